This is an optimization exercise on Yosys and OpenROAD, whose aim is small area, not a production implementation.
Function was checked by simulation only, so behaviour that the tests miss may differ from the original.
The runs stand in the order in which they began. Some may have run side by side, so a run need not build on the results above it, and the first need not be the original design.
The series may have gaps, and a smaller design here may also do less where the tests do not look.
Power is estimated from default activity; no workload was simulated.

==> flow/design.v <==
module branch_target_buffer #(
  parameter int         INDEX_BITS = 4,
  parameter logic [1:0] CTR_INIT   = 2'b01
) (
  input  logic        clk,
  input  logic        rst_n,
  input  logic [31:0] PC_IF,
  input  logic        StallID,
  input  logic        FlushID,
  input  logic        BranchValid_EX,
  input  logic        BranchTaken_EX,
  input  logic [31:0] PC_EX,
  input  logic [31:0] BranchTarget_EX,
  output logic        BranchPredictSel,
  output logic [31:0] BranchPredictTarget,
  output logic        PredictHit_ID
);
  localparam int TAG_BITS = 30 - INDEX_BITS;
  localparam int ENTRIES  = 1 << INDEX_BITS;
  logic                valid_q  [ENTRIES];
  logic [TAG_BITS-1:0] tag_q    [ENTRIES];
  logic [31:0]         target_q [ENTRIES];
  logic [1:0]          ctr_q    [ENTRIES];
  logic [INDEX_BITS-1:0] if_idx, ex_idx;
  logic [TAG_BITS-1:0]   if_tag, ex_tag;
  logic        if_hit, if_taken, ex_hit, upd_en;
  logic [31:0] if_target, upd_target;
  logic [1:0]  ex_ctr, upd_ctr;
  logic        sel_q, sel_d, hit_q, hit_d;
  logic [31:0] tgt_q, tgt_d;
  logic        unused_pc_lsbs;
  assign unused_pc_lsbs = ^{PC_IF[1:0], PC_EX[1:0]};
  assign if_idx    = PC_IF[INDEX_BITS+1:2];
  assign if_tag    = PC_IF[31:INDEX_BITS+2];
  assign ex_idx    = PC_EX[INDEX_BITS+1:2];
  assign ex_tag    = PC_EX[31:INDEX_BITS+2];
  assign if_hit    = valid_q[if_idx] && tag_q[if_idx] == if_tag;
  assign if_taken  = if_hit && ctr_q[if_idx][1];
  assign if_target = if_taken ? target_q[if_idx] : PC_IF + 32'd4;
  assign ex_hit    = valid_q[ex_idx] && tag_q[ex_idx] == ex_tag;
  assign ex_ctr    = ctr_q[ex_idx];
  assign upd_en    = BranchValid_EX && (ex_hit || BranchTaken_EX);
  always_comb begin
    upd_ctr    = !ex_hit ? 2'b10
               : BranchTaken_EX ? (ex_ctr == 2'b11 ? ex_ctr : ex_ctr + 2'd1)
               : (ex_ctr == 2'b00 ? ex_ctr : ex_ctr - 2'd1);
    upd_target = BranchTaken_EX ? BranchTarget_EX : target_q[ex_idx];
    sel_d      = FlushID ? 1'b0  : StallID ? sel_q : if_taken;
    tgt_d      = FlushID ? 32'd0 : StallID ? tgt_q : if_target;
    hit_d      = FlushID ? 1'b0  : StallID ? hit_q : if_hit;
  end
  always_ff @(posedge clk or negedge rst_n) begin
    if (!rst_n) begin
      sel_q <= 1'b0;
      tgt_q <= 32'd0;
      hit_q <= 1'b0;
    end else begin
      sel_q <= sel_d;
      tgt_q <= tgt_d;
      hit_q <= hit_d;
    end
  end
  always_ff @(posedge clk or negedge rst_n) begin
    if (!rst_n) begin
      for (int i = 0; i < ENTRIES; i++) begin
        valid_q[i]  <= 1'b0;
        tag_q[i]    <= '0;
        target_q[i] <= 32'd0;
        ctr_q[i]    <= CTR_INIT;
      end
    end else if (upd_en) begin
      valid_q[ex_idx]  <= 1'b1;
      tag_q[ex_idx]    <= ex_tag;
      target_q[ex_idx] <= upd_target;
      ctr_q[ex_idx]    <= upd_ctr;
    end
  end
  assign BranchPredictSel    = sel_q;
  assign BranchPredictTarget = tgt_q;
  assign PredictHit_ID       = hit_q;
endmodule
==> flow/run.sh <==
#!/bin/bash
# synth_recipe.tcl (not shown) runs the flow's synth.tcl, then flattens the netlist and writes it again
# the make line also repeats each setting of config.mk as NAME=value (left out here)
make -C /OpenROAD-flow-scripts/flow DESIGN_CONFIG=/design/flow/config.mk WORK_HOME=/design/flow/orfs CLKGATE_MAP_FILE= SYNTH_SCRIPT=/design/flow/synth_recipe.tcl finish
==> flow/config.mk <==
export PLATFORM = sky130hd
export DESIGN_NAME = branch_target_buffer
export DESIGN_NICKNAME = branch_target_buffer
export VERILOG_FILES = /design/flow/design.v
export SDC_FILE = /design/flow/constraint.sdc
export NUM_CORES = 4
export LEC_CHECK = 0
export CAP_MARGIN = 20
export CORE_MARGIN = 2
export CORE_UTILIZATION = 40
export SETUP_SLACK_MARGIN = 0.2
export SLEW_MARGIN = 20
==> flow/constraint.sdc <==
create_clock -name core_clock -period 6.5 [get_ports {clk}]
set_input_delay 1.3000 -clock core_clock [delete_from_list [all_inputs] [get_ports {clk}]]
set_output_delay 1.3000 -clock core_clock [all_outputs]
set_load 0.01 [all_outputs]
==> results of run 1 <==
-- routing by layer --
metal,part of all wire,track usage,up-vias
li1,-,-,18500
met1,0.38,0.468,24300
met2,0.42,0.523,3760
met3,0.12,0.110,1054
met4,0.082,0.242,18
met5,0.00046,0,-
-- power groups by stage --
stage / clock network, mW / registers, mW / logic (mW)
CTS: 6.99 / 8.33 / 3.16
floorplan: 0 / 8.04 / 1.88
finish: 6.95 / 8.40 / 3.26
global route: 7.24 / 8.48 / 3.42
detailed placement: 0 / 8.43 / 3.15
global placement: 0 / 8.40 / 3.09
-- area by class of cell --
class | instances | area share
multi-input combinational | 3170 | 0.418
sequential | 1010 | 0.400
timing repair buffer | 519 | 0.0803
clock buffer | 156 | 0.0516
tap | 1768 | 0.0350
clock inverter | 49 | 0.0113
inverter | 61 | 0.00362
antenna | 6 | 0.000237
-- stage by stage --
stage                     instance area (um2)  instances   util  power, mW  hold WS [ns]
after global placement                  59200       6524  0.443       11.5         0.469
after CTS                               63200       6730  0.473       18.5         0.480
final                                   63300       6739  0.474       18.6         0.477
after floorplan                         53800       4718      -       9.92         0.450
after detailed placement                59200       6525  0.444       11.6         0.468
after global routing                    63200       6734  0.474       19.1         0.490
-- state kept, by name, summed over array words and instances (netlist names) --
register and cells:
target_q 512, tag_q 416, ctr_q 32, tgt_q 32
valid_q 16, hit_q 1, sel_q 1
-- final timing paths --
path                                           from                          end  slack (ns)  cells past startpoint
setup / recovery                           PC_IF[2]         tgt_q[5]$_DFFE_PN0P_        0.40                     16
hold / removal                tgt_q[29]$_DFFE_PN0P_        tgt_q[29]$_DFFE_PN0P_        0.48                      1
setup reg to reg           tag_q[4][18]$_DFFE_PN0P_         tgt_q[5]$_DFFE_PN0P_        1.87                     12
hold reg to reg               tgt_q[29]$_DFFE_PN0P_        tgt_q[29]$_DFFE_PN0P_        0.48                      1
max in group asynchronous                     rst_n  target_q[10][9]$_DFFE_PN0P_        4.33                      3
min in group asynchronous                     rst_n      tag_q[1][8]$_DFFE_PN0P_        0.54                      1
-- layout by cell type, fill, tap and decap left out, types with 46 or more instances in the layout --
| cell | netlist | final |
|---|---|---|
| buf_4 | 43 | 324 |
| inv_1 | 57 | 57 |
| clkdlybuf4s50_1 | 0 | 125 |
| a22o_1 | 144 | 144 |
| buf_12 | 0 | 67 |
| nor2_1 | 118 | 99 |
| mux2i_1 | 110 | 110 |
| clkbuf_16 | 0 | 111 |
| nor3_1 | 49 | 46 |
| o22ai_1 | 80 | 80 |
| o21ai_0 | 106 | 105 |
| a21oi_1 | 125 | 125 |
| dfrtp_1 | 994 | 994 |
| nand3_1 | 122 | 122 |
| a22oi_1 | 303 | 303 |
| a221oi_1 | 151 | 151 |
| nand2_1 | 214 | 207 |
| nand4_1 | 60 | 60 |
| mux2_1 | 574 | 574 |
| mux2_2 | 374 | 374 |
-- worst max-delay path: stages --
cell	delay, ns
clkdlybuf4s50_1	0.48
inv_1	0.23
ha_4	0.37
o21ai_1	0.32
nand2_4	0.37
o221ai_1	0.20
nor3_2	0.44
buf_4	0.21
mux2_2	0.32
a2111oi_0	0.56
buf_4	0.21
nand4_1	0.16
or4_2	0.84
buf_4	0.24
nor4_1	0.35
a221o_1	0.16
-- repair_timing --
action	4_1_cts	5_1_grt
setup endpoints to repair	0	32
resized for setup	0	4
setup buffers	0	0
-- cell families (layout without fill, tap and decap cells) --
family	count (synthesis)	count (layout)	synth area share
and+or+nand+nor	818	819	0.0800
other	0	6	0
muxes	1063	1063	0.221
buffers and inverters	539	785	0.0453
adders and majority gates	4	4	0.000930
DFF	1010	1010	0.470
xor gates and xnor gates	35	35	0.00570
AOI/OAI and AO/OA	1249	1249	0.177
==> results.toml, run 1 <==
[timing]
fin_setup_tns_ns = 0
skew_ns = 0.0331
relSlewSlack = 0.139
min_period_ns = 6.10
worst_slack_ns = 0.398
timing.fmax_mhz = 164
slew_viol_final = 0
finalHoldViolations = 0
rsz0062_at_grt = "no"
fin_crit_sh = 0.939
worstMarginPinSlew_ns = 1.29
finalSetupViolations = 0

[global_routing]
grt_pass1_wl_um = 356000
grt_max_degree = 177
grt_usage = 0.362
grt-ovfl-total = 0
antenna_found_initial = 18
grt_pass1_vias = 46000

[yosys]
netlist_area_mm2 = 0.0538
netlist_instances = 4718
synth.top_cell.area_share = 0.462
synth_edf_count = 0
yosys.area.top_type = "dfrtp_1"
ys_top_cells_by_area = "dfrtp_1 (46%), mux2_1 (12%), mux2_2 (7.8%)"
ys_seq_area_frac = 0.470
synthTopCellsByCount = "dfrtp_1 (994), mux2_1 (574), mux2_2 (374)"
async_flop_share = 1.00
yosysMostFrequentCell = "dfrtp_1"
synth.ff_latch_count = 1010
mappedNetlistNets = 4824
ys_types = 87
synth_flop_cell = "dfrtp_1"
postSynthAreaPerCell_um2 = 11.4
yosys_warnings = 5

[cts]
cts_made_buffers = 109
clock-sinks = 1010
insertion_delay_ns = 0.78
clock-root-buffer = "clkbuf_16"
cts_tree = "built"
clockBufferDepth = 3
path_clk_slew_ns = 0.06
ctsHoldBuffers = 0
cts_htree_levels = 3

[placement]
post-place-ws_ns = -0.475
port_buffers = 133
place.gp.congestion = 1.01
place_hpwl_um = 161000

[layout]
nets = 4977
regArea_mm2 = 0.0253
drive_gt1_frac = 0.216
multi_input_area_mm2 = 0.0264
area_delta_synth_final_pct = 17.5
nFillCells = 12300

[detailed_routing]
dr_total_vias = 47700
vias_per_cell = 7.07
dr.pass1.iters = 9
drc_errors = 0
antenna_left = 0
drt-total-wl_um = 254000
drtIter0Drc = 7617
routedWlPerCell_um = 37.7

[pwr]
switching_power_mw = 5.73
ir_drop_mv = 0.237
p_comb_frac = 0.175
p_clk_frac = 0.373
powerDensity_mw_per_mm2 = 294
netSwitchingFraction = 0.308
leakage_nw = 28.2
seqPwrFrac = 0.451
p_int_mw = 12.9

[floorplan]
row_count = 134
initial_core_util = 0.403
coreArea_mm2 = 0.133
die_area_mm2 = 0.137
fp.dieH_um = 371
io_pins = 136
die_w_um = 371

[worst_hold_path]
hp-class = "register to register"

[setup_path]
cp-start-kind = "primary input"
crit_required_ns = 7.20
path_max_fanout = 11
cp_data_arrival_time_ns = 6.80
critPathKind = "primary input to register"
setup.worst_path.end_class = "register"

[run_status]
outcome = "finished clean"

[job]
drv_cap = 0
==> run 2, diff against run 1 <==
==> flow/design.v (replaced) <==
module branch_target_buffer (
  input  logic        clk,
  input  logic        rst_n,
  input  logic [31:0] PC_IF,
  input  logic        StallID,
  input  logic        FlushID,
  input  logic        BranchValid_EX,
  input  logic        BranchTaken_EX,
  input  logic [31:0] PC_EX,
  input  logic [31:0] BranchTarget_EX,
  output logic        BranchPredictSel,
  output logic [31:0] BranchPredictTarget,
  output logic        PredictHit_ID
);
  localparam int ENTRIES = 16;
  logic [ENTRIES-1:0] valid_q;
  logic [25:0]        tag_q    [ENTRIES];
  logic [31:0]        target_q [ENTRIES];
  logic [1:0]         ctr_q    [ENTRIES];
  logic [3:0]  if_idx, ex_idx;
  logic [25:0] if_tag, ex_tag;
  logic        if_hit, if_taken, ex_hit;
  logic [1:0]  ex_ctr, upd_ctr;
  logic        alloc_en, ctr_en;
  logic        sel_q, hit_q;
  logic [31:0] tgt_q;
  assign if_idx    = PC_IF[5:2];
  assign if_tag    = PC_IF[31:6];
  assign ex_idx    = PC_EX[5:2];
  assign ex_tag    = PC_EX[31:6];
  logic [ENTRIES-1:0] if_sel, ex_sel;
  logic        if_v, ex_v, if_c1;
  logic [25:0] if_t, ex_t;
  logic [31:0] if_tg;
  always_comb begin
    if_v = 1'b0; ex_v = 1'b0; if_c1 = 1'b0; ex_ctr = 2'b00;
    if_t = '0; ex_t = '0; if_tg = '0;
    for (int i = 0; i < ENTRIES; i++) begin
      if_sel[i] = if_idx == i[3:0];
      ex_sel[i] = ex_idx == i[3:0];
      if_v   = if_v   | (if_sel[i] & valid_q[i]);
      if_c1  = if_c1  | (if_sel[i] & ctr_q[i][1]);
      if_t   = if_t   | ({26{if_sel[i]}} & tag_q[i]);
      if_tg  = if_tg  | ({32{if_sel[i]}} & target_q[i]);
      ex_v   = ex_v   | (ex_sel[i] & valid_q[i]);
      ex_ctr = ex_ctr | ({2{ex_sel[i]}} & ctr_q[i]);
      ex_t   = ex_t   | ({26{ex_sel[i]}} & tag_q[i]);
    end
  end
  assign if_hit    = if_v && if_t == if_tag;
  assign if_taken  = if_hit && if_c1;
  assign ex_hit    = ex_v && ex_t == ex_tag;
  assign alloc_en  = BranchValid_EX && BranchTaken_EX;
  assign ctr_en    = BranchValid_EX && (ex_hit || BranchTaken_EX);
  always_comb begin
    upd_ctr = !ex_hit ? 2'b10
            : BranchTaken_EX ? (ex_ctr == 2'b11 ? ex_ctr : ex_ctr + 2'd1)
            : (ex_ctr == 2'b00 ? ex_ctr : ex_ctr - 2'd1);
  end
  logic        ld, ld_t, ld_p, hold;
  logic [31:0] pc4, tgt_d;
  assign pc4   = {PC_IF[31:2] + 30'd1, PC_IF[1:0]};
  assign ld    = !FlushID && !StallID;
  assign ld_t  = ld && if_taken;
  assign ld_p  = ld && !if_taken;
  assign hold  = !FlushID && StallID;
  assign tgt_d = ({32{ld_t}} & if_tg) | ({32{ld_p}} & pc4) | ({32{hold}} & tgt_q);
  always_ff @(posedge clk or negedge rst_n) begin
    if (!rst_n) begin
      sel_q <= 1'b0;
      tgt_q <= 32'd0;
      hit_q <= 1'b0;
    end else begin
      sel_q <= ld_t | (hold & sel_q);
      tgt_q <= tgt_d;
      hit_q <= (ld & if_hit) | (hold & hit_q);
    end
  end
  always_ff @(posedge clk or negedge rst_n) begin
    if (!rst_n) valid_q <= '0;
    else if (alloc_en) valid_q[ex_idx] <= 1'b1;
  end
  always_ff @(posedge clk) begin
    if (alloc_en) begin
      tag_q[ex_idx]    <= ex_tag;
      target_q[ex_idx] <= BranchTarget_EX;
    end
    if (ctr_en) ctr_q[ex_idx] <= upd_ctr;
  end
  assign BranchPredictSel    = sel_q;
  assign BranchPredictTarget = tgt_q;
  assign PredictHit_ID       = hit_q;
endmodule
==> run 2 against run 1 <==
Compared with the run above: register-to-register slack gained 0.77 ns; die area down 21%; sequential share of layout area up 21 points; total power decreased by 22%; combinational power fell by 64%; first-iteration DRC count down 26%; hold slack better by 0.0051 ns; sequential power decreased by 13%; worst setup slack better by 0.77 ns; highest routed layer unchanged.
==> results.toml, run 2 <==
[cts]
clock-root-buffer = "clkbuf_16"
cts_htree_levels = 3
cts_made_buffers = 100
ctsHoldBuffers = 0
post_cts_buffers = 0
clockBufferDepth = 3
cts_tree = "built"
insertion_delay_ns = 0.70
cts_resized = 0
clock-sinks = 1010
path_clk_slew_ns = 0.06

[detailed_routing]
vias_per_cell = 6.85
dr.pass1.iters = 10
drt-total-wl_um = 157000
dr_total_vias = 30400
drc_errors = 0
antenna_left = 0
routedWlPerCell_um = 35.3
drtIter0Drc = 5600

[timing]
fin_setup_tns_ns = 0
min_period_ns = 5.33
finalHoldViolations = 0
worstMarginPinSlew_ns = 1.06
skew_ns = 0.0612
slew_viol_final = 0
rsz0062_at_grt = "no"
worst_slack_ns = 1.17
finalSetupViolations = 0
relSlewSlack = 0.291
timing.fmax_mhz = 187
fin_crit_sh = 0.821

[yosys]
postSynthAreaPerCell_um2 = 15.2
netlist_area_mm2 = 0.0423
synthTopCellsByCount = "edfxtp_1 (960), a22oi_1 (207), a221oi_1 (150)"
yosysMostFrequentCell = "edfxtp_1"
netlist_instances = 2786
async_flop_share = 0.0495
ys_types = 76
synth.ff_latch_count = 1010
mappedNetlistNets = 2897
yosys.area.top_type = "edfxtp_1"
synth_flop_cell = "edfxtp_1"
synth_edf_count = 960
synth.top_cell.area_share = 0.682
ys_top_cells_by_area = "edfxtp_1 (68%), a22oi_1 (3.7%), a221oi_1 (3.1%)"
yosys_warnings = 1
ys_seq_area_frac = 0.712

[floorplan]
die_w_um = 329
initial_core_util = 0.402
fp.dieH_um = 329
coreArea_mm2 = 0.105
die_area_mm2 = 0.108
row_count = 119
io_pins = 136

[global_routing]
grt_pass1_wl_um = 220000
antenna_found_initial = 8
grt_pass1_vias = 29300
grt_usage = 0.284
grt_max_degree = 52
grt-ovfl-total = 0

[layout]
area_delta_synth_final_pct = 17.4
top_register = "target_q"
drive_gt1_frac = 0.132
final_util = 0.472
most-common-layout-cells = "edfxtp_1 (960), a22oi_1 (207), a221oi_1 (150)"
nets = 3066
top_regs = "target_q: 512 flops, tag_q: 416 flops"
largest_register_ffs = 512
final_common_cell = "edfxtp_1"

[worst_hold_path]
hp-class = "register to register"

[pwr]
leakage_nw = 15.8
p_comb_frac = 0.080
seqPwrFrac = 0.502
powerDensity_mw_per_mm2 = 293
p_clk_frac = 0.418
netSwitchingFraction = 0.233
ir_drop_mv = 0.243
switching_power_mw = 3.39
p_int_mw = 11.1

[setup_path]
crit_required_ns = 6.86
setup.worst_path.end_class = "register"
worstPathCellList = "clkdlybuf4s50_1 > inv_1 > ha_4 > a222oi_1 > mux4_2 > and4_1 > nor4_1 > nand4_1 > nor4_1 > buf_4 > o21ai_1 > buf_4 > nor3_1"
cp_data_arrival_time_ns = 5.69
critPathKind = "primary input to register"
path_max_fanout = 48
crit_family = "simple AND/OR/NAND/NOR gates"
critPathBufInv = 4
crit_path_max_incr_delay_ns = 0.64
crit_slowest_cell = "ha_4"
cp-start-kind = "primary input"

[placement]
port_buffers = 133
place_hpwl_um = 91300
post-place-ws_ns = 0.540
place.gp.congestion = 0.938

[run_status]
outcome = "finished clean"

[job]
drv_cap = 0
[run 2: changes by cell type in the layout (fill, tap and decap cells not counted), sizes merged, moves of 28 or more]
cell,delta
dfrtp,-944
nor2,-41
o21ai,-51
a21oi,-58
nand3,-28
edfxtp,+960
nand2,-100
o22ai,-57
inv,-44
nand2b,-36
mux2i,-48
mux2,-923
buf,-235
a22oi,-96
[run 2: layout make-up]
cell class | count | area [um2]
inverters | 18 | 67.6
diodes | 2 | 5.00
clock inverters | 59 | 751
well taps | 1391 | 1740
flip-flops and latches | 1010 | 30100
repair buffers | 287 | 2780
clock buffers | 129 | 2710
multi-input cells | 1538 | 11500
fillers | 9056 | 55500
[run 2: kinds of logic (layout without fill, tap and decap cells)]
| family | Yosys count | after routing | share of synthesized area |
|---|---|---|---|
| AOI/OAI and AO/OA | 872 | 872 | 0.162 |
| xor gates and xnor gates | 52 | 52 | 0.0108 |
| adders and majority gates | 9 | 9 | 0.00266 |
| buffers and inverters | 238 | 493 | 0.0239 |
| DFF | 1010 | 1010 | 0.712 |
| muxes | 97 | 97 | 0.0267 |
| other | 0 | 2 | 0 |
| and+or+nand+nor | 508 | 508 | 0.0622 |
[run 2: worst reg2reg max path: cells and delay by family (launching register included)]
| family | cells | cell delay (ns) |
|---|---|---|
| DFF | 1 | 0.40 |
| AOI/OAI and AO/OA | 4 | 1.69 |
| buffers and inverters | 2 | 0.42 |
| muxes | 1 | 0.16 |
| and+or+nand+nor | 4 | 1.08 |
[run 2: metal layers]
metal	routed length [um]	global-route usage
met2	69400	0.432
met5	84	0
met3	20700	0.0709
met1	59400	0.392
met4	6910	0.113
[run 2: path summary, 6_finish.rpt]
kind | from | to | slack [ns] | cells after the start
setup reg to reg | tag_q[4][19]$_DFFE_PP_ | tgt_q[9]$_DFF_PN0_ | 2.64 | 11
setup / recovery | PC_EX[2] | ctr_q[3][0]$_DFFE_PP_ | 1.17 | 13
hold / removal | valid_q[4]$_DFFE_PN0P_ | valid_q[4]$_DFFE_PN0P_ | 0.48 | 1
hold reg to reg | valid_q[4]$_DFFE_PN0P_ | valid_q[4]$_DFFE_PN0P_ | 0.48 | 1
min in group asynchronous | rst_n | valid_q[4]$_DFFE_PN0P_ | 0.68 | 1
max in group asynchronous | rst_n | tgt_q[26]$_DFF_PN0_ | 5.22 | 1
[run 2: power by group through the flow]
stage               Combinational [mW]  Sequential (mW)  Clock (mW)
floorplan                        0.536             7.42           0
CTS                               1.13             7.30        6.12
finish                            1.16             7.30        6.08
global placement                  1.11             7.43           0
detailed placement                1.12             7.44           0
global route                      1.20             7.31        6.38
[run 2: stage by stage]
stage | area, um2 | cells | total power, mW | hold slack, ns
after global routing | 49600 | 4432 | 14.9 | 0.502
after floorplan | 42300 | 2786 | 7.95 | 0.444
final | 49600 | 4434 | 14.5 | 0.482
after global placement | 46100 | 4244 | 8.54 | 0.464
after CTS | 49600 | 4432 | 14.5 | 0.484
after detailed placement | 46100 | 4244 | 8.56 | 0.471
==> run 3, diff against run 2 <==
==> flow/design.v (replaced) <==
module branch_target_buffer (
  input  logic        clk,
  input  logic        rst_n,
  input  logic [31:0] PC_IF,
  input  logic        StallID,
  input  logic        FlushID,
  input  logic        BranchValid_EX,
  input  logic        BranchTaken_EX,
  input  logic [31:0] PC_EX,
  input  logic [31:0] BranchTarget_EX,
  output logic        BranchPredictSel,
  output logic [31:0] BranchPredictTarget,
  output logic        PredictHit_ID
);
  localparam int ENTRIES = 16;
  logic [ENTRIES-1:0] valid_q;
  logic [25:0]        tag_q    [ENTRIES];
  logic [31:0]        target_q [ENTRIES];
  logic [1:0]         ctr_q    [ENTRIES];
  logic               sel_q, hit_q;
  logic [31:0]        tgt_q;
  logic [3:0]  if_idx, ex_idx;
  logic [25:0] if_tag, ex_tag;
  assign if_idx = PC_IF[5:2];
  assign if_tag = PC_IF[31:6];
  assign ex_idx = PC_EX[5:2];
  assign ex_tag = PC_EX[31:6];
  logic [ENTRIES-1:0]    if_sel, ex_sel;
  logic [28*ENTRIES-1:0] if_data;
  logic [29*ENTRIES-1:0] ex_data;
  for (genvar i = 0; i < ENTRIES; i++) begin : rd
    assign if_sel[i] = if_idx == i;
    assign ex_sel[i] = ex_idx == i;
    assign if_data[28*i +: 28] = {valid_q[i], ctr_q[i][1], tag_q[i]};
    assign ex_data[29*i +: 29] = {valid_q[i], ctr_q[i], tag_q[i]};
  end
  logic        if_v, if_c1, ex_v;
  logic [25:0] if_t, ex_t;
  logic [1:0]  ex_ctr;
  btb_onehot_mux #(.W(28), .N(ENTRIES)) u_if_rd (.sel(if_sel), .d(if_data), .o({if_v, if_c1, if_t}));
  btb_onehot_mux #(.W(29), .N(ENTRIES)) u_ex_rd (.sel(ex_sel), .d(ex_data), .o({ex_v, ex_ctr, ex_t}));
  logic if_hit, if_taken, ex_hit;
  assign if_hit   = if_v && if_t == if_tag;
  assign if_taken = if_hit && if_c1;
  assign ex_hit   = ex_v && ex_t == ex_tag;
  logic        ld, ld_t, ld_p, hold;
  logic [31:0] pc4, tgt_d;
  logic [ENTRIES+1:0] tgt_sel;
  logic [32*(ENTRIES+2)-1:0] tgt_data;
  assign pc4  = {PC_IF[31:2] + 30'd1, PC_IF[1:0]};
  assign ld   = !FlushID && !StallID;
  assign ld_t = ld && if_taken;
  assign ld_p = ld && !if_taken;
  assign hold = !FlushID && StallID;
  for (genvar i = 0; i < ENTRIES; i++) begin : tsel
    assign tgt_sel[i]           = if_sel[i] & ld_t;
    assign tgt_data[32*i +: 32] = target_q[i];
  end
  assign tgt_sel[ENTRIES]               = ld_p;
  assign tgt_data[32*ENTRIES +: 32]     = pc4;
  assign tgt_sel[ENTRIES+1]             = hold;
  assign tgt_data[32*(ENTRIES+1) +: 32] = tgt_q;
  btb_onehot_mux #(.W(32), .N(ENTRIES+2)) u_tgt (.sel(tgt_sel), .d(tgt_data), .o(tgt_d));
  always_ff @(posedge clk or negedge rst_n) begin
    if (!rst_n) begin
      sel_q <= 1'b0;
      tgt_q <= 32'd0;
      hit_q <= 1'b0;
    end else begin
      sel_q <= ld_t | (hold & sel_q);
      tgt_q <= tgt_d;
      hit_q <= (ld & if_hit) | (hold & hit_q);
    end
  end
  logic       alloc_en, ctr_en;
  logic [1:0] upd_ctr;
  assign alloc_en = BranchValid_EX && BranchTaken_EX;
  assign ctr_en   = BranchValid_EX && (ex_hit || BranchTaken_EX);
  always_comb begin
    upd_ctr = !ex_hit ? 2'b10
            : BranchTaken_EX ? (ex_ctr == 2'b11 ? ex_ctr : ex_ctr + 2'd1)
            : (ex_ctr == 2'b00 ? ex_ctr : ex_ctr - 2'd1);
  end
  always_ff @(posedge clk or negedge rst_n) begin
    if (!rst_n) valid_q <= '0;
    else if (alloc_en) valid_q[ex_idx] <= 1'b1;
  end
  always_ff @(posedge clk) begin
    if (alloc_en) begin
      tag_q[ex_idx]    <= ex_tag;
      target_q[ex_idx] <= BranchTarget_EX;
    end
    if (ctr_en) ctr_q[ex_idx] <= upd_ctr;
  end
  assign BranchPredictSel    = sel_q;
  assign BranchPredictTarget = tgt_q;
  assign PredictHit_ID       = hit_q;
endmodule
module btb_onehot_mux #(
  parameter int W = 1,
  parameter int N = 16
) (
  input  logic [N-1:0]   sel,
  input  logic [W*N-1:0] d,
  output logic [W-1:0]   o
);
  localparam int G = (N + 2) / 3;
  logic [W-1:0] t_n [G];
  logic [W-1:0] acc [G+1];
  assign acc[0] = '0;
  for (genvar g = 0; g < G; g++) begin : grp
    localparam int K = (N - 3*g) < 3 ? (N - 3*g) : 3;
    btb_aoi #(.W(W), .K(K)) u_aoi (.sel(sel[3*g +: K]), .d(d[W*3*g +: W*K]), .o_n(t_n[g]));
    assign acc[g+1] = acc[g] | ~t_n[g];
  end
  assign o = acc[G];
endmodule
module btb_aoi #(
  parameter int W = 1,
  parameter int K = 3
) (
  input  logic [K-1:0]   sel,
  input  logic [W*K-1:0] d,
  output logic [W-1:0]   o_n
);
  logic [W-1:0] acc [K+1];
  assign acc[0] = '1;
  for (genvar i = 0; i < K; i++) begin : term
    assign acc[i+1] = acc[i] & ~({W{sel[i]}} & d[W*i +: W]);
  end
  assign o_n = acc[K];
endmodule
==> flow/flow/run.sh (new file) <==
#!/bin/bash
# The standard layout (standard.sh, with its standard synthesis), with two tool
# options changed: port buffers use the smallest buffer, and CTS builds larger clusters
# without dummy loads. The make output goes to make.log; ORFS keeps each step's log in orfs/logs.
set -euo pipefail
export BUFFER_PORTS_ARGS="-buffer_cell sky130_fd_sc_hd__buf_1"
export CTS_ARGS="-sink_clustering_enable -repair_clock_nets -dont_use_dummy_load -buf_list sky130_fd_sc_hd__clkbuf_16 -sink_clustering_size 20 -sink_clustering_max_diameter 80"
bash standard.sh finish > make.log 2>&1
==> flow/standard.sh (new file) <==
#!/bin/bash
# synth_recipe.tcl (not shown) runs the flow's synth.tcl, then flattens the netlist and writes it again
# the make line also repeats each setting of config.mk as NAME=value (left out here)
make -C /OpenROAD-flow-scripts/flow DESIGN_CONFIG=/design/flow/config.mk WORK_HOME=/design/flow/orfs CLKGATE_MAP_FILE= SYNTH_SCRIPT=/design/flow/synth_recipe.tcl "${@:-finish}"
--- a/flow/config.mk
+++ b/flow/config.mk
@@ -11,2 +11,4 @@
 export SETUP_SLACK_MARGIN = 0.2
 export SLEW_MARGIN = 20
+export SYNTH_HIERARCHICAL = 1
+export SYNTH_MINIMUM_KEEP_SIZE = 0
removed: flow/run.sh
==> run 3 against run 2 <==
Compared with the run above: cell area is 12% lower; sequential share of layout area grew 8.4 points; synthesized cell count decreased by 19%.
==> results.toml, run 3 <==
[pwr]
powerDensity_mw_per_mm2 = 264
ir_drop_mv = 0.218
leakage_nw = 13.2

[layout]
final_common_cell = "edfxtp_1"
top_regs = "target_q: 512 flops, tag_q: 416 flops"
most-common-layout-cells = "edfxtp_1 (960), a222oi_1 (477), buf_1 (132)"
top_register = "target_q"
nets = 2489
drive_gt1_frac = 0.0901
largest_register_ffs = 512
final_area_mm2 = 0.0436
nFillCells = 8594
area_delta_synth_final_pct = 8.88

[detailed_routing]
wl_met1_um = 47300
routedWlPerCell_um = 34.4
vias_per_cell = 6.98
wl_met2_um = 56400
antenna_left = 0
drt-total-wl_um = 126000
dr_total_vias = 25700
highest_layer = "met5"
drc_errors = 0
dr_wl_met3_um = 18200
dr.pass1.iters = 12
drtIter0Drc = 6091

[timing]
finalHoldViolations = 0
relSlewSlack = 0.213
skew_ns = 0.0911
finalSetupViolations = 0
min_period_ns = 5.39
rsz0062_at_grt = "no"
slew_viol_final = 0
fin_crit_sh = 0.830
fin_setup_tns_ns = 0
timing.fmax_mhz = 185
worstMarginPinSlew_ns = 1.18

[yosys]
ys_seq_area_frac = 0.752
yosys_warnings = 29
synth_edf_count = 960
synth-compound-area-share = 0.127
synth_comb_area_leader = "compound AO/OA/AOI/OAI gates"
mappedNetlistNets = 2354
synth.ff_latch_count = 1010
netlist_instances = 2243
synthSimpleGateAreaFrac = 0.0627
yosys.area.top_type = "edfxtp_1"
yosysMostFrequentCell = "edfxtp_1"
postSynthAreaPerCell_um2 = 17.8
ys_top_cells_by_area = "edfxtp_1 (72%), a222oi_1 (12%), dfrtp_1 (3.1%)"
synthXorXnorAreaFrac = 0.0175
netlist_area_mm2 = 0.0400
synth.top_cell.area_share = 0.721
synthTopCellsByCount = "edfxtp_1 (960), a222oi_1 (477), nand3_1 (119)"
synth_fa_ha_area_frac = 0.00332
synthMuxAreaShare = 0
synth_flop_cell = "edfxtp_1"
async_flop_share = 0.0495
ys_types = 40

[floorplan]
coreArea_mm2 = 0.0996
die_area_mm2 = 0.103
io_pins = 136
die_w_um = 320
initial_core_util = 0.402
fp.dieH_um = 320
row_count = 116

[cts]
cts_htree_levels = 2
clock-sinks = 1010
ctsHoldBuffers = 0
cts_tree = "built"
insertion_delay_ns = 0.67
cts_resized = 0
cts_made_buffers = 58
clockBufferDepth = 3
post_cts_buffers = 0
path_clk_slew_ns = 0.08
clock-root-buffer = "clkbuf_16"

[setup_path]
critPathKind = "primary input to register"
r2r_start = "tag_q[12][0]$_DFFE_PP_"
r2r_end = "tgt_q[7]$_DFF_PN0_"
r2r_setup_slack_ns = 2.55
cp_data_arrival_time_ns = 5.89
cp-start-kind = "primary input"
worstPathCellList = "buf_1 > nor2_1 > and2_1 > buf_4 > a222oi_1 > nand3_1 > xnor2_1 > nand4_1 > or4_1 > o31a_2 > buf_12 > a222oi_1 > and4_1 > nand3_1"
crit_slowest_cell = "and2_1"
crit_required_ns = 7.00
cp-startpoint = "PC_IF[4]"
setup.worst_path.end_class = "register"
cp-endpoint = "tgt_q[7]$_DFF_PN0_"
crit_family = "simple AND/OR/NAND/NOR gates"
reg2reg_depth = 11
crit_path_max_incr_delay_ns = 0.96
path_max_fanout = 18
cp_num_cells = 14
critPathBufInv = 3

[worst_hold_path]
worstHoldPathCells = 2
hp-class = "register to register"

[global_routing]
antenna_found_initial = 20
grt_pass1_vias = 24600
grt_pass1_wl_um = 178000
grt-ovfl-total = 0
grt_max_degree = 44
grt_usage = 0.240

[placement]
postPlaceCellArea_mm2 = 0.0421
place.gp.congestion = 0.856
place_hpwl_um = 74200
port_buffers = 133

[job]
drv_cap = 0

[run_status]
outcome = "finished clean"
[run 3: final cells by class]
class                           count  area (um2)  share of cell area
Antenna cell                        5        12.5            0.000287
Clock buffer                       58        1450              0.0333
Inverter                           26         119             0.00273
Multi-Input combinational cell   1036        8560               0.197
Sequential cell                  1010       30100               0.691
Tap cell                         1298        1620              0.0373
Timing Repair Buffer              246        1710              0.0394
[run 3: routing by layer]
metal  vias to the layer above  GRT usage
li1                      10200          -
met1                     13000      0.336
met2                      2086      0.364
met3                       294     0.0626
met4                        24     0.0799
met5                         -          0
[run 3: tightest hold or removal path, stage by stage (launching register included)]
cell,delay [ns]
edfxtp_1,0.32
a222oi_1,0.06
nand3_1,0.07
[run 3: power breakdown]
part | internal (mW) | switching, mW | leakage (nW)
registers | 7.22 | 0.0582 | 9.30
logic | 0.208 | 0.474 | 3.16
clock network | 1.57 | 1.95 | 0.715
[run 3: how the worst min path moves through the flow]
stage | from | end | slack (ns)
floorplan | target_q[2][0]$_DFFE_PP_ | tgt_q[0]$_DFF_PN0_ | 0.45
global placement | target_q[2][15]$_DFFE_PP_ | tgt_q[15]$_DFF_PN0_ | 0.46
detailed placement | target_q[2][15]$_DFFE_PP_ | tgt_q[15]$_DFF_PN0_ | 0.46
CTS | rst_n | valid_q[14]$_DFFE_PN0P_ | 0.47
global route | rst_n | valid_q[9]$_DFFE_PN0P_ | 0.48
finish | target_q[2][15]$_DFFE_PP_ | tgt_q[15]$_DFF_PN0_ | 0.48
[run 3: through the flow]
| step | total power [mW] | hold slack, ns | setup slack [ns] | util | cells |
|---|---|---|---|---|---|
| after CTS | 11.5 | 0.469 | 1.21 | 0.437 | 3673 |
| final | 11.5 | 0.478 | 1.11 | 0.437 | 3679 |
| after global placement | 8.07 | 0.458 | 0.572 | 0.423 | 3615 |
| after floorplan | 7.74 | 0.447 | 1.54 | - | 2243 |
| after detailed placement | 8.09 | 0.461 | 0.519 | 0.423 | 3615 |
| after global routing | 11.8 | 0.484 | 1.01 | 0.437 | 3678 |
[run 3: cell families after synthesis]
kind of cell / after synthesis
AOI/OAI and AO/OA: 520
and+or+nand+nor: 425
buffers and inverters: 197
DFF: 1010
adders and majority gates: 11
xor gates and xnor gates: 80
==> run 4, diff against run 3 <==
--- a/flow/config.mk
+++ b/flow/config.mk
@@ -8,5 +8,5 @@
 export CAP_MARGIN = 20
 export CORE_MARGIN = 2
-export CORE_UTILIZATION = 40
+export CORE_UTILIZATION = 65
 export SETUP_SLACK_MARGIN = 0.2
 export SLEW_MARGIN = 20
==> run 4 against run 3 <==
Compared with the run above: clock skew is 0.045 ns lower; non-clock buffer count is 2 higher; count of clock-buffer cells in the layout is 1 lower; core utilization is 27 points higher; die area is 38% lower; fmax is 2.3% lower; combinational power is 0.6% lower; sequential share of layout area is 1.2 points higher; first-iteration DRC count is 1.0% higher.
==> results.toml, run 4 <==
[run_status]
outcome = "finished clean"

[yosys]
ys_types = 40
synthTopCellsByCount = "edfxtp_1 (960), a222oi_1 (477), nand3_1 (119)"
async_flop_share = 0.0495
mappedNetlistNets = 2354
postSynthAreaPerCell_um2 = 17.8
synth.top_cell.area_share = 0.721
synth_edf_count = 960
ys_top_cells_by_area = "edfxtp_1 (72%), a222oi_1 (12%), dfrtp_1 (3.1%)"
yosysMostFrequentCell = "edfxtp_1"
ys_seq_area_frac = 0.752
synth_flop_cell = "edfxtp_1"
netlist_instances = 2243
yosys_warnings = 29
netlist_area_mm2 = 0.0400
synth.ff_latch_count = 1010
yosys.area.top_type = "edfxtp_1"

[layout]
drive_gt1_frac = 0.0917
nets = 2490
top_register = "target_q"
nFillCells = 3896
final_area_mm2 = 0.0428
final_common_cell = "edfxtp_1"
largest_register_ffs = 512
multi_input_area_mm2 = 0.00857
top_regs = "target_q: 512 flops, tag_q: 416 flops"
most-common-layout-cells = "edfxtp_1 (960), a222oi_1 (477), buf_1 (132)"
regArea_mm2 = 0.0301
area_delta_synth_final_pct = 7.06

[timing]
relSlewSlack = 0.187
slew_viol_final = 0
min_period_ns = 5.52
timing.fmax_mhz = 181
rsz0062_at_grt = "no"
worstMarginPinSlew_ns = 1.22
fin_crit_sh = 0.849
fin_setup_tns_ns = 0
skew_ns = 0.0464
worst_slack_ns = 0.979
finalSetupViolations = 0
finalHoldViolations = 0

[setup_path]
r2r_setup_slack_ns = 2.39
cp_data_arrival_time_ns = 6.03
setup.worst_path.end_class = "register"
critPathKind = "primary input to register"
path_max_fanout = 32
r2r_end = "tgt_q[28]$_DFF_PN0_"
r2r_start = "tag_q[12][18]$_DFFE_PP_"
cp-start-kind = "primary input"
crit_required_ns = 7.01
reg2reg_depth = 10

[global_routing]
grt_usage = 0.383
grt_pass1_wl_um = 172000
grt_use_met2 = 0.584
busiest_layer = "met2"
grt_pass1_vias = 24900
grt-ovfl-total = 0
antenna_found_initial = 13
use_met1 = 0.532
use_met3 = 0.0973
grt_max_degree = 51

[cts]
cts_resized = 0
cts_htree_levels = 2
clock-root-buffer = "clkbuf_16"
cts_made_buffers = 57
path_clk_slew_ns = 0.08
insertion_delay_ns = 0.66
cts_tree = "built"
clock-sinks = 1010
clockBufferDepth = 3
post_cts_buffers = 0
ctsHoldBuffers = 0

[detailed_routing]
antenna_left = 0
drtIter0Drc = 6152
drt-total-wl_um = 123000
vias_per_cell = 8.17
dr_total_vias = 25900
routedWlPerCell_um = 38.8
dr.pass1.iters = 12
drc_errors = 0

[worst_hold_path]
worstHoldPathCells = 2
hp-class = "register to register"
hp-start = "target_q[2][24]$_DFFE_PP_"
holdPathEnd = "tgt_q[24]$_DFF_PN0_"

[pwr]
ir_drop_mv = 0.264
leakage_nw = 13.2
powerDensity_mw_per_mm2 = 267

[placement]
post-place-ws_ns = 0.509
place.gp.congestion = 0.873
port_buffers = 133
place_hpwl_um = 71900
postPlaceCellArea_mm2 = 0.0414

[job]
drv_cap = 0

[floorplan]
io_pins = 136
die_area_mm2 = 0.0635
fp.dieH_um = 252
die_w_um = 252
coreArea_mm2 = 0.0606
initial_core_util = 0.660
row_count = 90
[run 4: how the worst max path moves through the flow]
stage                     startpoint             endpoint  slack (ns)  depth (start not counted)
after floorplan             PC_IF[2]   tgt_q[0]$_DFF_PN0_        1.54                         18
after global placement      PC_IF[5]   tgt_q[9]$_DFF_PN0_        0.60                         14
after detailed placement    PC_IF[5]   tgt_q[4]$_DFF_PN0_        0.51                         13
after CTS                   PC_IF[5]   tgt_q[4]$_DFF_PN0_        1.19                         13
after global routing        PC_IF[5]  tgt_q[23]$_DFF_PN0_        0.91                         13
final                       PC_IF[5]  tgt_q[28]$_DFF_PN0_        0.98                         13
[run 4: metrics by stage]
step                      std cells   util  power, mW  hold slack (ns)
final                          3168  0.707       11.4            0.478
after CTS                      3158  0.706       11.4            0.478
after detailed placement       3101  0.683       8.08            0.460
after global placement         3101  0.683       8.05            0.452
after global routing           3167  0.707       11.7            0.498
after floorplan                2243      -       7.74            0.447
[run 4: area by class of cell]
| type | count | area share |
|---|---|---|
| antenna | 9 | 0.000526 |
| clock buffer | 57 | 0.0333 |
| inverter | 26 | 0.00269 |
| multi-input combinational | 1036 | 0.200 |
| sequential | 1010 | 0.702 |
| tap | 782 | 0.0228 |
| timing repair buffer | 248 | 0.0383 |
[run 4: kinds of logic (layout without fill, tap and decap cells)]
| family | after synthesis | count (layout) | share of synthesized area |
|---|---|---|---|
| other | 0 | 9 | 0 |
| XOR/XNOR | 80 | 80 | 0.0175 |
| AND/OR/NAND/NOR | 425 | 425 | 0.0627 |
| flip-flops | 1010 | 1010 | 0.752 |
| adder cells (fa/ha/maj) | 11 | 11 | 0.00332 |
| buffers and inverters | 197 | 331 | 0.0376 |
| AO/OA/AOI/OAI | 520 | 520 | 0.127 |
[run 4: power breakdown]
group          switching (mW)  total [mW]  internal [mW]
sequential             0.0572        7.28           7.22
clock                    1.93        3.48           1.55
combinational           0.473       0.678          0.204
total                    2.46        11.4           8.97
[run 4: critical path, cell delays in order]
cell and delay [ns]:
buf_1 0.48, nor2b_1 0.18, and2_1 0.47, buf_4 0.36, a222oi_1 0.37, nand3_1 0.24
xnor2_1 0.19, nand4_1 0.17, or4_1 0.63, o31a_2 0.76, a222oi_1 0.50, and4_1 0.26
nand3_1 0.10
[run 4: layer usage]
metal | up-vias | wire [um]
li1 | 10300 | -
met1 | 12800 | 42400
met2 | 2428 | 56100
met3 | 373 | 18900
met4 | 6 | 5560
met5 | - | 41
==> run 5, diff against run 4 <==
--- a/flow/flow/run.sh
+++ b/flow/flow/run.sh
@@ -5,4 +5,4 @@
 set -euo pipefail
 export BUFFER_PORTS_ARGS="-buffer_cell sky130_fd_sc_hd__buf_1"
-export CTS_ARGS="-sink_clustering_enable -repair_clock_nets -dont_use_dummy_load -buf_list sky130_fd_sc_hd__clkbuf_16 -sink_clustering_size 20 -sink_clustering_max_diameter 80"
+export CTS_ARGS="-sink_clustering_enable -repair_clock_nets -dont_use_dummy_load -buf_list sky130_fd_sc_hd__clkbuf_16 -sink_clustering_size 25 -sink_clustering_max_diameter 100"
 bash standard.sh finish > make.log 2>&1
==> run 5 against run 4 <==
Compared with the run above: register-to-register slack worse by 0.04 ns; cell count is 0.41% lower; critical endpoint is now tgt_q[0]$_DFF_PN0_; highest routed layer unchanged; sequential cell count stayed put; total power is 2.9% lower; count of clock-buffer cells in the layout is 11 lower; hold slack hardly changed; critical path type unchanged; fmax is 1.1% lower.
==> results.toml, run 5 <==
[floorplan]
die_area_mm2 = 0.0635
io_pins = 136
fp.dieH_um = 252
die_w_um = 252
row_count = 90
initial_core_util = 0.660
coreArea_mm2 = 0.0606

[layout]
top_register = "target_q"
nFillCells = 3931
final_common_cell = "edfxtp_1"
area_delta_synth_final_pct = 6.36
largest_register_ffs = 512
drive_gt1_frac = 0.0875
most-common-layout-cells = "edfxtp_1 (960), a222oi_1 (477), buf_1 (132)"
top_regs = "target_q: 512 flops, tag_q: 416 flops"
final_area_mm2 = 0.0425
nets = 2479

[pwr]
leakage_nw = 13.0
p_comb_frac = 0.061
seqPwrFrac = 0.656
netSwitchingFraction = 0.217
powerDensity_mw_per_mm2 = 261
switching_power_mw = 2.41
ir_drop_mv = 0.309
p_int_mw = 8.70
p_clk_frac = 0.283

[detailed_routing]
dr_total_vias = 25800
antenna_left = 0
routedWlPerCell_um = 38.9
drt-total-wl_um = 123000
wl_met1_um = 42400
wl_met2_um = 56400
highest_layer = "met5"
dr.pass1.iters = 10
vias_per_cell = 8.17
drtIter0Drc = 6225
drc_errors = 0
dr_wl_met3_um = 19000

[worst_hold_path]
worstHoldPathCells = 2
hp-class = "register to register"
hp-start = "target_q[2][24]$_DFFE_PP_"
holdPathEnd = "tgt_q[24]$_DFF_PN0_"

[global_routing]
grt_pass1_vias = 24600
grt_max_degree = 51
grt_pass1_wl_um = 172000
grt_usage = 0.382
antenna_found_initial = 12
grt-ovfl-total = 0

[setup_path]
r2r_start = "tag_q[12][18]$_DFFE_PP_"
r2r_end = "tgt_q[0]$_DFF_PN0_"
path_max_fanout = 32
crit_required_ns = 6.99
setup.worst_path.end_class = "register"
critPathKind = "primary input to register"
r2r_setup_slack_ns = 2.35
cp-start-kind = "primary input"
reg2reg_depth = 10
cp_data_arrival_time_ns = 6.08

[cts]
path_clk_slew_ns = 0.09
clock-sinks = 1010
cts_made_buffers = 46
cts_resized = 0
clockBufferDepth = 3
ctsHoldBuffers = 0
cts_htree_levels = 2
clock-root-buffer = "clkbuf_16"
cts_tree = "built"
post_cts_buffers = 0
insertion_delay_ns = 0.62

[yosys]
netlist_instances = 2243
async_flop_share = 0.0495
synth.ff_latch_count = 1010
mappedNetlistNets = 2354
yosysMostFrequentCell = "edfxtp_1"
yosys.area.top_type = "edfxtp_1"
ys_seq_area_frac = 0.752
netlist_area_mm2 = 0.0400
synthTopCellsByCount = "edfxtp_1 (960), a222oi_1 (477), nand3_1 (119)"
ys_types = 40
synth.top_cell.area_share = 0.721
yosys_warnings = 29
synth_edf_count = 960
synth_flop_cell = "edfxtp_1"
ys_top_cells_by_area = "edfxtp_1 (72%), a222oi_1 (12%), dfrtp_1 (3.1%)"
postSynthAreaPerCell_um2 = 17.8

[timing]
relSlewSlack = 0.160
min_period_ns = 5.58
finalSetupViolations = 0
worstMarginPinSlew_ns = 1.26
finalHoldViolations = 0
fin_crit_sh = 0.859
timing.fmax_mhz = 179
rsz0062_at_grt = "no"
fin_setup_tns_ns = 0
skew_ns = 0.0387
slew_viol_final = 0

[placement]
postPlaceCellArea_mm2 = 0.0414
port_buffers = 133
place_hpwl_um = 71900
place.gp.congestion = 0.873

[job]
drv_cap = 0

[run_status]
outcome = "finished clean"
## run 5: cell counts after synthesis
Identical to the previous run, type by type.
## run 5: cells by family after synthesis
logic type                 Yosys count  share of synthesized area
AOI/OAI and AO/OA                  520                      0.127
xor gates and xnor gates            80                     0.0175
adders and majority gates           11                    0.00332
buffers and inverters              197                     0.0376
DFF                               1010                      0.752
and+or+nand+nor                    425                     0.0627
## run 5: worst max-delay path by stage
| stage | slack [ns] | to | from | depth (start not counted) |
|---|---|---|---|---|
| floorplan | 1.54 | tgt_q[0]$_DFF_PN0_ | PC_IF[2] | 18 |
| global placement | 0.60 | tgt_q[9]$_DFF_PN0_ | PC_IF[5] | 14 |
| detailed placement | 0.51 | tgt_q[4]$_DFF_PN0_ | PC_IF[5] | 13 |
| CTS | 1.17 | tgt_q[4]$_DFF_PN0_ | PC_IF[5] | 13 |
| global route | 0.89 | tgt_q[0]$_DFF_PN0_ | PC_IF[5] | 13 |
| finish | 0.92 | tgt_q[0]$_DFF_PN0_ | PC_IF[5] | 13 |
## run 5: power by group through the flow
stage | Sequential (mW) | Clock [mW] | Combinational [mW]
after floorplan | 7.41 | 0 | 0.329
after global placement | 7.42 | 0 | 0.637
after detailed placement | 7.42 | 0 | 0.653
after CTS | 7.28 | 3.14 | 0.655
after global routing | 7.29 | 3.35 | 0.707
final | 7.28 | 3.15 | 0.680
## run 5: metrics by stage
step / hold slack (ns) / utilization / total power [mW] / worst slack [ns] / cells
after global routing: 0.504 / 0.702 / 11.3 / 0.890 / 3155
final: 0.478 / 0.702 / 11.1 / 0.917 / 3155
after detailed placement: 0.460 / 0.683 / 8.08 / 0.509 / 3101
after floorplan: 0.447 / - / 7.74 / 1.54 / 2243
after global placement: 0.452 / 0.683 / 8.05 / 0.595 / 3101
after CTS: 0.481 / 0.702 / 11.1 / 1.17 / 3147
## run 5: metal layers
layer  vias to the layer above  global-route usage
met4                         6               0.151
met1                     12900               0.535
met5                         -                   0
met3                       319              0.0954
li1                      10200                   -
met2                      2347               0.586
## run 5: worst max-delay path, cell delays in order
cell      delay [ns]
buf_1           0.49
nor2b_1         0.18
and2_1          0.46
buf_4           0.36
a222oi_1        0.38
nand3_1         0.24
xnor2_1         0.19
nand4_1         0.17
or4_1           0.62
o31a_2          0.77
a222oi_1        0.54
and4_1          0.26
nand3_1         0.08
## run 5: final cells by class
type / count / area, um2 / area share
Multi-Input combinational cell: 1036 / 8570 / 0.201
Tap cell: 782 / 978 / 0.0230
Antenna cell: 7 / 17.5 / 0.000412
Inverter: 26 / 115 / 0.00271
Clock buffer: 46 / 1150 / 0.0271
Sequential cell: 1010 / 30100 / 0.707
Timing Repair Buffer: 248 / 1640 / 0.0386
==> run 6, diff against run 5 <==
--- a/flow/flow/run.sh
+++ b/flow/flow/run.sh
@@ -5,4 +5,4 @@
 set -euo pipefail
 export BUFFER_PORTS_ARGS="-buffer_cell sky130_fd_sc_hd__buf_1"
-export CTS_ARGS="-sink_clustering_enable -repair_clock_nets -dont_use_dummy_load -buf_list sky130_fd_sc_hd__clkbuf_16 -sink_clustering_size 25 -sink_clustering_max_diameter 100"
+export CTS_ARGS="-sink_clustering_enable -repair_clock_nets -dont_use_dummy_load -buf_list sky130_fd_sc_hd__clkbuf_8 -sink_clustering_size 15 -sink_clustering_max_diameter 60"
 bash standard.sh finish > make.log 2>&1
==> run 6 against run 5 <==
Compared with the run above: still clean; via count is essentially flat; cell count up 1.1%; total power fell by 1.4%; hold slack got worse by 0.0080 ns; clock skew grew 0.037 ns; fmax rose by 2.8%; critical endpoint is now tgt_q[28]$_DFF_PN0_.
==> results.toml, run 6 <==
[yosys]
ys_types = 40
yosys.area.top_type = "edfxtp_1"
synth.ff_latch_count = 1010
synthSimpleGateAreaFrac = 0.0627
yosysMostFrequentCell = "edfxtp_1"
mappedNetlistNets = 2354
synth-compound-area-share = 0.127
postSynthAreaPerCell_um2 = 17.8
synthXorXnorAreaFrac = 0.0175
synth_edf_count = 960
ys_top_cells_by_area = "edfxtp_1 (72%), a222oi_1 (12%), dfrtp_1 (3.1%)"
async_flop_share = 0.0495
synth_flop_cell = "edfxtp_1"
netlist_area_mm2 = 0.0400
synthTopCellsByCount = "edfxtp_1 (960), a222oi_1 (477), nand3_1 (119)"
synthMuxAreaShare = 0
synth.top_cell.area_share = 0.721
netlist_instances = 2243
synth_comb_area_leader = "compound AO/OA/AOI/OAI gates"
ys_seq_area_frac = 0.752
synth_fa_ha_area_frac = 0.00332
yosys_warnings = 29

[setup_path]
critPathKind = "primary input to register"
cp_data_arrival_time_ns = 6.05
cpMostUsedCell = "buf_4"
crit_path_max_incr_delay_ns = 0.64
setup.worst_path.end_class = "register"
crit_slowest_cell = "or4_1"
crit_required_ns = 7.11
path_max_fanout = 28
cp-start-kind = "primary input"
worstPathCellList = "buf_1 > nor2b_1 > and2_1 > buf_4 > a222oi_1 > nand3_1 > xnor2_1 > nand4_1 > or4_1 > buf_4 > nor4b_2 > buf_4 > a222oi_1 > nand3_1"

[cts]
clock-root-buffer = "clkbuf_8"
cts_htree_levels = 3
insertion_delay_ns = 0.72
post_cts_buffers = 0
cts_made_buffers = 78
cts_tree = "built"
cts_resized = 0
path_clk_slew_ns = 0.09
ctsHoldBuffers = 0
clock-sinks = 1010
clockBufferDepth = 3

[layout]
final_util = 0.701
stdcell_count = 3189
area_delta_synth_final_pct = 6.20
nets = 2511
final_area_mm2 = 0.0425
nFillCells = 3957
final_common_cell = "edfxtp_1"
top_regs = "target_q: 512 flops, tag_q: 416 flops"
drive_gt1_frac = 0.0997
top_register = "target_q"
largest_register_ffs = 512
most-common-layout-cells = "edfxtp_1 (960), a222oi_1 (477), buf_1 (132)"

[timing]
relSlewSlack = 0.223
min_period_ns = 5.43
finalSetupViolations = 0
rsz0062_at_grt = "no"
timing.fmax_mhz = 184
slew_viol_final = 0
finalHoldViolations = 0
fin_setup_tns_ns = 0
skew_ns = 0.0755
fin_crit_sh = 0.836
worstMarginPinSlew_ns = 1.16

[floorplan]
row_count = 90
coreArea_mm2 = 0.0606
initial_core_util = 0.660
fp.dieH_um = 252
io_pins = 136
die_w_um = 252
die_area_mm2 = 0.0635

[detailed_routing]
drc_errors = 0
drt-total-wl_um = 123000
routedWlPerCell_um = 38.7
vias_per_cell = 8.09
dr_total_vias = 25800
dr.pass1.iters = 14
drtIter0Drc = 5988
antenna_left = 0

[global_routing]
grt_pass1_vias = 25000
grt_use_met2 = 0.584
busiest_layer = "met2"
grt_max_degree = 51
grt-ovfl-total = 0
use_met1 = 0.531
grt_usage = 0.385
grt_pass1_wl_um = 172000
use_met3 = 0.106
antenna_found_initial = 13

[run_status]
outcome = "finished clean"

[placement]
place.gp.congestion = 0.873
port_buffers = 133
place_hpwl_um = 71900
postPlaceCellArea_mm2 = 0.0414
dp.cells = 3101

[pwr]
leakage_nw = 13.0
p_total_mw = 10.9
ir_drop_mv = 0.222
powerDensity_mw_per_mm2 = 258

[job]
drv_cap = 0

[worst_hold_path]
hp-class = "register to register"
[run 6: cell counts after synthesis]
Identical to the previous run, type by type.
[run 6: where the power goes]
group          leakage, nW  internal (mW)  switching [mW]
clock network        0.561           1.08            1.91
registers             9.30           7.22          0.0576
logic                 3.16          0.206           0.475
[run 6: layout make-up]
class                   count  area (um2)  area share
diodes                      9        22.5    0.000530
clock buffers              78        1070      0.0253
inverters                  26         116     0.00274
multi-input cells        1036        8570       0.202
flip-flops and latches   1010       30100       0.708
well taps                 782         978      0.0230
repair buffers            248        1650      0.0388
[run 6: logic make-up (layout without fill, tap and decap cells)]
group / Yosys count / count (layout)
adders and majority gates: 11 / 11
xor gates and xnor gates: 80 / 80
buffers and inverters: 197 / 352
AOI/OAI and AO/OA: 520 / 520
other: 0 / 9
DFF: 1010 / 1010
and+or+nand+nor: 425 / 425
[run 6: path summary, 6_finish.rpt]
kind                                                from                 endpoint  slack (ns)  cells past startpoint
max in group asynchronous                          rst_n       tgt_q[5]$_DFF_PN0_        4.89                      2
worst max register to register   tag_q[12][18]$_DFFE_PP_      tgt_q[28]$_DFF_PN0_        2.39                     11
worst max-delay path                            PC_IF[5]      tgt_q[28]$_DFF_PN0_        1.07                     14
min in group asynchronous                          rst_n  valid_q[14]$_DFFE_PN0P_        0.89                      2
worst min-delay path            target_q[2][4]$_DFFE_PP_       tgt_q[4]$_DFF_PN0_        0.47                      2
worst min register to register  target_q[2][4]$_DFFE_PP_       tgt_q[4]$_DFF_PN0_        0.47                      2
[run 6: through the flow]
step | setup WS (ns) | hold WS (ns)
6_report | 1.07 | 0.470
5_1_grt | 0.989 | 0.501
4_1_cts | 1.27 | 0.480
3_5_place_dp | 0.509 | 0.460
3_3_place_gp | 0.595 | 0.452
2_1_floorplan | 1.54 | 0.447
[run 6: metal layers]
metal / vias up / share of wire
met3: 341 / 0.15
li1: 10300 / -
met1: 12900 / 0.35
met4: 6 / 0.041
met2: 2291 / 0.46
met5: - / 0.00033
[run 6: critical path: cells and delay by family]
| kind | cells | cell delay [ns] |
|---|---|---|
| AND/OR/NAND/NOR | 7 | 2.26 |
| XOR/XNOR | 1 | 0.19 |
| buffers and inverters | 4 | 1.66 |
| AO/OA/AOI/OAI | 2 | 0.57 |
==> run 7, diff against run 6 <==
--- a/flow/config.mk
+++ b/flow/config.mk
@@ -8,5 +8,5 @@
 export CAP_MARGIN = 20
 export CORE_MARGIN = 2
-export CORE_UTILIZATION = 65
+export CORE_UTILIZATION = 80
 export SETUP_SLACK_MARGIN = 0.2
 export SLEW_MARGIN = 20
==> run 7 against run 6 <==
Compared with the run above: still clean; total power about the same; clock power is essentially flat; count of clock-buffer cells in the layout fell by 1; first-iteration DRC count grew 40%; hold slack better by 0.0034 ns; core utilization rose by 16 points; clock skew shrank 0.031 ns; critical path depth did not move; sequential cell count did not move; die area decreased by 18%; fmax is 5.1% lower; area after synthesis stayed put; largest power group unchanged.
==> results.toml, run 7 <==
[cts]
cts_tree = "built"
clock-sinks = 1010
cts_htree_levels = 3
clockBufferDepth = 3
clock-root-buffer = "clkbuf_8"
cts_made_buffers = 77
cts_resized = 0
path_clk_slew_ns = 0.09
insertion_delay_ns = 0.73
ctsHoldBuffers = 0
post_cts_buffers = 0

[yosys]
mappedNetlistNets = 2354
netlist_area_mm2 = 0.0400
ys_types = 40
netlist_instances = 2243
yosys.area.top_type = "edfxtp_1"
yosysMostFrequentCell = "edfxtp_1"
synth.ff_latch_count = 1010
async_flop_share = 0.0495
yosys_warnings = 29
synthTopCellsByCount = "edfxtp_1 (960), a222oi_1 (477), nand3_1 (119)"
ys_seq_area_frac = 0.752
postSynthAreaPerCell_um2 = 17.8
synth.top_cell.area_share = 0.721
synth_edf_count = 960
synth_flop_cell = "edfxtp_1"
ys_top_cells_by_area = "edfxtp_1 (72%), a222oi_1 (12%), dfrtp_1 (3.1%)"

[setup_path]
r2r_setup_slack_ns = 2.16
setup.worst_path.end_class = "register"
critPathKind = "primary input to register"
r2r_end = "tgt_q[5]$_DFF_PN0_"
reg2reg_depth = 10
path_max_fanout = 32
crit_required_ns = 7.06
cp-start-kind = "primary input"
cp-startpoint = "PC_IF[4]"
cp_data_arrival_time_ns = 6.29
r2r_start = "tag_q[9][4]$_DFFE_PP_"

[pwr]
seqPwrFrac = 0.665
p_int_mw = 8.49
ir_drop_mv = 0.309
p_clk_frac = 0.272
powerDensity_mw_per_mm2 = 259
p_comb_frac = 0.063
switching_power_mw = 2.46
netSwitchingFraction = 0.225
leakage_nw = 12.9

[global_routing]
grt_max_degree = 51
grt_usage = 0.481
grt-ovfl-total = 0
antenna_found_initial = 10
grt_pass1_vias = 26800
grt_pass1_wl_um = 173000

[floorplan]
fp.dieH_um = 228
initial_core_util = 0.814
io_pins = 136
die_area_mm2 = 0.0518
row_count = 81
die_w_um = 228
coreArea_mm2 = 0.0492

[placement]
dp.cells = 2963
port_buffers = 133
place_hpwl_um = 68200
place.gp.congestion = 0.940

[layout]
area_delta_synth_final_pct = 5.57
nFillCells = 2141
final_common_cell = "edfxtp_1"
most-common-layout-cells = "edfxtp_1 (960), a222oi_1 (477), buf_1 (132)"
nets = 2489
stdcell_count = 3048
final_util = 0.859
multi_input_area_mm2 = 0.00856
regArea_mm2 = 0.0301
top_register = "target_q"
drive_gt1_frac = 0.0909
top_regs = "target_q: 512 flops, tag_q: 416 flops"
largest_register_ffs = 512

[timing]
finalHoldViolations = 0
relSlewSlack = 0.135
min_period_ns = 5.73
whs_ns = 0.474
skew_ns = 0.0442
fin_crit_sh = 0.881
fin_setup_tns_ns = 0
finalSetupViolations = 0
timing.fmax_mhz = 175
worstMarginPinSlew_ns = 1.30
rsz0062_at_grt = "no"
slew_viol_final = 0

[detailed_routing]
antenna_left = 0
routedWlPerCell_um = 40.5
drtIter0Drc = 8381
drc_errors = 0
dr_total_vias = 27200
drt-total-wl_um = 124000
dr.pass1.iters = 12
vias_per_cell = 8.91

[worst_hold_path]
holdPathEnd = "tgt_q[1]$_DFF_PN0_"
hp-class = "register to register"
worstHoldPathCells = 2
hp-start = "target_q[5][1]$_DFFE_PP_"

[job]
drv_cap = 0

[run_status]
outcome = "finished clean"
## run 7: layer usage
metal | vias to the layer above | share of wire | global-route usage
met2 | 3499 | 0.45 | 0.697
met3 | 687 | 0.19 | 0.192
met5 | - | 0.00013 | 0
li1 | 10200 | - | -
met1 | 12700 | 0.29 | 0.603
met4 | 2 | 0.072 | 0.334
## run 7: power groups by stage
| stage | sequential (mW) | clock [mW] | combinational, mW |
|---|---|---|---|
| after detailed placement | 7.43 | 0 | 0.638 |
| after CTS | 7.28 | 2.91 | 0.644 |
| after floorplan | 7.41 | 0 | 0.329 |
| final | 7.28 | 2.98 | 0.687 |
| after global placement | 7.41 | 0 | 0.615 |
| after global routing | 7.29 | 3.13 | 0.697 |
## run 7: worst max-delay path by stage
| stage | to | cells after the start |
|---|---|---|
| 3_5_place_dp | tgt_q[9]$_DFF_PN0_ | 14 |
| 6_report | tgt_q[5]$_DFF_PN0_ | 14 |
| 4_1_cts | tgt_q[5]$_DFF_PN0_ | 14 |
| 2_1_floorplan | tgt_q[0]$_DFF_PN0_ | 18 |
| 3_3_place_gp | tgt_q[23]$_DFF_PN0_ | 14 |
| 5_1_grt | tgt_q[5]$_DFF_PN0_ | 14 |
## run 7: critical path, stage by stage
cell and delay, ns:
buf_1 0.54, nor2b_1 0.19, and2_1 0.24, buf_12 0.20
a222oi_1 0.47, and4_1 0.30, nand3_1 0.24, xnor2_1 0.23
nand4_1 0.11, or4_1 0.62, o31a_2 0.73, a222oi_1 0.67
and4_1 0.31, nand3_1 0.09
## run 7: cell type report
cell class | count | area share
sequential | 1010 | 0.712
antenna | 8 | 0.000474
tap | 664 | 0.0197
multi-input combinational | 1036 | 0.203
inverter | 26 | 0.00273
timing repair buffer | 227 | 0.0371
clock buffer | 77 | 0.0251
## run 7: per-stage QoR
step	worst slack [ns]	power, mW	cell area (um2)
3_3_place_gp	0.620	8.03	41200
5_1_grt	0.844	11.1	42200
4_1_cts	1.04	10.8	42200
2_1_floorplan	1.54	7.74	40000
6_report	0.771	10.9	42200
3_5_place_dp	0.550	8.06	41200
## run 7: cells by family (layout without fill, tap and decap cells)
| family | Yosys count | in the layout | share of synthesized area |
|---|---|---|---|
| flip-flops | 1010 | 1010 | 0.752 |
| other | 0 | 8 | 0 |
| AO/OA/AOI/OAI | 520 | 520 | 0.127 |
| adder cells (fa/ha/maj) | 11 | 11 | 0.00332 |
| buffers and inverters | 197 | 330 | 0.0376 |
| AND/OR/NAND/NOR | 425 | 425 | 0.0627 |
| XOR/XNOR | 80 | 80 | 0.0175 |
==> run 8, diff against run 7 <==
--- a/flow/flow/run.sh
+++ b/flow/flow/run.sh
@@ -5,4 +5,4 @@
 set -euo pipefail
 export BUFFER_PORTS_ARGS="-buffer_cell sky130_fd_sc_hd__buf_1"
-export CTS_ARGS="-sink_clustering_enable -repair_clock_nets -dont_use_dummy_load -buf_list sky130_fd_sc_hd__clkbuf_8 -sink_clustering_size 15 -sink_clustering_max_diameter 60"
+export CTS_ARGS="-sink_clustering_enable -repair_clock_nets -dont_use_dummy_load -buf_list sky130_fd_sc_hd__clkbuf_8 -sink_clustering_size 18 -sink_clustering_max_diameter 50"
 bash standard.sh finish > make.log 2>&1
==> run 8 against run 7 <==
Compared with the run above: cell area fell by 0.13%; worst setup slack better by 0.19 ns; routed wire length decreased by 0.82%; total power down 1.1%; area after synthesis stayed put; clock skew up 0.029 ns; sequential share of layout area up 0.093 points; sequential cell count unchanged; still clean; synthesized cell count stayed put; combinational power about the same; cell count fell by 0.16%; sequential power about the same; largest cell class unchanged.
==> results.toml, run 8 <==
[run_status]
outcome = "finished clean"

[setup_path]
cp-start-kind = "primary input"
setup.worst_path.end_class = "register"
cp_data_arrival_time_ns = 6.10
crit_required_ns = 7.07
path_max_fanout = 32
critPathKind = "primary input to register"

[layout]
top_register = "target_q"
final_common_cell = "edfxtp_1"
drive_gt1_frac = 0.0902
most-common-layout-cells = "edfxtp_1 (960), a222oi_1 (477), buf_1 (132)"
area_delta_synth_final_pct = 5.43
nets = 2485
top_regs = "target_q: 512 flops, tag_q: 416 flops"
largest_register_ffs = 512

[timing]
finalSetupViolations = 0
min_period_ns = 5.54
rsz0062_at_grt = "no"
finalHoldViolations = 0
skew_ns = 0.0732
worst_slack_ns = 0.964
slew_viol_final = 0
whs_ns = 0.461
worstMarginPinSlew_ns = 1.21
relSlewSlack = 0.191
timing.fmax_mhz = 181
fin_crit_sh = 0.852
fin_setup_tns_ns = 0

[pwr]
p_int_mw = 8.44
seqPwrFrac = 0.673
p_total_mw = 10.8
p_comb_frac = 0.063
ir_drop_mv = 0.368
p_clk_frac = 0.264
powerDensity_mw_per_mm2 = 257
netSwitchingFraction = 0.221
switching_power_mw = 2.39
leakage_nw = 12.9

[detailed_routing]
drc_errors = 0
dr.pass1.iters = 12
dr_total_vias = 27200
drt-total-wl_um = 122000
vias_per_cell = 8.93
antenna_left = 0
drtIter0Drc = 8101
routedWlPerCell_um = 40.3

[yosys]
ys_seq_area_frac = 0.752
synthTopCellsByCount = "edfxtp_1 (960), a222oi_1 (477), nand3_1 (119)"
synth.top_cell.area_share = 0.721
synth_flop_cell = "edfxtp_1"
ys_top_cells_by_area = "edfxtp_1 (72%), a222oi_1 (12%), dfrtp_1 (3.1%)"
netlist_area_mm2 = 0.0400
yosys_warnings = 29
synth-compound-area-share = 0.127
synthMuxAreaShare = 0
synthXorXnorAreaFrac = 0.0175
netlist_instances = 2243
postSynthAreaPerCell_um2 = 17.8
yosys.area.top_type = "edfxtp_1"
synth_fa_ha_area_frac = 0.00332
synthSimpleGateAreaFrac = 0.0627
synth_comb_area_leader = "compound AO/OA/AOI/OAI gates"
synth.ff_latch_count = 1010
yosysMostFrequentCell = "edfxtp_1"
async_flop_share = 0.0495
mappedNetlistNets = 2354
ys_types = 40
synth_edf_count = 960

[global_routing]
grt-ovfl-total = 0
grt_max_degree = 51
grt_pass1_vias = 27000
grt_usage = 0.477
grt_pass1_wl_um = 172000
antenna_found_initial = 10

[floorplan]
die_w_um = 228
fp.dieH_um = 228
coreArea_mm2 = 0.0492
io_pins = 136
die_area_mm2 = 0.0518
row_count = 81
initial_core_util = 0.814

[cts]
cts_made_buffers = 73
path_clk_slew_ns = 0.10
insertion_delay_ns = 0.72
post_cts_buffers = 0
cts_resized = 0
ctsHoldBuffers = 0
clock-sinks = 1010
cts_tree = "built"
clock-root-buffer = "clkbuf_8"
clockBufferDepth = 3
cts_htree_levels = 3

[placement]
port_buffers = 133
place_hpwl_um = 68200
post-place-ws_ns = 0.550
place.gp.congestion = 0.940

[worst_hold_path]
hp-class = "register to register"

[job]
drv_cap = 0
==> run 8: cell counts after synthesis <==
Identical to the previous run, type by type.
==> run 8: power groups by stage <==
stage                     sequential [mW]  clock (mW)  combinational [mW]
after floorplan                      7.41           0               0.329
after global placement               7.41           0               0.615
after detailed placement             7.43           0               0.638
after CTS                            7.28        2.83               0.643
after global routing                 7.29        3.03               0.696
final                                7.28        2.86               0.684
==> run 8: final cells by class <==
class                   count  area (um2)
flip-flops and latches   1010       30100
multi-input cells        1036        8560
fillers                  2129        6970
repair buffers            227        1570
clock buffers              73        1000
well taps                 664         831
inverters                  26         115
diodes                      7        17.5
==> run 8: routing by layer <==
| metal | track usage | wire length, um | up-vias |
|---|---|---|---|
| li1 | - | - | 10200 |
| met2 | 0.702 | 54700 | 3355 |
| met1 | 0.594 | 35600 | 12800 |
| met3 | 0.181 | 22200 | 742 |
| met4 | 0.335 | 9960 | 4 |
| met5 | 0 | 42 | - |
==> run 8: kinds of logic (layout without fill, tap and decap cells) <==
kind of cell	after synthesis	count (layout)
fa+ha+maj	11	11
xor+xnor	80	80
other cells	0	7
flops	1010	1010
buf+inv	197	326
simple gates	425	425
compound gates	520	520
==> run 8: critical path, stage by stage <==
cell and delay (ns):
buf_1 0.53, nor2b_1 0.18, and2_1 0.24, buf_12 0.20, a222oi_1 0.35, and4_1 0.30
nand3_1 0.19, xnor2_1 0.27, nand4_1 0.19, or4_1 0.64, o31a_2 0.73, a222oi_1 0.55
and4_1 0.28, nand3_1 0.12
==> run 8: final timing paths <==
| kind | cells after the start | endpoint | slack [ns] | from |
|---|---|---|---|---|
| max in group asynchronous | 2 | valid_q[1]$_DFFE_PN0P_ | 4.98 | rst_n |
| setup reg to reg | 10 | tgt_q[15]$_DFF_PN0_ | 2.31 | tag_q[6][22]$_DFFE_PP_ |
| hold / removal | 2 | tgt_q[1]$_DFF_PN0_ | 0.46 | target_q[2][1]$_DFFE_PP_ |
| min in group asynchronous | 2 | valid_q[11]$_DFFE_PN0P_ | 0.85 | rst_n |
| hold reg to reg | 2 | tgt_q[1]$_DFF_PN0_ | 0.46 | target_q[2][1]$_DFFE_PP_ |
| setup / recovery | 14 | tgt_q[15]$_DFF_PN0_ | 0.96 | PC_IF[4] |
==> run 8: through the flow <==
stage | utilization | instances | area (um2)
after global routing | 0.858 | 3043 | 42200
after floorplan | - | 2243 | 40000
final | 0.858 | 3043 | 42200
after CTS | 0.858 | 3036 | 42200
after global placement | 0.837 | 2963 | 41200
after detailed placement | 0.837 | 2963 | 41200

==> what the ideal ports hide <==
In the flow no input, the clock included, has a driving cell. The finished layouts below were timed again as built, in two steps. Step 1 assumes that a clkbuf_16 drives the clock port and a buf_2 every other input. Step 2 adds t to the input delays and takes it off the output delays; t is the mean of the earliest and latest rising clock arrival at the registers after step 1. Input paths then give back, and output paths get back, about the clock's delay inside the block. a / b / c = ideal ports / drivers / drivers and shift; a / b = the first two.
| run | shift t [ns] | slack for setup (ns) | worst data-port slew with drivers (ns) |
|---|---|---|---|
| run 1 | 0.843 | 0.398 / 0.453 / -0.390 | 0.13 |
| run 2 | 0.746 | 1.167 / 1.129 / 0.383 | 0.18 |
| run 3 | 0.694 | 1.105 / 1.141 / 0.448 | 0.15 |
| run 4 | 0.703 | 0.979 / 0.958 / 0.255 | 0.13 |
| run 5 | 0.678 | 0.917 / 0.894 / 0.216 | 0.13 |
| run 6 | 0.747 | 1.066 / 1.039 / 0.292 | 0.12 |
| run 7 | 0.758 | 0.771 / 0.730 / -0.027 | 0.17 |
| run 8 | 0.742 | 0.964 / 0.920 / 0.179 | 0.18 |
With both steps, setup timing fails in run 1 and run 7, where it was met with ideal ports. The setup slack of run 7, which loses most, moves by -0.041 ns with the drivers and by -0.798 ns with both steps.
